Background: an optimization exercise with open tools, aiming at small area. Do not read the settings as production practice. In this exercise RTL edits were held to simulation tests only and were not proved equivalent to the original. Order is by start time. A run may have started before the one above it ended, and the first run may already hold edits. The series may have gaps, and a smaller design here may also do less where the tests do not look. Power is estimated from default activity; no workload was simulated.

File: design/flow/run.sh
#!/bin/bash
# synth_recipe.tcl (not shown) runs the flow's synth.tcl, then flattens the netlist and writes it again
# the make line also repeats each setting of config.mk as NAME=value (left out here)
make -C /OpenROAD-flow-scripts/flow DESIGN_CONFIG=/design/flow/config.mk WORK_HOME=/design/flow/orfs CLKGATE_MAP_FILE= SYNTH_SCRIPT=/design/flow/synth_recipe.tcl finish
File: design/flow/constraint.sdc
create_clock -name core_clock -period 8.0 [get_ports {pclk}]
set_input_delay 1.6000 -clock core_clock [delete_from_list [all_inputs] [get_ports {pclk}]]
set_output_delay 1.6000 -clock core_clock [all_outputs]
set_load 0.01 [all_outputs]
File: design/flow/config.mk
export PLATFORM = sky130hd
export DESIGN_NAME = tank_renderer
export DESIGN_NICKNAME = tank_renderer
export VERILOG_FILES = /design/flow/design.v
export SDC_FILE = /design/flow/constraint.sdc
export NUM_CORES = 4
export LEC_CHECK = 0
export CAP_MARGIN = 20
export CORE_MARGIN = 2
export CORE_UTILIZATION = 40
export SLEW_MARGIN = 20
File: design/flow/design.v
package render_pkg;
    localparam int STATUS_HEIGHT = 8;
    localparam int GAME_Y_END    = 150;
    localparam int TANK_W        = 3;
    localparam int TANK_H        = 4;
    localparam int BULLET_SIZE   = 2;
    typedef logic [7:0]  coord_t;
    typedef logic [8:0]  row_t;
    typedef logic [1:0]  dir_t;
    typedef logic [1:0]  hp_t;
    typedef logic [11:0] rgb_t;
    localparam dir_t DIR_UP    = 2'd0;
    localparam dir_t DIR_DOWN  = 2'd1;
    localparam dir_t DIR_LEFT  = 2'd2;
    localparam dir_t DIR_RIGHT = 2'd3;
    localparam rgb_t COLOR_BG     = 12'hFFF;
    localparam rgb_t COLOR_WALL   = 12'h333;
    localparam rgb_t COLOR_P1     = 12'h0A0;
    localparam rgb_t COLOR_P2     = 12'h00A;
    localparam rgb_t COLOR_BULLET = 12'hF80;
    localparam rgb_t COLOR_HEART  = 12'hF00;
    localparam rgb_t COLOR_SHIELD = 12'h0FF;
    localparam rgb_t COLOR_TEXT   = 12'h000;
    localparam rgb_t COLOR_WIN_P1 = 12'h0F0;
    localparam rgb_t COLOR_WIN_P2 = 12'h00F;
    typedef logic [5:0]  reg_addr_t;
    typedef logic [16:0] reg_data_t;
    localparam reg_addr_t ADDR_CTRL        = 6'd0;
    localparam reg_addr_t ADDR_P1_POS      = 6'd1;
    localparam reg_addr_t ADDR_P1_ATTR     = 6'd2;
    localparam reg_addr_t ADDR_P2_POS      = 6'd3;
    localparam reg_addr_t ADDR_P2_ATTR     = 6'd4;
    localparam reg_addr_t ADDR_BULLET_BASE = 6'd32;
endpackage
`timescale 1ns/100ps
import render_pkg::*;
module scene_regs #(
    parameter int BULLET_NUM = 8
) (
    input  logic                     pclk,
    input  logic                     in_reset_hint,
    input  logic                     wr_req,
    input  render_pkg::reg_addr_t    wr_addr,
    input  render_pkg::reg_data_t    wr_data,
    output logic                     wr_ack,
    output render_pkg::coord_t       p1_x,
    output render_pkg::coord_t       p1_y,
    output render_pkg::coord_t       p2_x,
    output render_pkg::coord_t       p2_y,
    output render_pkg::dir_t         p1_dir,
    output render_pkg::dir_t         p2_dir,
    output render_pkg::hp_t          p1_hp,
    output render_pkg::hp_t          p2_hp,
    output logic                     p1_alive,
    output logic                     p2_alive,
    output logic                     p1_shield,
    output logic                     p2_shield,
    output logic [BULLET_NUM-1:0]    bullet_active,
    output logic [BULLET_NUM*8-1:0]  bullet_x,
    output logic [BULLET_NUM*8-1:0]  bullet_y,
    output logic                     game_over,
    output logic                     p1_win
);
    always_ff @(posedge pclk) begin
        if (in_reset_hint) begin
            wr_ack        <= 1'b0;
            {p1_x, p1_y, p2_x, p2_y} <= '0;
            {p1_dir, p1_hp, p1_alive, p1_shield} <= '0;
            {p2_dir, p2_hp, p2_alive, p2_shield} <= '0;
            bullet_active <= '0;
            bullet_x      <= '0;
            bullet_y      <= '0;
            game_over     <= 1'b0;
            p1_win        <= 1'b0;
        end else if (wr_req && !wr_ack) begin
            wr_ack <= 1'b1;
            case (wr_addr)
                ADDR_CTRL: begin
                    game_over <= wr_data[0];
                    p1_win    <= wr_data[1];
                end
                ADDR_P1_POS: {p1_x, p1_y} <= wr_data[15:0];
                ADDR_P1_ATTR: {p1_shield, p1_alive, p1_hp, p1_dir} <= wr_data[5:0];
                ADDR_P2_POS: {p2_x, p2_y} <= wr_data[15:0];
                ADDR_P2_ATTR: {p2_shield, p2_alive, p2_hp, p2_dir} <= wr_data[5:0];
                default: begin
                    for (int i = 0; i < BULLET_NUM; i++) begin
                        if (wr_addr == ADDR_BULLET_BASE + i) begin
                            bullet_active[i]   <= wr_data[16];
                            bullet_x[i*8 +: 8] <= wr_data[15:8];
                            bullet_y[i*8 +: 8] <= wr_data[7:0];
                        end
                    end
                end
            endcase
        end else if (!wr_req) begin
            wr_ack <= 1'b0;
        end
    end
endmodule
`timescale 1ns/100ps
import render_pkg::*;
module tank_sprite (
    input  render_pkg::coord_t pixel_x,
    input  render_pkg::row_t   game_y,
    input  logic               in_game,
    input  render_pkg::coord_t tank_x,
    input  render_pkg::coord_t tank_y,
    input  render_pkg::dir_t   tank_dir,
    input  logic               alive,
    input  logic               shield,
    output logic               body_pixel,
    output logic               shield_pixel
);
    logic [8:0] ox, oy;
    logic [8:0] col, row;
    logic       in_box, in_ring_box, shape;
    assign ox = {1'b0, pixel_x} + 9'd1 - {1'b0, tank_x};
    assign oy = game_y + 9'd1 - {1'b0, tank_y};
    assign col = ox - 9'd1;
    assign row = oy - 9'd1;
    assign in_box      = (col < TANK_W) && (row < TANK_H);
    assign in_ring_box = (ox < TANK_W + 2) && (oy < TANK_H + 2);
    always_comb begin
        case (tank_dir)
            DIR_UP:    shape = (row[1:0] != 2'd0) || (col[1:0] == 2'd1);
            DIR_DOWN:  shape = (row[1:0] != 2'd3) || (col[1:0] == 2'd1);
            DIR_LEFT:  shape = (col[1:0] == 2'd0) ? (row[1:0] == 2'd1) : (row[1:0] <= 2'd2);
            default:   shape = (col[1:0] == 2'd2) ? (row[1:0] == 2'd1) : (row[1:0] <= 2'd2);
        endcase
    end
    assign body_pixel   = alive && in_game && in_box && shape;
    assign shield_pixel = alive && shield && in_game && in_ring_box && !in_box;
endmodule
`timescale 1ns/100ps
import render_pkg::*;
module bullet_hit #(
    parameter int BULLET_NUM = 8
) (
    input  render_pkg::coord_t      pixel_x,
    input  render_pkg::row_t        game_y,
    input  logic                    in_game,
    input  logic [BULLET_NUM-1:0]   bullet_active,
    input  logic [BULLET_NUM*8-1:0] bullet_x,
    input  logic [BULLET_NUM*8-1:0] bullet_y,
    output logic                    any_bullet
);
    logic [BULLET_NUM-1:0] hit;
    for (genvar i = 0; i < BULLET_NUM; i++) begin : g_bullet
        logic [8:0] dx, dy;
        assign dx = {1'b0, pixel_x} - {1'b0, bullet_x[i*8 +: 8]};
        assign dy = game_y - {1'b0, bullet_y[i*8 +: 8]};
        assign hit[i] = bullet_active[i] && (dx < BULLET_SIZE) && (dy < BULLET_SIZE);
    end
    assign any_bullet = in_game && (|hit);
endmodule
`timescale 1ns/100ps
import render_pkg::*;
module win_banner (
    input  render_pkg::coord_t pixel_x,
    input  render_pkg::row_t   pixel_y,
    input  logic               game_over,
    input  logic               p1_win,
    output logic               in_box,
    output logic               text_pixel
);
    function automatic logic [34:0] glyph(input logic [2:0] c);
        case (c)
            3'd0:    glyph = 35'b11110_10001_10001_11110_10000_10000_10000;   
            3'd1:    glyph = 35'b00100_01100_00100_00100_00100_00100_01110;   
            3'd2:    glyph = 35'b01110_10001_00001_00110_01000_10000_11111;   
            3'd3:    glyph = 35'b10001_10001_10001_10101_10101_10101_01010;   
            3'd4:    glyph = 35'b01110_00100_00100_00100_00100_00100_01110;   
            3'd5:    glyph = 35'b10001_11001_10101_10101_10011_10001_10001;   
            default: glyph = 35'b0;
        endcase
    endfunction
    function automatic logic [7:0] slot_x(input int s);
        case (s)
            0:       slot_x = 8'd78;
            1:       slot_x = 8'd84;
            2:       slot_x = 8'd92;
            3:       slot_x = 8'd98;
            default: slot_x = 8'd104;
        endcase
    endfunction
    logic [2:0] slot_code [5];
    logic [2:0] code;
    logic [2:0] col;
    logic [2:0] text_row;
    logic       in_slot;
    logic       in_text_rows;
    logic [4:0] line;
    logic [34:0] glyph_bits;
    assign slot_code[0] = 3'd0;
    assign slot_code[1] = p1_win ? 3'd1 : 3'd2;
    assign slot_code[2] = 3'd3;
    assign slot_code[3] = 3'd4;
    assign slot_code[4] = 3'd5;
    assign in_box = game_over && (pixel_x >= 8'd70) && (pixel_x <= 8'd129) &&
                    (pixel_y >= 9'd60) && (pixel_y <= 9'd89);
    assign in_text_rows = (pixel_y >= 9'd70) && (pixel_y <= 9'd76);
    assign text_row = 3'(pixel_y - 9'd70);
    always_comb begin
        in_slot = 1'b0;
        code    = 3'd0;
        col     = 3'd0;
        for (int s = 0; s < 5; s++) begin
            if (pixel_x >= slot_x(s) && pixel_x < slot_x(s) + 5) begin
                in_slot = 1'b1;
                code    = slot_code[s];
                col     = 3'(pixel_x - slot_x(s));
            end
        end
    end
    assign glyph_bits = glyph(code);
    assign line = glyph_bits[34 - 5*text_row -: 5];
    assign text_pixel = game_over && in_text_rows && in_slot && line[3'd4 - col];
endmodule
`timescale 1ns/100ps
import render_pkg::*;
module pixel_compose (
    input  logic               pclk,
    input  logic               in_reset_hint,
    input  logic               in_display,
    input  render_pkg::coord_t pixel_x,
    input  render_pkg::row_t   pixel_y,
    input  logic               in_game,
    input  render_pkg::hp_t    p1_hp,
    input  render_pkg::hp_t    p2_hp,
    input  logic               p1_win,
    input  logic               any_bullet,
    input  logic               p1_body,
    input  logic               p2_body,
    input  logic               p1_shield_px,
    input  logic               p2_shield_px,
    input  logic               map_wall,
    input  logic               banner_box,
    input  logic               banner_text,
    output render_pkg::rgb_t   rgb
);
    logic heart_row, p1_heart, p2_heart, status_line;
    function automatic logic in_span(input logic [7:0] x, input logic [7:0] left);
        in_span = ({1'b0, x} >= {1'b0, left}) && ({1'b0, x} < {1'b0, left} + 9'd5);
    endfunction
    assign heart_row = (pixel_y >= 9'd2) && (pixel_y <= 9'd5);
    assign p1_heart = (in_span(pixel_x, 8'd2) && p1_hp >= 2'd1) ||
                      (in_span(pixel_x, 8'd9) && p1_hp >= 2'd2) ||
                      (in_span(pixel_x, 8'd16) && p1_hp >= 2'd3);
    assign p2_heart = (in_span(pixel_x, 8'd179) && p2_hp >= 2'd1) ||
                      (in_span(pixel_x, 8'd186) && p2_hp >= 2'd2) ||
                      (in_span(pixel_x, 8'd193) && p2_hp >= 2'd3);
    assign status_line = (pixel_y == STATUS_HEIGHT - 1);
    always_ff @(posedge pclk) begin
        if (in_reset_hint || !in_display) rgb <= '0;
        else if (banner_text) rgb <= COLOR_TEXT;
        else if (banner_box) rgb <= p1_win ? COLOR_WIN_P1 : COLOR_WIN_P2;
        else if (any_bullet) rgb <= COLOR_BULLET;
        else if (p1_shield_px || p2_shield_px) rgb <= COLOR_SHIELD;
        else if (p1_body) rgb <= COLOR_P1;
        else if (p2_body) rgb <= COLOR_P2;
        else if (in_game && map_wall) rgb <= COLOR_WALL;
        else if (heart_row && (p1_heart || p2_heart)) rgb <= COLOR_HEART;
        else if (status_line) rgb <= COLOR_WALL;
        else rgb <= COLOR_BG;
    end
endmodule
`timescale 1ns/100ps
import render_pkg::*;
module tank_renderer #(
    parameter int BULLET_NUM = 8
) (
    input  logic                  pclk,
    input  logic                  in_reset_hint,
    input  logic                  wr_req,
    input  render_pkg::reg_addr_t wr_addr,
    input  render_pkg::reg_data_t wr_data,
    output logic                  wr_ack,
    input  render_pkg::coord_t    pixel_x,
    input  render_pkg::row_t      pixel_y,
    input  logic                  in_display,
    output render_pkg::coord_t    map_rd_x,
    output render_pkg::coord_t    map_rd_y,
    input  logic                  map_wall,
    output render_pkg::rgb_t      rgb
);
    logic [7:0]              p1_x, p1_y, p2_x, p2_y;
    logic [1:0]              p1_dir, p2_dir;
    logic [1:0]              p1_hp, p2_hp;
    logic                    p1_alive, p2_alive, p1_shield, p2_shield;
    logic [BULLET_NUM-1:0]   bullet_active;
    logic [BULLET_NUM*8-1:0] bullet_x, bullet_y;
    logic                    game_over, p1_win;
    logic [8:0]              game_y;
    logic                    in_game;
    logic                    any_bullet, p1_body, p2_body, p1_shield_px, p2_shield_px;
    logic                    banner_box, banner_text;
    assign game_y   = pixel_y - STATUS_HEIGHT;
    assign in_game  = (pixel_y >= STATUS_HEIGHT) && (pixel_y < GAME_Y_END);
    assign map_rd_x = pixel_x;
    assign map_rd_y = game_y[7:0];
    scene_regs #(.BULLET_NUM(BULLET_NUM)) u_regs (
        .pclk, .in_reset_hint, .wr_req, .wr_addr, .wr_data, .wr_ack,
        .p1_x, .p1_y, .p2_x, .p2_y, .p1_dir, .p2_dir, .p1_hp, .p2_hp,
        .p1_alive, .p2_alive, .p1_shield, .p2_shield,
        .bullet_active, .bullet_x, .bullet_y, .game_over, .p1_win
    );
    tank_sprite u_p1_sprite (
        .pixel_x, .game_y, .in_game, .tank_x(p1_x), .tank_y(p1_y), .tank_dir(p1_dir),
        .alive(p1_alive), .shield(p1_shield), .body_pixel(p1_body), .shield_pixel(p1_shield_px)
    );
    tank_sprite u_p2_sprite (
        .pixel_x, .game_y, .in_game, .tank_x(p2_x), .tank_y(p2_y), .tank_dir(p2_dir),
        .alive(p2_alive), .shield(p2_shield), .body_pixel(p2_body), .shield_pixel(p2_shield_px)
    );
    bullet_hit #(.BULLET_NUM(BULLET_NUM)) u_bullets (
        .pixel_x, .game_y, .in_game, .bullet_active, .bullet_x, .bullet_y, .any_bullet
    );
    win_banner u_banner (
        .pixel_x, .pixel_y, .game_over, .p1_win, .in_box(banner_box), .text_pixel(banner_text)
    );
    pixel_compose u_compose (
        .pclk, .in_reset_hint, .in_display, .pixel_x, .pixel_y, .in_game,
        .p1_hp, .p2_hp, .p1_win, .any_bullet, .p1_body, .p2_body,
        .p1_shield_px, .p2_shield_px, .map_wall, .banner_box, .banner_text, .rgb
    );
endmodule
==> results_dict.tcl, run 1 <==
set metrics [dict create \
    synth_nets 2651 \
    max_slew.worst_pin.slew_ps 1140 \
    cts_sinks 193 \
    ys_types 93 \
    cts_tree "done" \
    post_cts_resize_count 0 \
    cts_hold_buf 0 \
    vias 17800 \
    hold_viol 0 \
    ioPinCount 74 \
    die_y_um 214 \
    io_buffer_count 73 \
    wl_per_cell_um 21.5 \
    path_clk_slew_ps 70 \
    netlist_area_sq_um 17600 \
    die_area_sq_um 45700 \
    synth-edff-count 0 \
    yosys_warnings 5 \
    avgViaCountPerCell 5.89 \
    arrival_ps 7070 \
    crit_required_ps 8360 \
    synth_area_per_cell_sq_um 7.30 \
    diodes 0 \
    critPathKind "in2reg" \
    fp-row-count 76 \
    endpoint_kind "flop" \
    finalCriticalPeriod_ps 6710 \
    postRouteWirelength_um 64700 \
    die_x_um 214 \
    dp_cells 2982 \
    clkLatencyLatePin_ps 490 \
    cts_setup_buffers 0 \
    grt_pass1_vias 16800 \
    worstPathMaxFanout 9 \
    slew_violations 0 \
    cap_violations 0 \
    synth_cells 2409 \
    grt_max_degree 82 \
    seqCellArea_sq_um 3860 \
    tns_ps 0 \
    finalNetCount 2659 \
    coreArea_sq_um 43300 \
    drive_gt1_share_pct 4.69 \
    post-route-period-util_pct 83.9 \
    start_util_pct 40.7 \
    grt_pass1_wl_um 98400 \
    relSlewSlack_pct 23.5 \
    multi_input_area_sq_um 12400 \
    ys_seq_area_share_pct 22.0 \
    postRouteAntennaNets 0 \
    status "complete, no violations" \
    fin_cells 3015 \
    clockBufferDepth 2 \
    fmaxAchievable_ghz 0.149 \
    synthFlopType "dfxtp_1" \
    setup_viol 0 \
    ys_async_sr_fraction_pct 0 \
    area_growth_syn_to_layout_pct 10.8 \
    gp_congestion 0.957 \
    mostFrequentLayoutCells "nand2_1, a21oi_1, inv_1, dfxtp_1, ha_1" \
    finish.utilization_pct 45.0 \
    cts-root-buf "clkbuf_16" \
    htree_levels 4 \
    dp_hpwl_um 46400 \
    leakage_nw 7.09 \
    power_density_nw_per_um2 143 \
    max-vdd-ir-drop_v 0.000176 \
    antenna_found_initial 1 \
    numCtsBuffers 17 \
    first_pass_iters 6 \
    drc 0 \
    grt_use_total_pct 28.7 \
    final_common_cell "nand2_1" \
    fill_cells 4394 \
    hp-class "reg2reg" \
    rsz0062_at_grt "false" \
    ys_ff_latch 193 \
    drt_iter0_drc 1390 \
    overflow 0 \
    finalClockSkew_ps 6.62 \
    crit_path_start_kind "primary input" \
]
[area by class of cell]
class / instances / share of cell area (%)
clock buffer: 20 / 2.34
clock inverter: 12 / 0.918
inverter: 214 / 4.12
multi-input combinational: 1880 / 63.8
sequential: 193 / 19.8
tap: 585 / 3.76
timing repair buffer: 111 / 5.18
[layer usage]
| layer | routed length [um] | track usage [%] |
|---|---|---|
| met1 | 28100 | 36.1 |
| met4 | 3020 | 14.2 |
| met2 | 30000 | 48.1 |
| met3 | 3580 | 4.07 |
| met5 | 15 | 0 |
[registers in the layout (all words and copies together), names as in the netlist]
signal and cells:
u_compose.rgb 10, u_regs.bullet_active 8, u_regs.bullet_x 64, u_regs.bullet_y 64, u_regs.game_over 1, u_regs.p1_alive 1
u_regs.p1_dir 2, u_regs.p1_hp 2, u_regs.p1_shield 1, u_regs.p1_win 1, u_regs.p1_x 8, u_regs.p1_y 8
u_regs.p2_alive 1, u_regs.p2_dir 2, u_regs.p2_hp 2, u_regs.p2_shield 1, u_regs.p2_x 8, u_regs.p2_y 8
u_regs.wr_ack 1
[cell usage after synthesis, types with 9 or more instances]
| library cell | n | area (sq um) |
|---|---|---|
| a2111oi_0 | 17 | 149 |
| a211o_1 | 10 | 87.6 |
| a211oi_1 | 30 | 225 |
| a21boi_0 | 9 | 67.6 |
| a21o_1 | 19 | 143 |
| a21oi_1 | 269 | 1350 |
| a221oi_1 | 14 | 123 |
| a31oi_1 | 29 | 181 |
| and2_1 | 9 | 56.3 |
| and3_1 | 16 | 100 |
| buf_2 | 11 | 55.1 |
| buf_4 | 13 | 97.6 |
| clkbuf_1 | 93 | 349 |
| dfxtp_1 | 193 | 3860 |
| fa_1 | 20 | 400 |
| ha_1 | 177 | 2210 |
| inv_1 | 213 | 800 |
| mux2i_1 | 42 | 420 |
| nand2_1 | 407 | 1530 |
| nand2b_1 | 31 | 194 |
| nand3_1 | 49 | 245 |
| nand3b_1 | 12 | 90.1 |
| nand4_1 | 18 | 113 |
| nor2_1 | 134 | 503 |
| nor2b_1 | 47 | 294 |
| nor3_1 | 50 | 250 |
| nor3b_1 | 25 | 188 |
| nor4_1 | 23 | 144 |
| o2111ai_1 | 16 | 140 |
| o211ai_1 | 20 | 150 |
| o21a_1 | 26 | 195 |
| o21ai_0 | 83 | 415 |
| o21bai_1 | 9 | 67.6 |
| o221ai_1 | 9 | 78.8 |
| o22ai_1 | 11 | 68.8 |
| o31ai_1 | 10 | 75.1 |
| or3_1 | 11 | 68.8 |
| xnor2_1 | 49 | 429 |
| xor2_1 | 31 | 272 |
[power by group]
part | switching (mW) | internal (mW)
clock | 0.421 | 0.542
combinational | 0.531 | 0.311
sequential | 0.00474 | 0.968
[path summary, 6_finish.rpt]
check                            from             endpoint  slack [ps]  cells past startpoint
hold / removal    u_regs.bullet_x[46]  u_regs.bullet_x[46]         450                      2
hold reg to reg   u_regs.bullet_x[46]  u_regs.bullet_x[46]         450                      2
setup reg to reg  u_regs.bullet_x[40]     u_compose.rgb[5]        3980                     12
setup / recovery           pixel_y[4]     u_compose.rgb[5]        1290                     17
[through the flow]
step	hold WS (ps)	power (mW)	setup slack [ps]	cell area [sq um]
2_1_floorplan	427	1.54	2110	17600
3_3_place_gp	436	1.81	1170	18800
3_5_place_dp	443	1.82	1010	18800
4_1_cts	453	2.78	1490	19500
5_1_grt	465	2.90	965	19500
6_report	452	2.78	1290	19500
[kinds of logic after synthesis]
group | Yosys count | synth area share [%]
buffers and inverters | 336 | 7.57
muxes | 47 | 2.71
AOI/OAI and AO/OA | 671 | 24.8
xor gates and xnor gates | 81 | 4.12
adders and majority gates | 197 | 14.9
DFF | 193 | 22.0
and+or+nand+nor | 884 | 24.0
[critical path: stages]
cell and delay (ps):
clkdlybuf4s50_1 560, inv_1 180, ha_1 280, or3b_2 500, xor2_1 280, inv_1 80
buf_4 230, ha_1 400, o22ai_1 100, or4_1 500, nor4_1 300, o311ai_0 200
a2111oi_0 680, a221oi_1 380, a41oi_1 540, o31a_1 210, nor2_1 40
==> inputs of run 2 (changes only) <==
==> design/flow/design.v (replaced) <==
package render_pkg;
    localparam int STATUS_HEIGHT = 8;
    localparam int GAME_Y_END    = 150;
    localparam int TANK_W        = 3;
    localparam int TANK_H        = 4;
    localparam int BULLET_SIZE   = 2;
    typedef logic [7:0]  coord_t;
    typedef logic [8:0]  row_t;
    typedef logic [1:0]  dir_t;
    typedef logic [1:0]  hp_t;
    typedef logic [11:0] rgb_t;
    localparam dir_t DIR_UP    = 2'd0;
    localparam dir_t DIR_DOWN  = 2'd1;
    localparam dir_t DIR_LEFT  = 2'd2;
    localparam dir_t DIR_RIGHT = 2'd3;
    localparam rgb_t COLOR_BG     = 12'hFFF;
    localparam rgb_t COLOR_WALL   = 12'h333;
    localparam rgb_t COLOR_P1     = 12'h0A0;
    localparam rgb_t COLOR_P2     = 12'h00A;
    localparam rgb_t COLOR_BULLET = 12'hF80;
    localparam rgb_t COLOR_HEART  = 12'hF00;
    localparam rgb_t COLOR_SHIELD = 12'h0FF;
    localparam rgb_t COLOR_TEXT   = 12'h000;
    localparam rgb_t COLOR_WIN_P1 = 12'h0F0;
    localparam rgb_t COLOR_WIN_P2 = 12'h00F;
    typedef logic [5:0]  reg_addr_t;
    typedef logic [16:0] reg_data_t;
    localparam reg_addr_t ADDR_CTRL        = 6'd0;
    localparam reg_addr_t ADDR_P1_POS      = 6'd1;
    localparam reg_addr_t ADDR_P1_ATTR     = 6'd2;
    localparam reg_addr_t ADDR_P2_POS      = 6'd3;
    localparam reg_addr_t ADDR_P2_ATTR     = 6'd4;
    localparam reg_addr_t ADDR_BULLET_BASE = 6'd32;
endpackage
`timescale 1ns/100ps
import render_pkg::*;
module scene_regs #(
    parameter int BULLET_NUM = 8
) (
    input  logic                     pclk,
    input  logic                     in_reset_hint,
    input  logic                     wr_req,
    input  render_pkg::reg_addr_t    wr_addr,
    input  render_pkg::reg_data_t    wr_data,
    output logic                     wr_ack,
    output render_pkg::coord_t       p1_x,
    output render_pkg::coord_t       p1_y,
    output render_pkg::coord_t       p2_x,
    output render_pkg::coord_t       p2_y,
    output render_pkg::dir_t         p1_dir,
    output render_pkg::dir_t         p2_dir,
    output render_pkg::hp_t          p1_hp,
    output render_pkg::hp_t          p2_hp,
    output logic                     p1_alive,
    output logic                     p2_alive,
    output logic                     p1_shield,
    output logic                     p2_shield,
    output logic [BULLET_NUM-1:0]    bullet_active,
    output logic [BULLET_NUM*8-1:0]  bullet_xd,
    output logic [BULLET_NUM*8-1:0]  bullet_yd,
    output logic                     game_over,
    output logic                     p1_win
);
    logic        take;
    logic [16:0] wd;      
    logic [7:0]  xd, yd;  
    assign take = wr_req && !wr_ack;
    assign wd   = in_reset_hint ? 17'd0 : wr_data;
    assign xd   = {wr_data[15], wr_data[14:8] ^ wr_data[15:9]};
    assign yd   = {wr_data[7],  wr_data[6:0]  ^ wr_data[7:1]};
    always_ff @(posedge pclk)
        wr_ack <= wr_req && !in_reset_hint;
    always_ff @(posedge pclk) begin
        if (in_reset_hint || (take && wr_addr == ADDR_CTRL)) game_over <= wd[0];
        if (in_reset_hint || (take && wr_addr == ADDR_P1_POS)) {p1_x, p1_y} <= wd[15:0];
        if (in_reset_hint || (take && wr_addr == ADDR_P2_POS)) {p2_x, p2_y} <= wd[15:0];
        if (in_reset_hint || (take && wr_addr == ADDR_P1_ATTR)) {p1_alive, p1_hp} <= wd[4:2];
        if (in_reset_hint || (take && wr_addr == ADDR_P2_ATTR)) {p2_alive, p2_hp} <= wd[4:2];
    end
    always_ff @(posedge pclk) begin
        if (!in_reset_hint && take && wr_addr == ADDR_CTRL) p1_win <= wr_data[1];
        if (!in_reset_hint && take && wr_addr == ADDR_P1_ATTR) {p1_shield, p1_dir} <= {wr_data[5], wr_data[1:0]};
        if (!in_reset_hint && take && wr_addr == ADDR_P2_ATTR) {p2_shield, p2_dir} <= {wr_data[5], wr_data[1:0]};
    end
    for (genvar i = 0; i < BULLET_NUM; i++) begin : g_bullet
        logic we;
        assign we = take && wr_addr == ADDR_BULLET_BASE + i;
        always_ff @(posedge pclk) begin
            if (in_reset_hint || we) bullet_active[i] <= wd[16];
            if (!in_reset_hint && we) begin
                bullet_xd[i*8 +: 8] <= xd;
                bullet_yd[i*8 +: 8] <= yd;
            end
        end
    end
endmodule
`timescale 1ns/100ps
import render_pkg::*;
module tank_sprite (
    input  render_pkg::coord_t pixel_x,
    input  logic [7:0]         game_y,    
    input  logic               in_game,
    input  render_pkg::coord_t tank_x,
    input  render_pkg::coord_t tank_y,
    input  render_pkg::dir_t   tank_dir,
    input  logic               alive,
    input  logic               shield,
    output logic               body_pixel,
    output logic               shield_pixel
);
    function automatic logic [8:0] sub9(input logic [8:0] a, input logic [8:0] b);   
        logic br;
        br = 1'b0;
        for (int k = 0; k < 9; k++) begin
            sub9[k] = a[k] ^ b[k] ^ br;
            br = (~a[k] & b[k]) | (~(a[k] ^ b[k]) & br);
        end
    endfunction
    logic [8:0] col, row;
    logic       in_box, in_ring_box, shape;
    assign col = sub9({1'b0, pixel_x}, {1'b0, tank_x});
    assign row = sub9({1'b0, game_y}, {1'b0, tank_y});
    assign in_box      = (col[8:2] == 7'd0) && (col[1:0] != 2'd3) && (row[8:2] == 7'd0);
    assign in_ring_box = ((col[8:2] == 7'd0) || (&col)) &&
                         (((row[8:3] == 6'd0) && (row[2:0] <= 3'd4)) || (&row));
    always_comb begin
        case (tank_dir)
            DIR_UP:    shape = (row[1:0] != 2'd0) || (col[1:0] == 2'd1);
            DIR_DOWN:  shape = (row[1:0] != 2'd3) || (col[1:0] == 2'd1);
            DIR_LEFT:  shape = (col[1:0] == 2'd0) ? (row[1:0] == 2'd1) : (row[1:0] <= 2'd2);
            default:   shape = (col[1:0] == 2'd2) ? (row[1:0] == 2'd1) : (row[1:0] <= 2'd2);
        endcase
    end
    assign body_pixel   = alive && in_game && in_box && shape;
    assign shield_pixel = alive && shield && in_game && in_ring_box && !in_box;
endmodule
`timescale 1ns/100ps
import render_pkg::*;
module win2 (
    input  logic [7:0] p,
    output logic [7:0] q,     
    output logic [7:0] j      
);
    assign q = {p[7], p[6:0] ^ p[7:1]};
    always_comb begin
        logic seen;
        seen = 1'b0;
        for (int k = 0; k < 8; k++) begin
            j[k] = p[k] & ~seen;
            seen = seen | p[k];
        end
    end
endmodule
module bullet_hit #(
    parameter int BULLET_NUM = 8
) (
    input  render_pkg::coord_t      pixel_x,
    input  logic [7:0]              game_y,
    input  logic                    in_game,
    input  logic [BULLET_NUM-1:0]   bullet_active,
    input  logic [BULLET_NUM*8-1:0] bullet_xd,
    input  logic [BULLET_NUM*8-1:0] bullet_yd,
    output logic                    any_bullet
);
    logic [7:0] qx, jx, qy, jy;
    logic [BULLET_NUM-1:0] hit;
    win2 u_wx (.p(pixel_x), .q(qx), .j(jx));
    win2 u_wy (.p(game_y),  .q(qy), .j(jy));
    for (genvar i = 0; i < BULLET_NUM; i++) begin : g_bullet
        assign hit[i] = bullet_active[i] &&
                        (&((bullet_xd[i*8 +: 8] ~^ qx) | jx)) &&
                        (&((bullet_yd[i*8 +: 8] ~^ qy) | jy));
    end
    assign any_bullet = in_game && (|hit);
endmodule
`timescale 1ns/100ps
import render_pkg::*;
module win_banner (
    input  render_pkg::coord_t pixel_x,
    input  render_pkg::row_t   pixel_y,
    input  logic               game_over,
    input  logic               p1_win,
    output logic               in_box,
    output logic               text_pixel
);
    function automatic logic ge_c(input logic [8:0] x, input logic [8:0] c);   
        logic r;
        r = 1'b1;
        for (int k = 0; k < 9; k++) r = c[k] ? (x[k] & r) : (x[k] | r);
        ge_c = r;
    endfunction
    logic [6:0] column, row_hot;
    always_comb begin
        case (pixel_x)
            8'd78: column = 7'b1111111;
            8'd79: column = 7'b0001001;
            8'd80: column = 7'b0001001;
            8'd81: column = 7'b0001001;
            8'd82: column = 7'b0000110;
            8'd92: column = 7'b0111111;
            8'd93: column = 7'b1000000;
            8'd94: column = 7'b0111000;
            8'd95: column = 7'b1000000;
            8'd96: column = 7'b0111111;
            8'd98: column = 7'b0000000;
            8'd99: column = 7'b1000001;
            8'd100: column = 7'b1111111;
            8'd101: column = 7'b1000001;
            8'd102: column = 7'b0000000;
            8'd104: column = 7'b1111111;
            8'd105: column = 7'b0000010;
            8'd106: column = 7'b0001100;
            8'd107: column = 7'b0010000;
            8'd108: column = 7'b1111111;
            8'd84: column = p1_win ? 7'b0000000 : 7'b1100010;
            8'd85: column = p1_win ? 7'b1000010 : 7'b1010001;
            8'd86: column = p1_win ? 7'b1111111 : 7'b1001001;
            8'd87: column = p1_win ? 7'b1000000 : 7'b1001001;
            8'd88: column = p1_win ? 7'b0000000 : 7'b1000110;
            default: column = 7'b0;
        endcase
    end
    always_comb begin
        for (int r = 0; r < 7; r++) row_hot[r] = (pixel_y == 9'd70 + r);
    end
    assign in_box = game_over && ge_c({1'b0, pixel_x}, 9'd70) && !ge_c({1'b0, pixel_x}, 9'd130) &&
                    ge_c(pixel_y, 9'd60) && !ge_c(pixel_y, 9'd90);
    assign text_pixel = game_over && |(column & row_hot);
endmodule
`timescale 1ns/100ps
import render_pkg::*;
module pixel_compose (
    input  logic               pclk,
    input  logic               in_reset_hint,
    input  logic               in_display,
    input  render_pkg::coord_t pixel_x,
    input  render_pkg::row_t   pixel_y,
    input  logic               in_game,
    input  render_pkg::hp_t    p1_hp,
    input  render_pkg::hp_t    p2_hp,
    input  logic               p1_win,
    input  logic               any_bullet,
    input  logic               p1_body,
    input  logic               p2_body,
    input  logic               p1_shield_px,
    input  logic               p2_shield_px,
    input  logic               map_wall,
    input  logic               banner_box,
    input  logic               banner_text,
    output render_pkg::rgb_t   rgb
);
    function automatic logic ge_c(input logic [8:0] x, input logic [8:0] c);   
        logic r;
        r = 1'b1;
        for (int k = 0; k < 9; k++) r = c[k] ? (x[k] & r) : (x[k] | r);
        ge_c = r;
    endfunction
    logic heart_row, p1_heart, p2_heart, status_line;
    function automatic logic in_span(input logic [7:0] x, input logic [7:0] left);
        in_span = ge_c({1'b0, x}, {1'b0, left}) && !ge_c({1'b0, x}, {1'b0, left} + 9'd5);
    endfunction
    assign heart_row = (pixel_y[8:1] == 8'd1) || (pixel_y[8:1] == 8'd2);
    assign p1_heart = (in_span(pixel_x, 8'd2) && p1_hp >= 2'd1) ||
                      (in_span(pixel_x, 8'd9) && p1_hp >= 2'd2) ||
                      (in_span(pixel_x, 8'd16) && p1_hp >= 2'd3);
    assign p2_heart = (in_span(pixel_x, 8'd179) && p2_hp >= 2'd1) ||
                      (in_span(pixel_x, 8'd186) && p2_hp >= 2'd2) ||
                      (in_span(pixel_x, 8'd193) && p2_hp >= 2'd3);
    assign status_line = (pixel_y == STATUS_HEIGHT - 1);
    always_ff @(posedge pclk) begin
        if (in_reset_hint || !in_display) rgb <= '0;
        else if (banner_text) rgb <= COLOR_TEXT;
        else if (banner_box) rgb <= p1_win ? COLOR_WIN_P1 : COLOR_WIN_P2;
        else if (any_bullet) rgb <= COLOR_BULLET;
        else if (p1_shield_px || p2_shield_px) rgb <= COLOR_SHIELD;
        else if (p1_body) rgb <= COLOR_P1;
        else if (p2_body) rgb <= COLOR_P2;
        else if (in_game && map_wall) rgb <= COLOR_WALL;
        else if (heart_row && (p1_heart || p2_heart)) rgb <= COLOR_HEART;
        else if (status_line) rgb <= COLOR_WALL;
        else rgb <= COLOR_BG;
    end
endmodule
`timescale 1ns/100ps
import render_pkg::*;
module tank_renderer #(
    parameter int BULLET_NUM = 8
) (
    input  logic                  pclk,
    input  logic                  in_reset_hint,
    input  logic                  wr_req,
    input  render_pkg::reg_addr_t wr_addr,
    input  render_pkg::reg_data_t wr_data,
    output logic                  wr_ack,
    input  render_pkg::coord_t    pixel_x,
    input  render_pkg::row_t      pixel_y,
    input  logic                  in_display,
    output render_pkg::coord_t    map_rd_x,
    output render_pkg::coord_t    map_rd_y,
    input  logic                  map_wall,
    output render_pkg::rgb_t      rgb
);
    function automatic logic ge_c(input logic [8:0] x, input logic [8:0] c);   
        logic r;
        r = 1'b1;
        for (int k = 0; k < 9; k++) r = c[k] ? (x[k] & r) : (x[k] | r);
        ge_c = r;
    endfunction
    function automatic logic [8:0] sub9(input logic [8:0] a, input logic [8:0] b);   
        logic br;
        br = 1'b0;
        for (int k = 0; k < 9; k++) begin
            sub9[k] = a[k] ^ b[k] ^ br;
            br = (~a[k] & b[k]) | (~(a[k] ^ b[k]) & br);
        end
    endfunction
    logic [7:0]              p1_x, p1_y, p2_x, p2_y;
    logic [1:0]              p1_dir, p2_dir;
    logic [1:0]              p1_hp, p2_hp;
    logic                    p1_alive, p2_alive, p1_shield, p2_shield;
    logic [BULLET_NUM-1:0]   bullet_active;
    logic [BULLET_NUM*8-1:0] bullet_xd, bullet_yd;
    logic                    game_over, p1_win;
    logic [8:0]              game_y;
    logic                    in_game;
    logic                    any_bullet, p1_body, p2_body, p1_shield_px, p2_shield_px;
    logic                    banner_box, banner_text;
    assign game_y   = sub9(pixel_y, 9'd8);
    assign in_game  = ge_c(pixel_y, 9'd8) && !ge_c(pixel_y, 9'd150);
    assign map_rd_x = pixel_x;
    assign map_rd_y = game_y[7:0];
    scene_regs #(.BULLET_NUM(BULLET_NUM)) u_regs (
        .pclk, .in_reset_hint, .wr_req, .wr_addr, .wr_data, .wr_ack,
        .p1_x, .p1_y, .p2_x, .p2_y, .p1_dir, .p2_dir, .p1_hp, .p2_hp,
        .p1_alive, .p2_alive, .p1_shield, .p2_shield,
        .bullet_active, .bullet_xd, .bullet_yd, .game_over, .p1_win
    );
    tank_sprite u_p1_sprite (
        .pixel_x, .game_y(game_y[7:0]), .in_game, .tank_x(p1_x), .tank_y(p1_y), .tank_dir(p1_dir),
        .alive(p1_alive), .shield(p1_shield), .body_pixel(p1_body), .shield_pixel(p1_shield_px)
    );
    tank_sprite u_p2_sprite (
        .pixel_x, .game_y(game_y[7:0]), .in_game, .tank_x(p2_x), .tank_y(p2_y), .tank_dir(p2_dir),
        .alive(p2_alive), .shield(p2_shield), .body_pixel(p2_body), .shield_pixel(p2_shield_px)
    );
    bullet_hit #(.BULLET_NUM(BULLET_NUM)) u_bullets (
        .pixel_x, .game_y(game_y[7:0]), .in_game, .bullet_active, .bullet_xd, .bullet_yd,
        .any_bullet
    );
    win_banner u_banner (
        .pixel_x, .pixel_y, .game_over, .p1_win, .in_box(banner_box), .text_pixel(banner_text)
    );
    pixel_compose u_compose (
        .pclk, .in_reset_hint, .in_display, .pixel_x, .pixel_y, .in_game,
        .p1_hp, .p2_hp, .p1_win, .any_bullet, .p1_body, .p2_body,
        .p1_shield_px, .p2_shield_px, .map_wall, .banner_box, .banner_text, .rgb
    );
endmodule
==> run 2 against run 1 <==
Against the previous run: sequential share of layout area up 22 points; non-clock buffer count down 4; power down 8.1%; clock skew up 4.5 ps; first-iteration DRC count down 12%; setup slack better by 46 ps; flip-flop and latch count unchanged; clock-buffer cell count down 2; synthesized cell count down 54%.
==> results_dict.tcl, run 2 <==
set metrics [dict create \
    status "complete, no violations" \
    crit_slowest_cell "fa_1" \
    post-route-period-util_pct 83.3 \
    postRouteWirelength_um 40100 \
    critical_path.max_stage_delay_ps 430 \
    cap_violations 0 \
    grt_use_total_pct 26.1 \
    pwr-share-seq_pct 45.3 \
    synth.most_common_cell "edfxtp_1" \
    finalNetCount 1276 \
    place_ws_ps 849 \
    post_cts_resize_count 0 \
    clockPowerShare_pct 33.3 \
    netlist_area_sq_um 12000 \
    grt_pass1_wl_um 58900 \
    yosys_warnings 6 \
    fin_cells 1572 \
    finalClockSkew_ps 11.2 \
    gp_congestion 0.966 \
    worstPathMaxFanout 11 \
    path_clk_slew_ps 70 \
    drt_iter0_drc 1229 \
    coreArea_sq_um 29600 \
    crit_top_cell "fa_1" \
    rsz0062_at_grt "false" \
    synth_top_cells_by_count "edfxtp_1, xnor2_1, nor2_1" \
    grt_pass1_vias 9139 \
    cts_tree "done" \
    synthFlopType "edfxtp_1" \
    cts_hold_buf 0 \
    dp_cells 1540 \
    first_pass_iters 6 \
    tns_ps 0 \
    hold_ws_ps 758 \
    grt_max_degree 35 \
    htree_levels 4 \
    overflow 0 \
    antenna_found_initial 0 \
    synth_cells 1114 \
    fmaxAchievable_ghz 0.150 \
    finalCriticalPeriod_ps 6670 \
    hold_viol 0 \
    cts-root-buf "clkbuf_16" \
    ys_ff_latch 193 \
    worst_slack_ps 1330 \
    start_util_pct 40.5 \
    ys_seq_area_share_pct 47.5 \
    ys_async_sr_fraction_pct 0 \
    diodes 0 \
    setup_viol 0 \
    p_sw_mw 0.764 \
    ys_types 79 \
    wl_per_cell_um 25.5 \
    vias 9569 \
    max_slew.worst_pin.slew_ps 1190 \
    switching_share_pct 30.0 \
    ioPinCount 74 \
    crit_required_ps 8330 \
    max-vdd-ir-drop_v 0.000140 \
    largestRegisters "u_regs.bullet_xd x64, u_regs.bullet_yd x64, u_compose.rgb x10" \
    worstPathCellList "clkdlybuf4s50_1 > buf_4 > inv_1 > ha_1 > inv_1 > fa_1 > fa_1 > inv_1 > fa_1 > inv_1 > fa_1 > fa_1 > fa_1 > inv_1 > fa_1 > nor4b_1 > nand2_1 > nor4bb_1 > nand4b_1 > o21ai_0 > a31oi_1 > o21ai_0 > nand2_1" \
    avgViaCountPerCell 6.09 \
    clkLatencyLatePin_ps 450 \
    synthTopCellsByArea "edfxtp_1, xnor2_1, fa_1" \
    endpoint_kind "flop" \
    synth_area_per_cell_sq_um 10.8 \
    crit_path_start_kind "primary input" \
    clockBufferDepth 2 \
    fp-row-count 63 \
    p_int_mw 1.79 \
    yosys.area.top_type "edfxtp_1" \
    drc 0 \
    power_density_nw_per_um2 186 \
    relSlewSlack_pct 20.4 \
    die_y_um 177 \
    mostFrequentLayoutCells "edfxtp_1, xnor2_1, nor2_1, clkdlybuf4s50_1, inv_1" \
    slew_violations 0 \
    final_common_cell "edfxtp_1" \
    critPathKind "in2reg" \
    r2r_setup_slack_ps 2920 \
    cts_setup_buffers 0 \
    synth_top_area_share_pct 45.6 \
    synth-edff-count 182 \
    cts_sinks 193 \
    numCtsBuffers 17 \
    die_x_um 177 \
    hp-class "reg2reg" \
    arrival_ps 6990 \
    pwr-share-comb_pct 21.3 \
    fill_cells 2736 \
    area_growth_syn_to_layout_pct 14.3 \
    postRouteAntennaNets 0 \
    drive_gt1_share_pct 7.36 \
    leakage_nw 4.64 \
    io_buffer_count 73 \
    synth_nets 1221 \
    dp_hpwl_um 29800 \
    die_area_sq_um 31400 \
]
run 2: power by group through the flow:
stage | Clock (mW) | Sequential, mW | Combinational, mW
floorplan | 0 | 1.18 | 0.328
global placement | 0 | 1.18 | 0.528
detailed placement | 0 | 1.18 | 0.531
CTS | 0.862 | 1.16 | 0.534
global route | 0.899 | 1.16 | 0.587
finish | 0.851 | 1.16 | 0.544
run 2: per-layer routing:
layer | global-route usage (%) | vias up | wire length (um)
li1 | - | 4255 | -
met3 | 4.49 | 88 | 3720
met2 | 41.5 | 560 | 18400
met5 | 0 | - | 0
met4 | 11.1 | 0 | 1640
met1 | 35.1 | 4666 | 16400
run 2: final cells by class:
class,count,area [sq um],area share [%]
clock inverter,14,141,1.03
timing repair buffer,107,986,7.20
inverter,69,259,1.89
tap,390,488,3.56
multi-input combinational,781,5710,41.7
sequential,193,5690,41.5
clock buffer,18,429,3.13
run 2: stage by stage:
step | total power [mW] | instance area, sq um | util, %
final | 2.55 | 13700 | 46.3
after global routing | 2.64 | 13700 | 46.3
after CTS | 2.55 | 13700 | 46.3
after detailed placement | 1.71 | 13100 | 44.4
after global placement | 1.71 | 13100 | 44.4
after floorplan | 1.50 | 12000 | -
run 2: path summary, 6_finish.rpt:
| kind | endpoint | startpoint | depth (start not counted) |
|---|---|---|---|
| worst max-delay path | u_compose.rgb[4] | pixel_x[0] | 23 |
| worst min-delay path | u_regs.p2_dir[1] | u_regs.wr_ack | 3 |
| worst max register to register | u_compose.rgb[1] | u_regs.p1_y[0] | 20 |
| worst min register to register | u_regs.p2_dir[1] | u_regs.wr_ack | 3 |
run 2: logic make-up after synthesis:
logic type	Yosys count	share of synthesized area, %
xor gates and xnor gates	123	9.11
and+or+nand+nor	356	15.9
adders and majority gates	62	8.23
AOI/OAI and AO/OA	238	14.1
buffers and inverters	140	4.99
DFF	193	47.5
muxes	2	0.178
run 2: worst max-delay path, delay by kind of cell:
family | cells | cell delay (ps)
buffers and inverters | 7 | 1090
AND/OR/NAND/NOR | 5 | 1150
AO/OA/AOI/OAI | 3 | 550
adder cells (fa/ha/maj) | 8 | 2600
==> inputs of run 3 (changes only) <==
--- a/design/flow/design.v
+++ b/design/flow/design.v
@@ -138,9 +138,10 @@
 import render_pkg::*;
 module win2 (
     input  logic [7:0] p,
-    output logic [7:0] q,     
-    output logic [7:0] j      
+    output logic [7:0] a,     
+    output logic [7:0] b      
 );
+    logic [7:0] q, j;
     assign q = {p[7], p[6:0] ^ p[7:1]};
     always_comb begin
         logic seen;
@@ -150,6 +151,8 @@
             seen = seen | p[k];
         end
     end
+    assign a = q | j;
+    assign b = ~q | j;
 endmodule
 module bullet_hit #(
     parameter int BULLET_NUM = 8
@@ -162,14 +165,19 @@
     input  logic [BULLET_NUM*8-1:0] bullet_yd,
     output logic                    any_bullet
 );
-    logic [7:0] qx, jx, qy, jy;
+    logic [7:0] ax, bx, ay, by;
     logic [BULLET_NUM-1:0] hit;
-    win2 u_wx (.p(pixel_x), .q(qx), .j(jx));
-    win2 u_wy (.p(game_y),  .q(qy), .j(jy));
+    win2 u_wx (.p(pixel_x), .a(ax), .b(bx));
+    win2 u_wy (.p(game_y),  .a(ay), .b(by));
     for (genvar i = 0; i < BULLET_NUM; i++) begin : g_bullet
-        assign hit[i] = bullet_active[i] &&
-                        (&((bullet_xd[i*8 +: 8] ~^ qx) | jx)) &&
-                        (&((bullet_yd[i*8 +: 8] ~^ qy) | jy));
+        logic [7:0] sx, sy, tx, ty;
+        assign sx = bullet_xd[i*8 +: 8];
+        assign sy = bullet_yd[i*8 +: 8];
+        for (genvar k = 0; k < 8; k++) begin : g_bit
+            assign tx[k] = sx[k] ? ax[k] : bx[k];
+            assign ty[k] = sy[k] ? ay[k] : by[k];
+        end
+        assign hit[i] = bullet_active[i] && (&tx) && (&ty);
     end
     assign any_bullet = in_game && (|hit);
 endmodule
--- a/design/flow/config.mk
+++ b/design/flow/config.mk
@@ -5,7 +5,9 @@
 export SDC_FILE = /design/flow/constraint.sdc
 export NUM_CORES = 4
 export LEC_CHECK = 0
+export ABC_AREA = 1
 export CAP_MARGIN = 20
 export CORE_MARGIN = 2
-export CORE_UTILIZATION = 40
+export CORE_UTILIZATION = 70
+export CTS_BUF_LIST = sky130_fd_sc_hd__clkbuf_4 sky130_fd_sc_hd__clkbuf_8
 export SLEW_MARGIN = 20
==> run 3 against run 2 <==
Against the previous run: clock-buffer cell count down 1; via count up 17%; wire length down 3.8%; critical path depth up 2; largest power group unchanged; global-route usage up 17 points; first-iteration DRC count up 45%; power down 10%; flip-flop and latch count unchanged; clock skew up 4.3 ps; setup slack better by 390 ps; combinational power down 7.7%.
==> results_dict.tcl, run 3 <==
set metrics [dict create \
    synth_top_area_share_pct 44.8 \
    wl_met3_um 5940 \
    numCtsBuffers 17 \
    synthTopCellsByArea "edfxtp_1, nand2_1, nor2_1" \
    rsz0062_at_grt "false" \
    synth_cells 1507 \
    ys_async_sr_fraction_pct 0 \
    ys_seq_area_share_pct 46.6 \
    finalCriticalPeriod_ps 6280 \
    area_growth_syn_to_layout_pct 10.5 \
    synth_area_per_cell_sq_um 8.10 \
    status "complete, no violations" \
    slew_violations 0 \
    mostFrequentLayoutCells "nand2_1, inv_1, nor2_1, edfxtp_1, nand3_1" \
    first_pass_iters 6 \
    synthFlopType "edfxtp_1" \
    arrival_ps 6700 \
    max-vdd-ir-drop_v 0.000124 \
    setup_viol 0 \
    fp-row-count 48 \
    hp-class "reg2reg" \
    start_util_pct 71.1 \
    die_y_um 136 \
    synth_top_cells_by_count "nand2_1, nor2_1, inv_1" \
    finalClockSkew_ps 15.5 \
    finalNetCount 1673 \
    diodes 0 \
    total_power_mw 2.29 \
    cts_sinks 193 \
    fill_cells 1187 \
    final_common_cell "nand2_1" \
    htree_levels 4 \
    io_buffer_count 73 \
    cap_violations 0 \
    wl_per_cell_um 21.3 \
    avgViaCountPerCell 6.20 \
    worstPathMaxFanout 7 \
    postRouteWirelength_um 38600 \
    crit_required_ps 8420 \
    synth.most_common_cell "nand2_1" \
    post_cts_resize_count 0 \
    cts_hold_buf 0 \
    tns_ps 0 \
    coreArea_sq_um 17200 \
    fmaxAchievable_ghz 0.159 \
    dp_hpwl_um 29600 \
    multi_input_area_sq_um 5460 \
    cts_tree "done" \
    clkLatencyLatePin_ps 490 \
    grt_max_degree 32 \
    drt_iter0_drc 1779 \
    yosys_warnings 6 \
    vias 11200 \
    synth_nets 1606 \
    relSlewSlack_pct 25.7 \
    crit_path_start_kind "primary input" \
    netlist_area_sq_um 12200 \
    r2r_cells 23 \
    leakage_nw 6.09 \
    yosys.area.top_type "edfxtp_1" \
    largestRegisters "u_regs.bullet_xd x64, u_regs.bullet_yd x64, u_compose.rgb x10" \
    min_path_cells 3 \
    ioPinCount 74 \
    path_clk_slew_ps 110 \
    drive_gt1_share_pct 4.10 \
    gp_congestion 1.04 \
    highest_layer "met5" \
    antenna_found_initial 1 \
    max_slew.worst_pin.slew_ps 1100 \
    seqCellArea_sq_um 5690 \
    post-route-period-util_pct 78.5 \
    overflow 0 \
    synth-edff-count 182 \
    hold_viol 0 \
    ys_ff_latch 193 \
    grt_use_total_pct 42.9 \
    grt_pass1_vias 10200 \
    clockBufferDepth 2 \
    drc 0 \
    endpoint_kind "flop" \
    die_x_um 136 \
    met1_length_um 14300 \
    critPathKind "in2reg" \
    postRouteAntennaNets 0 \
    grt_pass1_wl_um 57600 \
    ys_types 47 \
    power_density_nw_per_um2 170 \
    wl_met2_um 16500 \
    cts_setup_buffers 0 \
    cts-root-buf "clkbuf_8" \
    die_area_sq_um 18500 \
]
## run 3: stage by stage
stage	std cells	util, %	instance area (sq um)	setup slack [ps]	hold slack [ps]
2_1_floorplan	1507	-	12200	2410	608
3_3_place_gp	1780	76.2	13100	1470	681
3_5_place_dp	1780	76.2	13100	1250	709
4_1_cts	1812	78.5	13500	1760	738
5_1_grt	1812	78.5	13500	1430	774
6_report	1812	78.5	13500	1720	745
## run 3: cell families after synthesis
kind of cell	synth area share, %
fa+ha+maj	7.26
buf+inv	8.79
simple gates	30.7
flops	46.6
xor+xnor	1.29
mux	0.492
compound gates	4.88
## run 3: final cells by class
class	instances	share of cell area, %
inverters	234	6.51
well taps	225	2.09
flip-flops and latches	193	42.2
clock buffers	17	1.73
clock inverters	15	1.20
repair buffers	80	5.81
multi-input cells	1048	40.5
## run 3: worst paths after layout
kind,startpoint,to,slack (ps)
max,pixel_x[0],u_compose.rgb[1],1720
min,u_regs.wr_ack,u_regs.p1_win,740
max reg2reg,u_regs.p2_x[0],u_compose.rgb[1],3270
min reg2reg,u_regs.wr_ack,u_regs.p1_win,740
## run 3: per-layer routing
layer,GRT usage [%],up-vias
li1,-,5041
met3,10.2,152
met1,61.3,5058
met5,0,-
met4,15.5,2
met2,64.5,984
## run 3: power breakdown
part	internal [mW]	total, mW	leakage, nW	switching (mW)
registers	1.14	1.15	1.76	0.0107
logic	0.159	0.502	4.13	0.343
clock network	0.235	0.640	0.200	0.404
total	1.53	2.29	6.09	0.758
## run 3: critical path, cell delays in order
cell and delay [ps]:
clkdlybuf4s50_1 580, inv_2 200, ha_1 160, inv_1 50, fa_1 410, fa_1 400, inv_1 90, fa_1 180
inv_1 60, fa_1 420, fa_1 450, fa_1 410, inv_1 90, fa_1 450, nand3_1 110, nor2_1 80
nand3_1 120, nand2_1 60, inv_1 70, nand4_1 100, nand2_1 160, inv_1 90, a21oi_1 150, nand2_1 70
a21oi_1 130
==> inputs of run 4 (changes only) <==
==> design/flow/flow/run.sh (new file) <==
#!/bin/bash
# The standard layout (standard.sh), with two changes: synthesis maps logic with an
# area-oriented abc script, and the port buffers are the smallest buffer cell.
set -euo pipefail
W=$(pwd)
export FLOW_ABC_SCRIPT=$W/flow/area.abc
export BUFFER_PORTS_ARGS="-buffer_cell sky130_fd_sc_hd__buf_1"
sed -e "s#SYNTH_SCRIPT=[^ ]*#SYNTH_SCRIPT=$W/flow/synth.tcl #" standard.sh > $W/flow_standard.sh
grep -q "SYNTH_SCRIPT=$W/flow/synth.tcl" $W/flow_standard.sh
bash $W/flow_standard.sh > $W/flow_make.log 2>&1
==> design/flow/flow/area.abc (new file) <==
strash
dch
map -a
topo
stime -c
==> design/flow/flow/synth.tcl (new file) <==
# The standard synthesis script (synth_recipe.tcl), with the abc mapping step given an
# area-oriented script ($::env(FLOW_ABC_SCRIPT)) in place of ORFS's; registers are untouched
proc synth {args} { yosys synth -nofsm -noshare {*}$args }
proc abc {args} {
  set i [lsearch -exact $args -script]
  if { $i >= 0 } { lset args [expr {$i + 1}] $::env(FLOW_ABC_SCRIPT) }
  yosys abc {*}$args
}
source $::env(SCRIPTS_DIR)/synth.tcl
# left out here: clear keep_hierarchy, flatten, clean up, hide names made inside functions, write 1_2_yosys.v
==> design/flow/standard.sh (new file) <==
#!/bin/bash
# synth_recipe.tcl (not shown) runs the flow's synth.tcl, then flattens the netlist and writes it again
# the make line also repeats each setting of config.mk as NAME=value (left out here)
make -C /OpenROAD-flow-scripts/flow DESIGN_CONFIG=/design/flow/config.mk WORK_HOME=/design/flow/orfs CLKGATE_MAP_FILE= SYNTH_SCRIPT=/design/flow/synth_recipe.tcl "${@:-finish}"
removed: design/flow/run.sh
==> run 4 against run 3 <==
Against the previous run: non-clock buffer count is 11 higher; critical path depth stayed put; still clean; worst hold slack worse by 18 ps; global-route usage is 4.9 points lower; power is 4.9% lower; largest power group unchanged; highest routed layer is now met4; register-to-register slack worse by 870 ps; cell count is 29% lower; sequential share of layout area is 8.4 points higher; clock skew is 0.84 ps lower.
==> results_dict.tcl, run 4 <==
set metrics [dict create \
    max-vdd-ir-drop_v 0.000153 \
    synth_top_area_share_pct 53.3 \
    path_buf_inv 9 \
    synth-edff-count 182 \
    critPathKind "in2reg" \
    worst_slack_ps 1250 \
    diodes 0 \
    netlist_area_sq_um 10300 \
    crit_path_start_kind "primary input" \
    synth_area_per_cell_sq_um 10.3 \
    die_y_um 125 \
    drive_gt1_share_pct 5.62 \
    synthTopCellsByArea "edfxtp_1, clkinv_1, fa_1" \
    synth_adder_area_share_pct 8.64 \
    status "complete, no violations" \
    die_x_um 125 \
    io_buffer_count 73 \
    clockBufferDepth 2 \
    synth_comb_area_leader "simple AND/OR/NAND/NOR gates" \
    p_int_mw 1.52 \
    pwr-share-seq_pct 52.8 \
    overflow 0 \
    fp-row-count 44 \
    p_sw_mw 0.662 \
    cts-root-buf "clkbuf_8" \
    path_clk_slew_ps 100 \
    critical_path.max_stage_delay_ps 640 \
    setup_viol 0 \
    drt_iter0_drc 1217 \
    hold_viol 0 \
    ys_async_sr_fraction_pct 0 \
    leakage_nw 3.80 \
    fin_area_sq_um 11200 \
    wl_per_cell_um 22.7 \
    coreArea_sq_um 14400 \
    worstPathMaxFanout 5 \
    postRouteWirelength_um 29300 \
    grt_pass1_vias 8135 \
    synthXorXnorAreaFrac_pct 1.37 \
    ioPinCount 74 \
    grt_use_total_pct 38.0 \
    yosys.area.top_type "edfxtp_1" \
    antenna_found_initial 0 \
    gp_congestion 1.03 \
    avgViaCountPerCell 6.62 \
    crit_slowest_cell "nor3_1" \
    arrival_ps 7130 \
    largestRegisters "u_regs.bullet_xd x64, u_regs.bullet_yd x64, u_compose.rgb x10" \
    place_ws_ps 892 \
    synth_top_cells_by_count "edfxtp_1, clkinv_1, nor2_1" \
    grt_max_degree 31 \
    max_slew.worst_pin.slew_ps 1060 \
    finalCriticalPeriod_ps 6750 \
    tns_ps 0 \
    grt_pass1_wl_um 44300 \
    first_pass_iters 11 \
    numCtsBuffers 17 \
    post_cts_resize_count 0 \
    pwr-share-comb_pct 17.4 \
    synth_cells 994 \
    post-route-period-util_pct 84.4 \
    power_density_nw_per_um2 194 \
    place_area_sq_um 10800 \
    cts_sinks 193 \
    ys_types 44 \
    clkLatencyLatePin_ps 490 \
    mostFrequentLayoutCells "edfxtp_1, clkinv_1, nor2_1, nand2_1, buf_1" \
    synth.most_common_cell "edfxtp_1" \
    cts_setup_buffers 0 \
    synth_simple_gate_area_share_pct 14.9 \
    finalNetCount 1190 \
    postRouteAntennaNets 0 \
    slew_violations 0 \
    synth_compound_area_share_pct 12.7 \
    clockPowerShare_pct 29.8 \
    htree_levels 4 \
    relSlewSlack_pct 28.3 \
    dp_hpwl_um 21800 \
    rsz0062_at_grt "false" \
    ys_ff_latch 193 \
    cp_top_family "adder cells" \
    final_common_cell "edfxtp_1" \
    endpoint_kind "flop" \
    ys_seq_area_share_pct 55.4 \
    cts_hold_buf 0 \
    synth_mux_area_share_pct 0.293 \
    hp-class "reg2reg" \
    crit_top_cell "clkinv_1" \
    finalClockSkew_ps 14.6 \
    fmaxAchievable_ghz 0.148 \
    switching_share_pct 30.4 \
    crit_required_ps 8380 \
    cap_violations 0 \
    area_growth_syn_to_layout_pct 9.56 \
    vias 8529 \
    synth_nets 1093 \
    synthFlopType "edfxtp_1" \
    die_area_sq_um 15600 \
    drc 0 \
    start_util_pct 71.1 \
    yosys_warnings 6 \
    cts_tree "done" \
]
[run 4: area by class of cell]
class	count	area (sq um)
Inverter	155	582
Tap cell	184	230
Clock inverter	14	171
Fill cell	974	3190
Timing Repair Buffer	91	409
Multi-Input combinational cell	633	3920
Clock buffer	18	241
Sequential cell	193	5690
[run 4: metal layers]
layer | global-route usage (%) | vias up | part of all wire [%]
met5 | 0 | - | 0
met4 | 19.6 | 0 | 5.8
met3 | 7.36 | 133 | 11
met2 | 62.9 | 646 | 47
met1 | 48.3 | 4013 | 36
li1 | - | 3737 | -
[run 4: final timing paths]
path                      endpoint  cells after the start  slack [ps]           start
setup / recovery  u_compose.rgb[6]                     25        1250      pixel_y[0]
hold / removal    u_compose.rgb[5]                      2         730   u_regs.p1_win
hold reg to reg   u_compose.rgb[5]                      2         730   u_regs.p1_win
setup reg to reg  u_compose.rgb[6]                     23        2400  u_regs.p1_x[0]
[run 4: cells by family after synthesis]
family	Yosys count
buf+inv	168
simple gates	360
xor+xnor	16
fa+ha+maj	54
compound gates	200
mux	3
flops	193
[run 4: worst reg2reg max path: stages, from the launching register on]
cell      delay [ps]
edfxtp_1         350
ha_1             140
clkinv_1          70
fa_1             430
fa_1             420
clkinv_1          70
fa_1             180
clkinv_1          90
fa_1             420
fa_1             430
fa_1             400
clkinv_1          80
fa_1             180
clkinv_1          90
nor4_1           290
clkinv_1         130
nor4_1           320
clkinv_1         130
nor3_1           640
clkinv_1         220
nand2_1          110
nand2_1           50
a21oi_1          180
nor2_1            70
[run 4: power groups by stage]
stage / sequential, mW / clock (mW) / combinational [mW]
2_1_floorplan: 1.17 / 0 / 0.225
3_3_place_gp: 1.17 / 0 / 0.350
3_5_place_dp: 1.17 / 0 / 0.364
4_1_cts: 1.15 / 0.645 / 0.368
5_1_grt: 1.15 / 0.678 / 0.409
6_report: 1.15 / 0.650 / 0.379
[run 4: metrics by stage]
stage | hold WS (ps) | util (%) | power [mW] | instances
6_report | 727 | 77.9 | 2.18 | 1288
5_1_grt | 749 | 77.9 | 2.24 | 1288
4_1_cts | 712 | 77.9 | 2.16 | 1288
3_5_place_dp | 696 | 75.1 | 1.54 | 1256
3_3_place_gp | 682 | 75.1 | 1.52 | 1256
2_1_floorplan | 614 | - | 1.40 | 994
==> inputs of run 5 (changes only) <==
--- a/design/flow/design.v
+++ b/design/flow/design.v
@@ -55,7 +55,6 @@
     output logic                     p2_alive,
     output logic                     p1_shield,
     output logic                     p2_shield,
-    output logic [BULLET_NUM-1:0]    bullet_active,
     output logic [BULLET_NUM*8-1:0]  bullet_xd,
     output logic [BULLET_NUM*8-1:0]  bullet_yd,
     output logic                     game_over,
@@ -67,7 +66,8 @@
     assign take = wr_req && !wr_ack;
     assign wd   = in_reset_hint ? 17'd0 : wr_data;
     assign xd   = {wr_data[15], wr_data[14:8] ^ wr_data[15:9]};
-    assign yd   = {wr_data[7],  wr_data[6:0]  ^ wr_data[7:1]};
+    assign yd   = in_reset_hint ? 8'h80 :
+                  wr_data[16] ? {wr_data[7], wr_data[6:0] ^ wr_data[7:1]} : 8'h80;
     always_ff @(posedge pclk)
         wr_ack <= wr_req && !in_reset_hint;
     always_ff @(posedge pclk) begin
@@ -86,11 +86,8 @@
         logic we;
         assign we = take && wr_addr == ADDR_BULLET_BASE + i;
         always_ff @(posedge pclk) begin
-            if (in_reset_hint || we) bullet_active[i] <= wd[16];
-            if (!in_reset_hint && we) begin
-                bullet_xd[i*8 +: 8] <= xd;
-                bullet_yd[i*8 +: 8] <= yd;
-            end
+            if (in_reset_hint || we) bullet_yd[i*8 +: 8] <= yd;
+            if (!in_reset_hint && we) bullet_xd[i*8 +: 8] <= xd;
         end
     end
 endmodule
@@ -160,7 +157,6 @@
     input  render_pkg::coord_t      pixel_x,
     input  logic [7:0]              game_y,
     input  logic                    in_game,
-    input  logic [BULLET_NUM-1:0]   bullet_active,
     input  logic [BULLET_NUM*8-1:0] bullet_xd,
     input  logic [BULLET_NUM*8-1:0] bullet_yd,
     output logic                    any_bullet
@@ -177,7 +173,7 @@
             assign tx[k] = sx[k] ? ax[k] : bx[k];
             assign ty[k] = sy[k] ? ay[k] : by[k];
         end
-        assign hit[i] = bullet_active[i] && (&tx) && (&ty);
+        assign hit[i] = (&tx) && (&ty);
     end
     assign any_bullet = in_game && (|hit);
 endmodule
@@ -197,43 +193,54 @@
         for (int k = 0; k < 9; k++) r = c[k] ? (x[k] & r) : (x[k] | r);
         ge_c = r;
     endfunction
-    logic [6:0] column, row_hot;
+    assign in_box = game_over && ge_c({1'b0, pixel_x}, 9'd70) && !ge_c({1'b0, pixel_x}, 9'd130) &&
+                    ge_c(pixel_y, 9'd60) && !ge_c(pixel_y, 9'd90);
+    logic [6:0] column;
+    logic [2:0] r;
+    logic rows_ok, colsel;
     always_comb begin
-        case (pixel_x)
-            8'd78: column = 7'b1111111;
-            8'd79: column = 7'b0001001;
-            8'd80: column = 7'b0001001;
-            8'd81: column = 7'b0001001;
-            8'd82: column = 7'b0000110;
-            8'd92: column = 7'b0111111;
-            8'd93: column = 7'b1000000;
-            8'd94: column = 7'b0111000;
-            8'd95: column = 7'b1000000;
-            8'd96: column = 7'b0111111;
-            8'd98: column = 7'b0000000;
-            8'd99: column = 7'b1000001;
-            8'd100: column = 7'b1111111;
-            8'd101: column = 7'b1000001;
-            8'd102: column = 7'b0000000;
-            8'd104: column = 7'b1111111;
-            8'd105: column = 7'b0000010;
-            8'd106: column = 7'b0001100;
-            8'd107: column = 7'b0010000;
-            8'd108: column = 7'b1111111;
-            8'd84: column = p1_win ? 7'b0000000 : 7'b1100010;
-            8'd85: column = p1_win ? 7'b1000010 : 7'b1010001;
-            8'd86: column = p1_win ? 7'b1111111 : 7'b1001001;
-            8'd87: column = p1_win ? 7'b1000000 : 7'b1001001;
-            8'd88: column = p1_win ? 7'b0000000 : 7'b1000110;
+        case (pixel_x[5:0])
+            6'd14: column = 7'b1111111;
+            6'd15: column = 7'b0001001;
+            6'd16: column = 7'b0001001;
+            6'd17: column = 7'b0001001;
+            6'd18: column = 7'b0000110;
+            6'd28: column = 7'b0111111;
+            6'd29: column = 7'b1000000;
+            6'd30: column = 7'b0111000;
+            6'd31: column = 7'b1000000;
+            6'd32: column = 7'b0111111;
+            6'd34: column = 7'b0000000;
+            6'd35: column = 7'b1000001;
+            6'd36: column = 7'b1111111;
+            6'd37: column = 7'b1000001;
+            6'd38: column = 7'b0000000;
+            6'd40: column = 7'b1111111;
+            6'd41: column = 7'b0000010;
+            6'd42: column = 7'b0001100;
+            6'd43: column = 7'b0010000;
+            6'd44: column = 7'b1111111;
+            6'd20: column = p1_win ? 7'b0000000 : 7'b1100010;
+            6'd21: column = p1_win ? 7'b1000010 : 7'b1010001;
+            6'd22: column = p1_win ? 7'b1111111 : 7'b1001001;
+            6'd23: column = p1_win ? 7'b1000000 : 7'b1001001;
+            6'd24: column = p1_win ? 7'b0000000 : 7'b1000110;
             default: column = 7'b0;
         endcase
     end
+    assign rows_ok = (pixel_y[8:4] == 5'd4) && ge_c({5'd0, pixel_y[3:0]}, 9'd6) && !ge_c({5'd0, pixel_y[3:0]}, 9'd13);
     always_comb begin
-        for (int r = 0; r < 7; r++) row_hot[r] = (pixel_y == 9'd70 + r);
+        case (pixel_y[3:0])
+            4'd6: colsel = column[0];
+            4'd7: colsel = column[1];
+            4'd8: colsel = column[2];
+            4'd9: colsel = column[3];
+            4'd10: colsel = column[4];
+            4'd11: colsel = column[5];
+            default: colsel = column[6];
+        endcase
     end
-    assign in_box = game_over && ge_c({1'b0, pixel_x}, 9'd70) && !ge_c({1'b0, pixel_x}, 9'd130) &&
-                    ge_c(pixel_y, 9'd60) && !ge_c(pixel_y, 9'd90);
-    assign text_pixel = game_over && |(column & row_hot);
+    assign text_pixel = game_over && (pixel_x[7:6] == 2'b01) && rows_ok && colsel;
 endmodule
 `timescale 1ns/100ps
 import render_pkg::*;
@@ -275,19 +282,31 @@
                       (in_span(pixel_x, 8'd186) && p2_hp >= 2'd2) ||
                       (in_span(pixel_x, 8'd193) && p2_hp >= 2'd3);
     assign status_line = (pixel_y == STATUS_HEIGHT - 1);
+    logic [3:0] code;
+    logic       c333;
     always_ff @(posedge pclk) begin
-        if (in_reset_hint || !in_display) rgb <= '0;
-        else if (banner_text) rgb <= COLOR_TEXT;
-        else if (banner_box) rgb <= p1_win ? COLOR_WIN_P1 : COLOR_WIN_P2;
-        else if (any_bullet) rgb <= COLOR_BULLET;
-        else if (p1_shield_px || p2_shield_px) rgb <= COLOR_SHIELD;
-        else if (p1_body) rgb <= COLOR_P1;
-        else if (p2_body) rgb <= COLOR_P2;
-        else if (in_game && map_wall) rgb <= COLOR_WALL;
-        else if (heart_row && (p1_heart || p2_heart)) rgb <= COLOR_HEART;
-        else if (status_line) rgb <= COLOR_WALL;
-        else rgb <= COLOR_BG;
+        if (in_reset_hint || !in_display || banner_text) code <= 4'b0000;    
+        else if (banner_box) code <= p1_win ? 4'b0101 : 4'b0011;           
+        else if (any_bullet) code <= 4'b1100;                               
+        else if (p1_shield_px || p2_shield_px) code <= 4'b0111;             
+        else if (p1_body) code <= 4'b0100;                                  
+        else if (p2_body) code <= 4'b0010;                                  
+        else if (in_game && map_wall) code <= 4'b0001;                      
+        else if (heart_row && (p1_heart || p2_heart)) code <= 4'b1000;      
+        else if (status_line) code <= 4'b0001;                              
+        else code <= 4'b1111;                                               
     end
+    assign c333 = code == 4'b0001;
+    assign rgb[11:10] = {2{code[3]}};
+    assign rgb[9:8]   = {2{code[3] | c333}};
+    assign rgb[7]     = code[2];
+    assign rgb[6]     = code[2] & code[0];
+    assign rgb[5]     = (code[2] & (code[1] | !code[3])) | c333;
+    assign rgb[4]     = (code[2] & code[0]) | c333;
+    assign rgb[3]     = code[1];
+    assign rgb[2]     = code[1] & code[0];
+    assign rgb[1]     = code[1] | c333;
+    assign rgb[0]     = (code[1] & code[0]) | c333;
 endmodule
 `timescale 1ns/100ps
 import render_pkg::*;
@@ -326,7 +345,6 @@
     logic [1:0]              p1_dir, p2_dir;
     logic [1:0]              p1_hp, p2_hp;
     logic                    p1_alive, p2_alive, p1_shield, p2_shield;
-    logic [BULLET_NUM-1:0]   bullet_active;
     logic [BULLET_NUM*8-1:0] bullet_xd, bullet_yd;
     logic                    game_over, p1_win;
     logic [8:0]              game_y;
@@ -341,7 +359,7 @@
         .pclk, .in_reset_hint, .wr_req, .wr_addr, .wr_data, .wr_ack,
         .p1_x, .p1_y, .p2_x, .p2_y, .p1_dir, .p2_dir, .p1_hp, .p2_hp,
         .p1_alive, .p2_alive, .p1_shield, .p2_shield,
-        .bullet_active, .bullet_xd, .bullet_yd, .game_over, .p1_win
+        .bullet_xd, .bullet_yd, .game_over, .p1_win
     );
     tank_sprite u_p1_sprite (
         .pixel_x, .game_y(game_y[7:0]), .in_game, .tank_x(p1_x), .tank_y(p1_y), .tank_dir(p1_dir),
@@ -352,7 +370,7 @@
         .alive(p2_alive), .shield(p2_shield), .body_pixel(p2_body), .shield_pixel(p2_shield_px)
     );
     bullet_hit #(.BULLET_NUM(BULLET_NUM)) u_bullets (
-        .pixel_x, .game_y(game_y[7:0]), .in_game, .bullet_active, .bullet_xd, .bullet_yd,
+        .pixel_x, .game_y(game_y[7:0]), .in_game, .bullet_xd, .bullet_yd,
         .any_bullet
     );
     win_banner u_banner (
==> design/flow/flow/run.sh (replaced) <==
#!/bin/bash
# The standard layout (standard.sh) with these changes:
# - synthesis maps logic with an area-oriented abc script (area.abc), and leaves adders to abc
#   instead of mapping them to adder cells first; registers are mapped as in the standard flow
# - the port buffers are the smallest buffer cell
# - clock tree synthesis uses clkbuf_8 and no dummy loads
set -euo pipefail
W=$(pwd)
export FLOW_ABC_SCRIPT=$W/flow/area.abc
export BUFFER_PORTS_ARGS="-buffer_cell sky130_fd_sc_hd__buf_1"
export CTS_ARGS="-sink_clustering_enable -repair_clock_nets -buf_list sky130_fd_sc_hd__clkbuf_8 -dont_use_dummy_load"
sed -e "s#SYNTH_SCRIPT=[^ ]*#SYNTH_SCRIPT=$W/flow/synth.tcl ADDER_MAP_FILE= #" standard.sh > $W/flow_standard.sh
grep -q "SYNTH_SCRIPT=$W/flow/synth.tcl ADDER_MAP_FILE=" $W/flow_standard.sh
bash $W/flow_standard.sh > $W/flow_make.log 2>&1
==> design/flow/flow/area.abc (replaced) <==
strash
&get -n
&st
&dch -f
&nf -p -a -F 10 -A 10 -C 32 -R 1000
&put
--- a/design/flow/config.mk
+++ b/design/flow/config.mk
@@ -8,6 +8,5 @@
 export ABC_AREA = 1
 export CAP_MARGIN = 20
 export CORE_MARGIN = 2
-export CORE_UTILIZATION = 70
-export CTS_BUF_LIST = sky130_fd_sc_hd__clkbuf_4 sky130_fd_sc_hd__clkbuf_8
+export CORE_UTILIZATION = 72
 export SLEW_MARGIN = 20
==> run 5 against run 4 <==
Against the previous run: still clean; worst hold slack improved by 32 ps; sequential share of layout area rose by 1.0 points; utilization rose by 0.95 points; clock-buffer cell count fell by 1; setup slack improved by 230 ps; register-to-register slack improved by 350 ps; synthesized area fell by 6.7%; global-route usage rose by 4.9 points; critical path depth fell by 12; via count fell by 1.0%; maximum frequency rose by 3.5%; critical path type unchanged.
==> results_dict.tcl, run 5 <==
set metrics [dict create \
    status "complete, no violations" \
    dp_cells 1131 \
    drc 0 \
    cts_tree "done" \
    ys_types 52 \
    cts-root-buf "clkbuf_8" \
    hp-class "reg2reg" \
    worstPathMaxFanout 14 \
    die_area_sq_um 14200 \
    synth_top_cells_by_count "edfxtp_1, nor2_1, nand2_1" \
    finalClockSkew_ps 33.6 \
    critPathKind "in2reg" \
    final_common_cell "edfxtp_1" \
    fp-row-count 42 \
    largestRegisters "u_regs.bullet_xd x64, u_regs.bullet_yd x64" \
    pwr-share-seq_pct 56.6 \
    coreArea_sq_um 13100 \
    cap_violations 0 \
    die_x_um 119 \
    relSlewSlack_pct 14.8 \
    grt_pass1_vias 8124 \
    max-vdd-ir-drop_v 0.000197 \
    antenna_found_initial 0 \
    cts_hold_buf 0 \
    start_util_pct 73.1 \
    synth_nets 926 \
    fin_cells 1148 \
    drive_gt1_share_pct 3.81 \
    postRouteWirelength_um 30300 \
    synth_top_area_share_pct 54.6 \
    place_ws_ps 1180 \
    yosys_warnings 6 \
    place_area_sq_um 10100 \
    wl_per_cell_um 26.4 \
    overflow 0 \
    max_slew.worst_pin.slew_ps 1250 \
    htree_levels 4 \
    gp_congestion 1.07 \
    power_density_nw_per_um2 191 \
    synthTopCellsByArea "edfxtp_1, xnor2_1, nor2_1" \
    netlist_area_sq_um 9570 \
    vias 8443 \
    synthFlopType "edfxtp_1" \
    ys_seq_area_share_pct 55.6 \
    synth.most_common_cell "edfxtp_1" \
    grt_use_total_pct 42.9 \
    pwr-share-comb_pct 19.9 \
    fmaxAchievable_ghz 0.153 \
    grt_max_degree 44 \
    synth-edff-count 174 \
    post-route-period-util_pct 81.6 \
    endpoint_kind "flop" \
    clockPowerShare_pct 23.4 \
    synth_cells 881 \
    fill_cells 791 \
    clockBufferDepth 2 \
    p_sw_mw 0.573 \
    diodes 0 \
    hold_viol 0 \
    clkLatencyLatePin_ps 470 \
    synth_area_per_cell_sq_um 10.9 \
    die_y_um 119 \
    leakage_nw 3.23 \
    fin_area_sq_um 10300 \
    p_int_mw 1.40 \
    cts_setup_buffers 0 \
    io_buffer_count 73 \
    switching_share_pct 29.0 \
    area_growth_syn_to_layout_pct 7.83 \
    crit_path_start_kind "primary input" \
    ys_ff_latch 179 \
    arrival_ps 6890 \
    ioPinCount 74 \
    path_clk_slew_ps 80 \
    numCtsBuffers 17 \
    yosys.area.top_type "edfxtp_1" \
    first_pass_iters 9 \
    dp_hpwl_um 21200 \
    grt_pass1_wl_um 45300 \
    ys_async_sr_fraction_pct 0 \
    cts_sinks 179 \
    post_cts_resize_count 0 \
    drt_iter0_drc 1507 \
    slew_violations 0 \
    setup_viol 0 \
    rsz0062_at_grt "false" \
    worst_slack_ps 1470 \
    finalCriticalPeriod_ps 6530 \
    tns_ps 0 \
    mostFrequentLayoutCells "edfxtp_1, nor2_1, nand2_1, buf_1, o21ai_0" \
    finalNetCount 1019 \
    postRouteAntennaNets 0 \
    avgViaCountPerCell 7.35 \
    crit_required_ps 8370 \
]
## run 5: cell types whose count changed after synthesis, moves of 25 or more
cell / delta
nor2b_1: +25
clkinv_1: -131
nor2_1: -33
maj3_1: +26
xnor2_1: +55
ha_1: -26
fa_1: -28
nand2_1: -35
## run 5: power groups by stage
stage,clock network (mW),registers [mW],logic (mW)
after CTS,0.451,1.11,0.375
final,0.463,1.12,0.394
after global placement,0,1.13,0.357
after floorplan,0,1.12,0.243
after global routing,0.481,1.12,0.415
after detailed placement,0,1.14,0.370
## run 5: layout make-up
type	count	area, sq um	area share, %
inverter	24	90.1	0.873
sequential	179	5330	51.6
multi-input combinational	662	4050	39.2
tap	176	220	2.13
timing repair buffer	90	403	3.90
clock buffer	17	234	2.27
## run 5: kinds of logic after synthesis
| group | share of synthesized area (%) |
|---|---|
| and+or+nand+nor | 16.5 |
| buffers and inverters | 2.20 |
| muxes | 0.105 |
| adders and majority gates | 2.72 |
| xor gates and xnor gates | 7.87 |
| DFF | 55.6 |
| AOI/OAI and AO/OA | 15.0 |
## run 5: worst paths after layout
kind	start	to	slack (ps)	cells after the start
worst max-delay path	pixel_x[1]	u_compose.code[1]	1470	13
worst max register to register	u_regs.p1_x[0]	u_compose.code[1]	2750	14
worst min-delay path	u_regs.p2_shield	u_compose.code[2]	760	4
worst min register to register	u_regs.p2_shield	u_compose.code[2]	760	4
## run 5: stage by stage
step                      power, mW  util [%]  hold slack [ps]
final                          1.97      78.9              759
after global routing           2.02      78.9              807
after CTS                      1.94      78.8              752
after detailed placement       1.51      77.0              710
after global placement         1.49      77.0              690
after floorplan                1.37         -              612
## run 5: worst max-delay path: stages
cell and delay (ps):
buf_1 390, or2_0 840, nor2_1 320, a21oi_1 890, a221oi_1 310, o2111ai_1 320, a2111oi_0 120, or4_1 580
o41ai_1 810, clkinv_1 140, o21ai_0 310, nor2_1 80, nor3_1 170
## run 5: routing by layer
metal	vias up	global-route usage [%]	part of all wire, %
li1	3520	-	-
met4	0	27.7	8.2
met3	222	8.38	12
met1	3864	52.5	32
met5	-	0	0
met2	837	70.1	47
==> inputs of run 6 (changes only) <==
--- a/design/flow/design.v
+++ b/design/flow/design.v
@@ -68,12 +68,14 @@
     assign xd   = {wr_data[15], wr_data[14:8] ^ wr_data[15:9]};
     assign yd   = in_reset_hint ? 8'h80 :
                   wr_data[16] ? {wr_data[7], wr_data[6:0] ^ wr_data[7:1]} : 8'h80;
+    logic [7:0] p1_xn, p1_yn, p2_xn, p2_yn;
+    assign {p1_x, p1_y, p2_x, p2_y} = ~{p1_xn, p1_yn, p2_xn, p2_yn};
     always_ff @(posedge pclk)
         wr_ack <= wr_req && !in_reset_hint;
     always_ff @(posedge pclk) begin
         if (in_reset_hint || (take && wr_addr == ADDR_CTRL)) game_over <= wd[0];
-        if (in_reset_hint || (take && wr_addr == ADDR_P1_POS)) {p1_x, p1_y} <= wd[15:0];
-        if (in_reset_hint || (take && wr_addr == ADDR_P2_POS)) {p2_x, p2_y} <= wd[15:0];
+        if (in_reset_hint || (take && wr_addr == ADDR_P1_POS)) {p1_xn, p1_yn} <= ~wd[15:0];
+        if (in_reset_hint || (take && wr_addr == ADDR_P2_POS)) {p2_xn, p2_yn} <= ~wd[15:0];
         if (in_reset_hint || (take && wr_addr == ADDR_P1_ATTR)) {p1_alive, p1_hp} <= wd[4:2];
         if (in_reset_hint || (take && wr_addr == ADDR_P2_ATTR)) {p2_alive, p2_hp} <= wd[4:2];
     end
==> design/flow/flow/run.sh (replaced) <==
#!/bin/bash
# The standard layout (standard.sh) with these changes:
# - synthesis maps logic with an area-oriented abc script (area.abc), and leaves adders to abc
#   instead of mapping them to adder cells first; registers are mapped as in the standard flow
# - the port buffers, and the buffers synthesis puts on wires from port to port, are the
#   smallest buffer cell
# - clock tree synthesis uses clkbuf_8 and no dummy loads
set -euo pipefail
W=$(pwd)
export FLOW_ABC_SCRIPT=$W/flow/area.abc
export BUFFER_PORTS_ARGS="-buffer_cell sky130_fd_sc_hd__buf_1"
export CTS_ARGS="-sink_clustering_enable -repair_clock_nets -buf_list sky130_fd_sc_hd__clkbuf_8 -dont_use_dummy_load"
sed -e "s#SYNTH_SCRIPT=[^ ]*#SYNTH_SCRIPT=$W/flow/synth.tcl ADDER_MAP_FILE= 'MIN_BUF_CELL_AND_PORTS=sky130_fd_sc_hd__buf_1 A X' #" standard.sh > $W/flow_standard.sh
grep -q "SYNTH_SCRIPT=$W/flow/synth.tcl ADDER_MAP_FILE=" $W/flow_standard.sh
bash $W/flow_standard.sh > $W/flow_make.log 2>&1
==> design/flow/flow/area.abc (replaced) <==
strash
&get -n
&st
&dch -f
&nf -p -a -F 10 -A 10 -C 32 -R 1000
&put
strash
&get -n
&st
&dch -f
&nf -p -a -F 10 -A 10 -C 32 -R 1000
&put
--- a/design/flow/config.mk
+++ b/design/flow/config.mk
@@ -9,4 +9,5 @@
 export CAP_MARGIN = 20
 export CORE_MARGIN = 2
 export CORE_UTILIZATION = 72
+export GPL_TIMING_DRIVEN = 0
 export SLEW_MARGIN = 20
==> run 6 against run 5 <==
Against the previous run: power shrank 1.4%; largest cell class unchanged; sequential share of layout area grew 0.57 points; setup slack lost 39 ps; combinational power shrank 6.6%.
==> results_dict.tcl, run 6 <==
set metrics [dict create \
    status "complete, no violations" \
    diodes 0 \
    netlist_area_sq_um 9420 \
    r2r_cells 15 \
    overflow 0 \
    path_buf_inv 2 \
    first_pass_iters 6 \
    critPathKind "in2reg" \
    grt_use_total_pct 39.8 \
    arrival_ps 6890 \
    synth_mux_area_share_pct 0 \
    vias 8222 \
    synth-edff-count 174 \
    ys_seq_area_share_pct 56.5 \
    ys_ff_latch 179 \
    synth_top_area_share_pct 55.5 \
    multi_input_area_sq_um 4020 \
    synth.most_common_cell "edfxtp_1" \
    fill_cells 796 \
    r2r_setup_slack_ps 3090 \
    worstPathCellList "buf_1 > nor2_1 > clkinv_1 > nor3_1 > a21oi_1 > a221oi_1 > o2111ai_1 > a211oi_1 > nand4_1 > nor3_1 > a222oi_1 > o221ai_1 > o21ai_0 > o21ai_0 > o21bai_1 > a311oi_1" \
    max-vdd-ir-drop_v 0.000156 \
    synth_comb_area_leader "compound AO/OA/AOI/OAI gates" \
    clkLatencyLatePin_ps 480 \
    die_x_um 118 \
    crit_path_start_kind "primary input" \
    relSlewSlack_pct 22.5 \
    crit_required_ps 8320 \
    synthXorXnorAreaFrac_pct 6.04 \
    postRouteWirelength_um 27400 \
    seqCellArea_sq_um 5330 \
    max_slew.worst_pin.slew_ps 1160 \
    synth_top_cells_by_count "edfxtp_1, nor2_1, nand2_1" \
    largestRegisters "u_regs.bullet_xd x64, u_regs.bullet_yd x64" \
    synth_adder_area_share_pct 1.91 \
    cts_tree "done" \
    cts-root-buf "clkbuf_8" \
    clockBufferDepth 2 \
    cts_hold_buf 0 \
    hold_viol 0 \
    rsz0062_at_grt "false" \
    area_growth_syn_to_layout_pct 8.37 \
    grt_pass1_wl_um 41800 \
    post-route-period-util_pct 82.1 \
    ioPinCount 74 \
    synth_compound_area_share_pct 17.5 \
    min_path_cells 4 \
    synth_area_per_cell_sq_um 10.7 \
    finalNetCount 1019 \
    synthTopCellsByArea "edfxtp_1, nor2_1, xnor2_1" \
    finalClockSkew_ps 26.0 \
    worstPathMaxFanout 14 \
    cts_setup_buffers 0 \
    fp-row-count 41 \
    hp-class "reg2reg" \
    numCtsBuffers 17 \
    synth_simple_gate_area_share_pct 16.8 \
    setup_viol 0 \
    post_cts_resize_count 0 \
    drc 0 \
    critical_path.max_stage_delay_ps 940 \
    timing.rr.start "u_regs.p2_xn[0]" \
    path_clk_slew_ps 60 \
    io_buffer_count 73 \
    power_density_nw_per_um2 191 \
    grt_pass1_vias 7523 \
    antenna_found_initial 0 \
    synth_nets 924 \
    start_util_pct 74.3 \
    endpoint_kind "flop" \
    wl_per_cell_um 24.0 \
    tns_ps 0 \
    mostFrequentLayoutCells "edfxtp_1, nor2_1, nand2_1, buf_1, a21oi_1" \
    grt_max_degree 44 \
    hold_end "u_compose.code[0]" \
    synthFlopType "edfxtp_1" \
    leakage_nw 3.16 \
    ys_types 52 \
    die_y_um 118 \
    htree_levels 4 \
    slew_violations 0 \
    cts_sinks 179 \
    cap_violations 0 \
    synth_cells 879 \
    gp_congestion 1.00 \
    ys_async_sr_fraction_pct 0 \
    hp-start "u_regs.p2_shield" \
    crit_slowest_cell "nor2_1" \
    coreArea_sq_um 12700 \
    total_power_mw 1.95 \
    yosys.area.top_type "edfxtp_1" \
    dp_hpwl_um 19600 \
    fmaxAchievable_ghz 0.152 \
    yosys_warnings 6 \
    finalCriticalPeriod_ps 6560 \
    avgViaCountPerCell 7.19 \
    drt_iter0_drc 1449 \
    drive_gt1_share_pct 2.98 \
    postRouteAntennaNets 0 \
    cp_top_family "compound AO/OA/AOI/OAI gates" \
    die_area_sq_um 14000 \
    reg2reg_to "u_compose.code[1]" \
    final_common_cell "edfxtp_1" \
]
run 6: cell count changes after synthesis, sizes merged, moves of 8 or more:
cell	change
nand2	-8
a21oi	+22
o2111ai	-8
nor2b	-9
o22ai	+10
maj3	-8
xnor2	-15
nand2b	+19
clkinv	-9
run 6: cell families (layout without fill, tap and decap cells):
family | Yosys count | after routing
buf+inv | 31 | 124
simple gates | 329 | 329
flops | 179 | 179
fa+ha+maj | 18 | 18
compound gates | 257 | 257
xor+xnor | 65 | 65
run 6: layout make-up:
type,instances,area share (%)
clock buffer,17,2.29
inverter,15,0.552
buffer,16,0.588
tap,172,2.11
sequential,179,52.2
timing repair buffer,76,2.94
multi-input combinational,669,39.3
run 6: tightest hold or removal path, stage by stage, from the launching register on:
cell and delay [ps]:
edfxtp_1 360, nand4_1 80, o32ai_1 90, nand2_1 120, a31oi_1 90
run 6: worst max path at each step:
stage,slack (ps),depth (start not counted),to,start
after detailed placement,1310,16,u_compose.code[1],pixel_y[1]
after global placement,1140,18,u_compose.code[2],pixel_y[3]
after global routing,1280,18,u_compose.code[2],pixel_y[1]
final,1440,16,u_compose.code[1],pixel_y[1]
after floorplan,2540,17,u_compose.code[1],pixel_x[0]
after CTS,1820,16,u_compose.code[1],pixel_y[1]
run 6: metal layers:
layer | part of all wire, % | global-route usage (%) | vias up
li1 | - | - | 3564
met2 | 45 | 60.6 | 724
met5 | 0 | 0 | -
met1 | 37 | 55.5 | 3838
met4 | 3.5 | 14.2 | 0
met3 | 14 | 10.9 | 96
run 6: power breakdown:
part	internal, mW	leakage, nW	switching [mW]	total, mW
clock	0.188	0.122	0.277	0.465
combinational	0.113	1.35	0.254	0.368
sequential	1.08	1.68	0.0289	1.11
run 6: per-stage QoR:
stage | setup slack, ps | utilization [%] | cell area, sq um | hold WS, ps | cells
CTS | 1820 | 80.5 | 10200 | 773 | 1144
floorplan | 2540 | - | 9420 | 703 | 879
detailed placement | 1310 | 78.7 | 9970 | 761 | 1127
finish | 1440 | 80.6 | 10200 | 786 | 1144
global route | 1280 | 80.6 | 10200 | 812 | 1144
global placement | 1140 | 78.2 | 9910 | 755 | 1124
==> inputs of run 7 (changes only) <==
==> design/flow/flow/run.sh (replaced) <==
#!/bin/bash
# The standard layout (standard.sh) with these changes:
# - synthesis maps logic with an area-oriented abc script (area.abc), and leaves adders to abc
#   instead of mapping them to adder cells first; registers are mapped as in the standard flow
# - the port buffers are the smallest buffer cell
# - clock tree synthesis uses clkbuf_8 and no dummy loads
set -euo pipefail
W=$(pwd)
export FLOW_ABC_SCRIPT=$W/flow/area.abc
export BUFFER_PORTS_ARGS="-buffer_cell sky130_fd_sc_hd__buf_1"
export CTS_ARGS="-sink_clustering_enable -repair_clock_nets -buf_list sky130_fd_sc_hd__clkbuf_8 -dont_use_dummy_load"
sed -e "s#SYNTH_SCRIPT=[^ ]*#SYNTH_SCRIPT=$W/flow/synth.tcl ADDER_MAP_FILE= #" standard.sh > $W/flow_standard.sh
grep -q "SYNTH_SCRIPT=$W/flow/synth.tcl ADDER_MAP_FILE=" $W/flow_standard.sh
bash $W/flow_standard.sh > $W/flow_make.log 2>&1
--- a/design/flow/config.mk
+++ b/design/flow/config.mk
@@ -9,5 +9,4 @@
 export CAP_MARGIN = 20
 export CORE_MARGIN = 2
 export CORE_UTILIZATION = 72
-export GPL_TIMING_DRIVEN = 0
 export SLEW_MARGIN = 20
==> run 7 against run 6 <==
Against the previous run: wire length rose by 4.8%; power rose by 0.37%; register-to-register slack improved by 130 ps; setup slack improved by 490 ps; still clean; synthesized area rose by 0.64%; clock-buffer cell count did not move; die area rose by 0.62%; sequential power barely moved; maximum frequency rose by 8.0%; largest cell class unchanged; critical endpoint is now u_compose.code[2]; utilization barely moved; sequential share of layout area fell by 0.18 points; design area rose by 0.34%.
==> results_dict.tcl, run 7 <==
set metrics [dict create \
    postRouteAntennaNets 0 \
    fmaxAchievable_ghz 0.164 \
    relSlewSlack_pct 27.0 \
    finalCriticalPeriod_ps 6080 \
    synth.most_common_cell "edfxtp_1" \
    ys_async_sr_fraction_pct 0 \
    finalClockSkew_ps 32.5 \
    setup_viol 0 \
    synthFlopType "edfxtp_1" \
    drive_gt1_share_pct 3.91 \
    yosys_warnings 6 \
    post-route-period-util_pct 76.0 \
    synth_area_per_cell_sq_um 10.8 \
    antenna_found_initial 0 \
    place_area_sq_um 10000 \
    io_buffer_count 73 \
    fin_area_sq_um 10200 \
    yosys.area.top_type "edfxtp_1" \
    die_y_um 119 \
    status "complete, no violations" \
    coreArea_sq_um 12700 \
    first_pass_iters 8 \
    dp_cells 1126 \
    ys_ff_latch 179 \
    postRouteWirelength_um 28700 \
    ys_types 52 \
    crit_path_start_kind "primary input" \
    drc 0 \
    fp-row-count 41 \
    wl_per_cell_um 25.1 \
    arrival_ps 6470 \
    vias 8381 \
    slew_violations 0 \
    die_x_um 119 \
    max_slew.worst_pin.slew_ps 1100 \
    htree_levels 4 \
    final_common_cell "edfxtp_1" \
    leakage_nw 3.20 \
    cts-root-buf "clkbuf_8" \
    synthTopCellsByArea "edfxtp_1, nor2_1, xnor2_1" \
    die_area_sq_um 14100 \
    synth_nets 924 \
    finalNetCount 1018 \
    mostFrequentLayoutCells "edfxtp_1, nor2_1, nand2_1, buf_1, a21oi_1" \
    ys_seq_area_share_pct 56.2 \
    finish.utilization_pct 80.5 \
    synth_top_cells_by_count "edfxtp_1, nor2_1, nand2_1" \
    netlist_area_sq_um 9480 \
    fin_cells 1143 \
    cts_hold_buf 0 \
    clockBufferDepth 2 \
    worstPathMaxFanout 15 \
    cts_sinks 179 \
    ioPinCount 74 \
    numCtsBuffers 17 \
    cap_violations 0 \
    grt_pass1_vias 7701 \
    area_growth_syn_to_layout_pct 8.05 \
    critPathKind "in2reg" \
    grt_use_total_pct 41.4 \
    gp_congestion 0.951 \
    cts_setup_buffers 0 \
    endpoint_kind "flop" \
    crit_required_ps 8390 \
    avgViaCountPerCell 7.33 \
    cts_tree "done" \
    diodes 0 \
    hold_ws_ps 799 \
    max-vdd-ir-drop_v 0.000146 \
    clkLatencyLatePin_ps 480 \
    start_util_pct 74.5 \
    synth_top_area_share_pct 55.1 \
    power_density_nw_per_um2 191 \
    post_cts_resize_count 0 \
    hold_viol 0 \
    fill_cells 819 \
    hp-class "reg2reg" \
    largestRegisters "u_regs.bullet_xd x64, u_regs.bullet_yd x64" \
    tns_ps 0 \
    overflow 0 \
    dp_hpwl_um 20500 \
    synth_cells 879 \
    grt_max_degree 44 \
    grt_pass1_wl_um 43400 \
    drt_iter0_drc 1666 \
    rsz0062_at_grt "false" \
    synth-edff-count 174 \
    path_clk_slew_ps 70 \
]
==> run 7: through the flow <==
| stage | setup WS, ps | power [mW] |
|---|---|---|
| 6_report | 1920 | 1.95 |
| 3_5_place_dp | 1790 | 1.49 |
| 5_1_grt | 1810 | 2.01 |
| 2_1_floorplan | 2540 | 1.35 |
| 3_3_place_gp | 2030 | 1.47 |
| 4_1_cts | 2240 | 1.93 |
==> run 7: worst paths after layout <==
path	startpoint	end	slack, ps	depth (start not counted)
worst max register to register	u_regs.p1_xn[0]	u_compose.code[1]	3220	13
worst min-delay path	u_regs.p1_shield	u_compose.code[0]	800	4
worst max-delay path	pixel_y[3]	u_compose.code[2]	1920	18
worst min register to register	u_regs.p1_shield	u_compose.code[0]	800	4
==> run 7: routing by layer <==
metal	wire length [um]	part of all wire (%)	up-vias	global-route usage, %
li1	-	-	3573	-
met5	0	0	-	0
met1	10500	36	3886	58.8
met3	4270	15	138	9.75
met2	12900	45	784	62.4
met4	1120	3.9	0	16.0
==> run 7: cells by family after synthesis <==
group	after synthesis	synth area share, %
buffers and inverters	31	1.86
and+or+nand+nor	329	16.7
xor gates and xnor gates	65	6.01
adders and majority gates	18	1.90
DFF	179	56.2
AOI/OAI and AO/OA	257	17.4
==> run 7: where the power goes <==
part / internal [mW] / switching, mW / total (mW)
sequential: 1.08 / 0.0300 / 1.11
clock: 0.188 / 0.274 / 0.462
combinational: 0.119 / 0.258 / 0.377
total: 1.39 / 0.562 / 1.95
==> run 7: area by class of cell <==
type	count	area (sq um)	area share [%]
multi-input cells	669	4000	39.1
well taps	172	215	2.10
inverters	15	56.3	0.550
flip-flops and latches	179	5330	52.0
clock buffers	17	234	2.28
repair buffers	91	409	3.99
==> run 7: worst max-delay path: stages <==
cell       delay, ps
buf_1            570
clkinv_1         440
nor3_1           570
a21oi_1          140
buf_4            200
a221oi_1         260
o2111ai_1        210
a211oi_1         570
nand4_1          190
nor3_1           470
a222oi_1         230
o221ai_1         130
o21ai_0          210
o21ai_0          240
nor2_1           110
o31ai_1           90
a21oi_1          120
nor2_1           110
==> inputs of run 8 (changes only) <==
==> design/flow/flow/run.sh (replaced) <==
#!/bin/bash
# The standard layout (standard.sh) with these changes:
# - synthesis maps logic with an area-oriented abc script (area.abc), and leaves adders to abc
#   instead of mapping them to adder cells first; registers are mapped as in the standard flow
# - the port buffers, and the buffers synthesis puts on wires from port to port, are the
#   smallest buffer cell
# - clock tree synthesis uses clkbuf_8 and no dummy loads
set -euo pipefail
W=$(pwd)
export FLOW_ABC_SCRIPT=$W/flow/area.abc
export BUFFER_PORTS_ARGS="-buffer_cell sky130_fd_sc_hd__buf_1"
export CTS_ARGS="-sink_clustering_enable -repair_clock_nets -buf_list sky130_fd_sc_hd__clkbuf_8 -dont_use_dummy_load"
sed -e "s#SYNTH_SCRIPT=[^ ]*#SYNTH_SCRIPT=$W/flow/synth.tcl ADDER_MAP_FILE= 'MIN_BUF_CELL_AND_PORTS=sky130_fd_sc_hd__buf_1 A X' #" standard.sh > $W/flow_standard.sh
grep -q "SYNTH_SCRIPT=$W/flow/synth.tcl ADDER_MAP_FILE=" $W/flow_standard.sh
bash $W/flow_standard.sh > $W/flow_make.log 2>&1
==> design/flow/flow/area.abc (replaced) <==
strash
&get -n
&st
&dch -f
&nf -p -a -F 10 -A 10 -C 32 -R 1000
&put
strash
&get -n
&st
&dch -f
&nf -p -a -F 10 -A 10 -C 32 -R 1000
&put
strash
&get -n
&st
&dch -f
&nf -p -a -F 10 -A 10 -C 32 -R 1000
&put
--- a/design/flow/config.mk
+++ b/design/flow/config.mk
@@ -9,4 +9,5 @@
 export CAP_MARGIN = 20
 export CORE_MARGIN = 2
 export CORE_UTILIZATION = 72
+export GPL_TIMING_DRIVEN = 0
 export SLEW_MARGIN = 20
==> run 8 against run 7 <==
Against the previous run: clock power grew 2%; highest routed layer unchanged; critical path type unchanged; die area shrank 0.96%; register-to-register slack hardly changed; cell count decreased by 0.70%; synthesized area is 0.99% lower.
==> results_dict.tcl, run 8 <==
set metrics [dict create \
    status "complete, no violations" \
    post-route-period-util_pct 79.7 \
    hp-start "u_regs.game_over" \
    grt_max_degree 44 \
    place_area_sq_um 9930 \
    netlist_area_sq_um 9390 \
    avgViaCountPerCell 7.30 \
    postRouteAntennaNets 0 \
    die_x_um 118 \
    ys_types 54 \
    antenna_found_initial 0 \
    fp-row-count 41 \
    gp_congestion 0.947 \
    synth_nets 914 \
    drive_gt1_share_pct 3.22 \
    synth_top_area_share_pct 55.7 \
    area_growth_syn_to_layout_pct 8.53 \
    pwr-share-seq_pct 57.1 \
    cap_violations 0 \
    synth_cells 869 \
    dp_hpwl_um 20300 \
    drc 0 \
    grt_use_total_pct 41.4 \
    switching_share_pct 29.1 \
    ys_async_sr_fraction_pct 0 \
    cts_setup_buffers 0 \
    yosys.area.top_type "edfxtp_1" \
    clockBufferDepth 2 \
    yosys_warnings 6 \
    ys_ff_latch 179 \
    max_slew.worst_pin.slew_ps 1290 \
    vias 8280 \
    rsz0062_at_grt "false" \
    r2r_cells 15 \
    hp-class "reg2reg" \
    clockPowerShare_pct 24.1 \
    slew_violations 0 \
    ys_seq_area_share_pct 56.7 \
    synth-edff-count 174 \
    htree_levels 4 \
    relSlewSlack_pct 13.9 \
    clkLatencyLatePin_ps 490 \
    hold_viol 0 \
    setup_viol 0 \
    grt_pass1_vias 7664 \
    crit_path_start_kind "primary input" \
    power_density_nw_per_um2 192 \
    finalClockSkew_ps 25.3 \
    worstPathMaxFanout 16 \
    r2r_setup_slack_ps 3210 \
    critPathKind "in2reg" \
    cts_hold_buf 0 \
    postRouteWirelength_um 28500 \
    finalNetCount 1010 \
    mostFrequentLayoutCells "edfxtp_1, nor2_1, buf_1, nand2_1, o21ai_0" \
    synth_top_cells_by_count "edfxtp_1, nor2_1, nand2_1" \
    timing.rr.start "u_regs.p1_xn[0]" \
    max-vdd-ir-drop_v 0.000131 \
    arrival_ps 6770 \
    grt_pass1_wl_um 43200 \
    cts_tree "done" \
    fin_area_sq_um 10200 \
    synth.most_common_cell "edfxtp_1" \
    leakage_nw 3.17 \
    start_util_pct 74.1 \
    numCtsBuffers 17 \
    endpoint_kind "flop" \
    fmaxAchievable_ghz 0.157 \
    drt_iter0_drc 1488 \
    synthFlopType "edfxtp_1" \
    fill_cells 805 \
    finalCriticalPeriod_ps 6370 \
    post_cts_resize_count 0 \
    coreArea_sq_um 12700 \
    wl_per_cell_um 25.1 \
    reg2reg_to "u_compose.code[2]" \
    die_y_um 118 \
    overflow 0 \
    die_area_sq_um 14000 \
    path_clk_slew_ps 70 \
    hold_end "u_compose.code[1]" \
    io_buffer_count 73 \
    cts_sinks 179 \
    largestRegisters "u_regs.bullet_xd x64, u_regs.bullet_yd x64" \
    p_int_mw 1.38 \
    synthTopCellsByArea "edfxtp_1, o21ai_0, nor2_1" \
    first_pass_iters 6 \
    pwr-share-comb_pct 18.8 \
    diodes 0 \
    min_path_cells 2 \
    crit_required_ps 8390 \
    p_sw_mw 0.568 \
    tns_ps 0 \
    cts-root-buf "clkbuf_8" \
    ioPinCount 74 \
    final_common_cell "edfxtp_1" \
    synth_area_per_cell_sq_um 10.8 \
]
[run 8: critical path, stage by stage]
cell       delay (ps)
buf_1             680
clkinv_1          450
nor2_1            510
nand3_1           160
nor2b_1           290
a221oi_1          390
o211ai_1          140
a221oi_1          560
o2111ai_1         220
nor3_1            500
o2111ai_1         220
o311ai_0          210
o41ai_1           280
o21ai_0           190
nand3b_1          160
mux2i_1            70
nor2_1            130
[run 8: worst max-delay path by stage]
| stage | startpoint | end | slack, ps | cells after the start |
|---|---|---|---|---|
| after CTS | pixel_x[0] | u_compose.code[2] | 1940 | 16 |
| after detailed placement | pixel_x[0] | u_compose.code[2] | 1470 | 16 |
| after floorplan | pixel_x[0] | u_compose.code[3] | 2610 | 13 |
| after global placement | pixel_y[1] | u_compose.code[2] | 1000 | 17 |
| final | pixel_y[3] | u_compose.code[2] | 1630 | 17 |
| after global routing | pixel_y[3] | u_compose.code[2] | 1310 | 17 |
[run 8: cell type report]
cell class              count  area [sq um]  share of cell area (%)
plain buffers              16          60.1                   0.590
repair buffers             77           303                    2.97
inverters                  17          63.8                   0.626
well taps                 172           215                    2.11
flip-flops and latches    179          5330                    52.3
clock buffers              17           234                    2.30
multi-input cells         657          3990                    39.1
[run 8: layer usage]
layer	wire length [um]	part of all wire, %	track usage [%]	vias to the layer above
met2	12800	45	62.5	792
met4	838	2.9	12.9	0
met3	4680	16	12.4	89
met5	0	0	0.735	-
li1	-	-	-	3580
met1	10100	36	58.4	3819
[run 8: metrics by stage]
step                      cells  hold WS, ps  util (%)  setup WS (ps)  total power, mW
after global placement     1114          714      77.9            998             1.46
final                      1135          755      80.4           1630             1.95
after detailed placement   1117          719      78.4           1470             1.48
after floorplan             869          631         -           2610             1.34
after CTS                  1134          728      80.3           1940             1.92
after global routing       1135          780      80.4           1310             2.00
[run 8: logic make-up after synthesis]
kind of cell,after synthesis,share of synthesized area (%)
AND/OR/NAND/NOR,331,17.1
adder cells (fa/ha/maj),15,1.60
XOR/XNOR,49,4.57
multiplexers,4,0.427
AO/OA/AOI/OAI,258,18.2
flip-flops,179,56.7
buffers and inverters,33,1.32
[run 8: power by group through the flow]
stage,combinational (mW),sequential (mW),clock (mW)
final,0.366,1.11,0.471
after global routing,0.392,1.12,0.489
after CTS,0.351,1.11,0.459
after detailed placement,0.349,1.13,0
after global placement,0.333,1.13,0
after floorplan,0.219,1.12,0
==> inputs of run 9 (changes only) <==
--- a/design/flow/flow/run.sh
+++ b/design/flow/flow/run.sh
@@ -1,6 +1,7 @@
 #!/bin/bash
 # The standard layout (standard.sh) with these changes:
-# - synthesis maps logic with an area-oriented abc script (area.abc), and leaves adders to abc
+# - synthesis maps logic with an area-oriented abc script (area.abc: deepsyn, then three
+#   rounds of choice computation and area-oriented mapping), and leaves adders to abc
 #   instead of mapping them to adder cells first; registers are mapped as in the standard flow
 # - the port buffers, and the buffers synthesis puts on wires from port to port, are the
 #   smallest buffer cell
--- a/design/flow/flow/area.abc
+++ b/design/flow/flow/area.abc
@@ -1,3 +1,7 @@
+strash
+&get -n
+&deepsyn -T 10
+&put
 strash
 &get -n
 &st
==> run 9 against run 8 <==
Against the previous run: still clean; sequential power is essentially flat; register-to-register slack worse by 260 ps; synthesized area decreased by 2.4%; synthesized cell count fell by 3.9%; flip-flop and latch count stayed put; maximum frequency fell by 3.2%; first-iteration DRC count shrank 1.3%; utilization shrank 0.81 points; die area down 2.3%; setup slack worse by 210 ps; largest cell class unchanged; largest power group unchanged.
==> results_dict.tcl, run 9 <==
set metrics [dict create \
    grt_pass1_wl_um 39800 \
    dp_hpwl_um 19500 \
    cts_hold_buf 0 \
    finalCriticalPeriod_ps 6590 \
    clockBufferDepth 2 \
    hp-class "reg2reg" \
    crit_slowest_cell "nor2_1" \
    worstPathMaxFanout 13 \
    hp-start "u_regs.p1_win" \
    overflow 0 \
    place_area_sq_um 9730 \
    crit_path_start_kind "primary input" \
    synthFlopType "edfxtp_1" \
    max_slew.worst_pin.slew_ps 1150 \
    post_cts_resize_count 0 \
    min_path_cells 1 \
    numCtsBuffers 17 \
    cts-root-buf "clkbuf_8" \
    multi_input_area_sq_um 3740 \
    endpoint_kind "flop" \
    mostFrequentLayoutCells "edfxtp_1, nor2_1, nand2_1, buf_1, a21oi_1" \
    gp_congestion 1.00 \
    area_growth_syn_to_layout_pct 8.74 \
    postRouteWirelength_um 26800 \
    synth_nets 880 \
    rsz0062_at_grt "false" \
    grt_max_degree 31 \
    final_common_cell "edfxtp_1" \
    fill_cells 804 \
    max-vdd-ir-drop_v 0.000163 \
    total_power_mw 1.93 \
    vias 7978 \
    fp-row-count 41 \
    r2r_cells 15 \
    die_x_um 117 \
    tns_ps 0 \
    ys_seq_area_share_pct 58.1 \
    status "complete, no violations" \
    leakage_nw 3.09 \
    crit_required_ps 8340 \
    yosys.area.top_type "edfxtp_1" \
    die_y_um 117 \
    cts_sinks 179 \
    first_pass_iters 7 \
    wl_per_cell_um 24.3 \
    slew_violations 0 \
    avgViaCountPerCell 7.23 \
    hold_viol 0 \
    drive_gt1_share_pct 3.01 \
    antenna_found_initial 0 \
    finalClockSkew_ps 27.5 \
    yosys_warnings 6 \
    ys_ff_latch 179 \
    synth_top_cells_by_count "edfxtp_1, nor2_1, nand2_1" \
    place_ws_ps 1240 \
    fin_area_sq_um 9960 \
    io_buffer_count 73 \
    finalNetCount 978 \
    reg2reg_to "u_compose.code[1]" \
    coreArea_sq_um 12500 \
    postRouteAntennaNets 0 \
    path_clk_slew_ps 70 \
    die_area_sq_um 13600 \
    worst_slack_ps 1410 \
    post-route-period-util_pct 82.4 \
    hold_ws_ps 696 \
    arrival_ps 6930 \
    switching_share_pct 28.4 \
    ys_async_sr_fraction_pct 0 \
    p_int_mw 1.38 \
    largestRegisters "u_regs.bullet_xd x64, u_regs.bullet_yd x64" \
    drt_iter0_drc 1468 \
    p_sw_mw 0.550 \
    critical_path.max_stage_delay_ps 960 \
    htree_levels 4 \
    clockPowerShare_pct 23.9 \
    r2r_setup_slack_ps 2950 \
    worstPathCellList "buf_1 > nor2_1 > nand3b_1 > a22oi_1 > a21boi_0 > nand2_1 > o21ai_0 > nor4b_1 > a41oi_1 > o311ai_0 > o21ai_0 > and2_0 > nand2_1 > a221oi_1" \
    setup_viol 0 \
    ioPinCount 74 \
    start_util_pct 73.2 \
    drc 0 \
    synth_cells 835 \
    seqCellArea_sq_um 5330 \
    hold_end "u_compose.code[1]" \
    ys_types 56 \
    diodes 0 \
    grt_pass1_vias 7316 \
    cts_setup_buffers 0 \
    synth-edff-count 174 \
    clkLatencyLatePin_ps 470 \
    power_density_nw_per_um2 194 \
    synthTopCellsByArea "edfxtp_1, nor2_1, nand2_1" \
    synth_area_per_cell_sq_um 11.0 \
    timing.rr.start "u_regs.p1_xn[1]" \
    fmaxAchievable_ghz 0.152 \
    synth_top_area_share_pct 57.0 \
    cts_tree "done" \
    pwr-share-comb_pct 18.6 \
    critPathKind "in2reg" \
    relSlewSlack_pct 23.6 \
    pwr-share-seq_pct 57.4 \
    cap_violations 0 \
    netlist_area_sq_um 9160 \
    synth.most_common_cell "edfxtp_1" \
    grt_use_total_pct 40.4 \
]
==> run 9: cell count changes after synthesis, sizes merged, moves of 7 or more <==
| cell | previous run | this run |
|---|---|---|
| nand2b | 40 | 17 |
| o21ai | 68 | 51 |
| a21oi | 53 | 67 |
| a221oi | 19 | 10 |
| a222oi | 0 | 8 |
| nand2 | 82 | 90 |
| a31oi | 10 | 3 |
==> run 9: area by class of cell <==
cell class	instances	area share (%)
Multi-Input combinational cell	624	37.5
Buffer	16	0.603
Inverter	16	0.603
Tap cell	172	2.16
Clock buffer	17	2.35
Timing Repair Buffer	79	3.28
Sequential cell	179	53.5
==> run 9: cell families after synthesis <==
| group | count (synthesis) | share of synthesized area, % |
|---|---|---|
| xor+xnor | 43 | 4.11 |
| buf+inv | 32 | 1.31 |
| mux | 5 | 0.574 |
| compound gates | 248 | 18.5 |
| simple gates | 313 | 15.7 |
| fa+ha+maj | 15 | 1.64 |
| flops | 179 | 58.1 |
==> run 9: worst max-delay path: cells and delay by family <==
family                 cells  cell delay (ps)
AO/OA/AOI/OAI              7             3170
buffers and inverters      1              290
AND/OR/NAND/NOR            6             1860
==> run 9: routing by layer <==
| layer | global-route usage, % | part of all wire [%] | vias up |
|---|---|---|---|
| li1 | - | - | 3471 |
| met1 | 54.6 | 37 | 3732 |
| met2 | 60.9 | 44 | 686 |
| met3 | 15.6 | 16 | 89 |
| met4 | 13.6 | 2.7 | 0 |
| met5 | 0 | 0 | - |
==> run 9: worst max-delay path by stage <==
stage                from           endpoint  cells past startpoint
5_1_grt        pixel_y[1]  u_compose.code[1]                     14
3_3_place_gp   pixel_y[1]  u_compose.code[1]                     14
3_5_place_dp   pixel_y[1]  u_compose.code[1]                     14
6_report       pixel_y[1]  u_compose.code[1]                     14
4_1_cts        pixel_y[1]  u_compose.code[1]                     14
2_1_floorplan  pixel_x[0]  u_compose.code[1]                     14
==> run 9: metrics by stage <==
stage          cells  util (%)
6_report        1103      79.6
5_1_grt         1103      79.6
4_1_cts         1103      79.6
3_5_place_dp    1086      77.7
3_3_place_gp    1080      77.1
2_1_floorplan    835         -
==> run 9: power groups by stage <==
stage	clock network (mW)	logic, mW	registers (mW)
6_report	0.463	0.361	1.11
5_1_grt	0.490	0.386	1.11
4_1_cts	0.459	0.346	1.11
3_5_place_dp	0	0.344	1.13
3_3_place_gp	0	0.327	1.13
2_1_floorplan	0	0.221	1.12
==> inputs of run 10 (changes only) <==
--- a/design/flow/config.mk
+++ b/design/flow/config.mk
@@ -8,6 +8,6 @@
 export ABC_AREA = 1
 export CAP_MARGIN = 20
 export CORE_MARGIN = 2
-export CORE_UTILIZATION = 72
+export CORE_UTILIZATION = 60
 export GPL_TIMING_DRIVEN = 0
 export SLEW_MARGIN = 20
==> run 10 against run 9 <==
Against the previous run: still clean on timing, DRC and antenna; global-route usage decreased by 5.6 points; wire length rose by 2.7%; via count shrank 3.4%; flip-flop and latch count unchanged; first-iteration DRC count is 25% lower; cell count increased by 1.5%; clock-buffer cell count is the same; die area grew 19%; design area rose by 0.39%; sequential power barely moved; maximum frequency fell by 4.7%; highest routed layer is now met5.
==> results_dict.tcl, run 10 <==
set metrics [dict create \
    avgViaCountPerCell 6.89 \
    clkLatencyLatePin_ps 470 \
    ys_ff_latch 179 \
    pwr-share-comb_pct 18.6 \
    p_int_mw 1.38 \
    synth.most_common_cell "edfxtp_1" \
    die_y_um 128 \
    cts_setup_buffers 0 \
    first_pass_iters 6 \
    drive_gt1_share_pct 3.01 \
    arrival_ps 7260 \
    synthTopCellsByArea "edfxtp_1, nor2_1, nand2_1" \
    ioPinCount 74 \
    p_sw_mw 0.559 \
    total_power_mw 1.94 \
    endpoint_kind "flop" \
    synth_cells 835 \
    critPathKind "in2reg" \
    slew_violations 0 \
    hold_viol 0 \
    drt_iter0_drc 1108 \
    largestRegisters "u_regs.bullet_xd x64, u_regs.bullet_yd x64" \
    synth_adder_area_share_pct 1.64 \
    fp-row-count 45 \
    cts_tree "done" \
    tns_ps 0 \
    cts-root-buf "clkbuf_8" \
    hp-class "reg2reg" \
    finalClockSkew_ps 19.2 \
    worstPathMaxFanout 13 \
    final_common_cell "edfxtp_1" \
    status "complete, no violations" \
    max-vdd-ir-drop_v 0.000126 \
    cts_sinks 179 \
    gp_congestion 0.984 \
    finalCriticalPeriod_ps 6910 \
    postRouteAntennaNets 0 \
    hold_ws_ps 727 \
    path_clk_slew_ps 70 \
    synth_top_cells_by_count "edfxtp_1, nor2_1, nand2_1" \
    synthFlopType "edfxtp_1" \
    grt_max_degree 31 \
    synth_comb_area_leader "compound AO/OA/AOI/OAI gates" \
    area_growth_syn_to_layout_pct 9.17 \
    synth_nets 880 \
    grt_use_total_pct 34.8 \
    antenna_found_initial 0 \
    netlist_area_sq_um 9160 \
    fmaxAchievable_ghz 0.145 \
    io_buffer_count 73 \
    clockBufferDepth 2 \
    die_area_sq_um 16300 \
    dp_cells 1100 \
    yosys.area.top_type "edfxtp_1" \
    pwr-share-seq_pct 57.1 \
    rsz0062_at_grt "false" \
    synth_area_per_cell_sq_um 11.0 \
    leakage_nw 3.10 \
    cts_hold_buf 0 \
    synthXorXnorAreaFrac_pct 4.11 \
    switching_share_pct 28.8 \
    dp_hpwl_um 20000 \
    overflow 0 \
    relSlewSlack_pct 20.8 \
    post-route-period-util_pct 86.4 \
    start_util_pct 60.9 \
    die_x_um 128 \
    setup_viol 0 \
    wl_per_cell_um 24.6 \
    yosys_warnings 6 \
    ys_async_sr_fraction_pct 0 \
    grt_pass1_wl_um 41700 \
    power_density_nw_per_um2 194 \
    ys_types 56 \
    postRouteWirelength_um 27500 \
    clockPowerShare_pct 24.3 \
    finalNetCount 977 \
    synth_compound_area_share_pct 18.5 \
    fin_area_sq_um 10000 \
    fill_cells 1180 \
    coreArea_sq_um 15000 \
    crit_required_ps 8340 \
    cap_violations 0 \
    synth_top_area_share_pct 57.0 \
    drc 0 \
    synth_mux_area_share_pct 0.574 \
    synth-edff-count 174 \
    crit_path_start_kind "primary input" \
    place_area_sq_um 9730 \
    ys_seq_area_share_pct 58.1 \
    fin_cells 1119 \
    post_cts_resize_count 0 \
    mostFrequentLayoutCells "edfxtp_1, nor2_1, nand2_1, buf_1, a21oi_1" \
    synth_simple_gate_area_share_pct 15.7 \
    grt_pass1_vias 7188 \
    vias 7707 \
    numCtsBuffers 17 \
    max_slew.worst_pin.slew_ps 1180 \
    htree_levels 4 \
]
[run 10: changes by cell type in the layout (fill, tap and decap cells not counted), sizes merged]
cell    before  now
clkbuf      17   18
buf         95   93
diode        0    1
[run 10: logic make-up (layout without fill, tap and decap cells)]
logic type / after synthesis / count (layout)
simple gates: 313 / 313
compound gates: 248 / 248
flops: 179 / 179
xor+xnor: 43 / 43
buf+inv: 32 / 127
fa+ha+maj: 15 / 15
mux: 5 / 5
other cells: 0 / 1
[run 10: cell type report]
cell class,count,area (sq um),share of cell area [%]
clock buffers,17,234,2.34
flip-flops and latches,179,5330,53.3
plain buffers,16,60.1,0.601
inverters,16,60.1,0.601
repair buffers,78,337,3.37
multi-input cells,624,3750,37.5
diodes,1,2.50,0.0250
well taps,188,235,2.35
[run 10: final timing paths]
check                  startpoint           endpoint  slack, ps  depth (start not counted)
setup / recovery       pixel_y[1]  u_compose.code[1]       1090                         14
hold / removal      u_regs.p1_win  u_compose.code[2]        730                          2
setup reg to reg  u_regs.p2_xn[0]  u_compose.code[1]       2920                         14
hold reg to reg     u_regs.p1_win  u_compose.code[2]        730                          2
[run 10: power by group through the flow]
| stage | clock [mW] | combinational [mW] | sequential, mW |
|---|---|---|---|
| after detailed placement | 0 | 0.348 | 1.13 |
| final | 0.472 | 0.362 | 1.11 |
| after CTS | 0.472 | 0.350 | 1.11 |
| after global placement | 0 | 0.336 | 1.13 |
| after floorplan | 0 | 0.221 | 1.12 |
| after global routing | 0.504 | 0.391 | 1.11 |
[run 10: layer usage]
layer | vias up | global-route usage [%] | part of all wire [%]
li1 | 3460 | - | -
met1 | 3677 | 49.3 | 41
met2 | 527 | 50.1 | 43
met3 | 41 | 13.4 | 14
met4 | 2 | 9.37 | 1.5
met5 | - | 3.72 | 0.28
[run 10: worst max-delay path, stage by stage]
cell and delay, ps:
buf_1 290, nor2_1 910, nand3b_1 260, a22oi_1 850
a21boi_0 1000, nand2_1 110, o21ai_0 320, nor4b_2 220
a41oi_1 340, o311ai_0 230, o21ai_0 450, and2_0 250
nand2_1 80, a221oi_1 320
[run 10: per-stage QoR]
stage,utilization (%),setup slack [ps]
2_1_floorplan,-,2550
3_3_place_gp,64.3,1070
3_5_place_dp,64.7,876
4_1_cts,66.3,1270
5_1_grt,66.5,847
6_report,66.5,1090
==> inputs of run 11 (changes only) <==
==> design/flow/flow/run.sh (replaced) <==
#!/bin/bash
# The standard layout (standard.sh) with these changes:
# - synthesis maps logic with an area-oriented abc script (area.abc: deepsyn, then three
#   rounds of choice computation and area-oriented mapping), and leaves adders to abc
#   instead of mapping them to adder cells first; registers are mapped as in the standard flow
# - the port buffers are the smallest buffer cell, and synthesis puts no buffers on wires
#   from port to port (the port buffers already drive them)
# - clock tree synthesis uses clkbuf_8 and no dummy loads
set -euo pipefail
W=$(pwd)
export FLOW_ABC_SCRIPT=$W/flow/area.abc
export BUFFER_PORTS_ARGS="-buffer_cell sky130_fd_sc_hd__buf_1"
export CTS_ARGS="-sink_clustering_enable -repair_clock_nets -buf_list sky130_fd_sc_hd__clkbuf_8 -dont_use_dummy_load"
sed -e "s#SYNTH_SCRIPT=[^ ]*#SYNTH_SCRIPT=$W/flow/synth.tcl ADDER_MAP_FILE= SYNTH_INSBUF=0 #" standard.sh > $W/flow_standard.sh
grep -q "SYNTH_SCRIPT=$W/flow/synth.tcl ADDER_MAP_FILE=" $W/flow_standard.sh
bash $W/flow_standard.sh > $W/flow_make.log 2>&1
--- a/design/flow/config.mk
+++ b/design/flow/config.mk
@@ -8,6 +8,6 @@
 export ABC_AREA = 1
 export CAP_MARGIN = 20
 export CORE_MARGIN = 2
-export CORE_UTILIZATION = 60
+export CORE_UTILIZATION = 72
 export GPL_TIMING_DRIVEN = 0
 export SLEW_MARGIN = 20
==> run 11 against run 10 <==
Against the previous run: power about the same; setup slack improved by 260 ps; critical path type unchanged; cell count shrank 2.9%; design area fell by 1.1%; maximum frequency up 4.0%; utilization rose by 13 points; wire length shrank 0.34%; still clean on timing, DRC and antenna; sequential power about the same; highest routed layer is now met4; synthesized cell count is 1.9% lower; global-route usage is 7.5 points higher; non-clock buffer count decreased by 16; clock-buffer cell count stayed put.
==> results_dict.tcl, run 11 <==
set metrics [dict create \
    status "complete, no violations" \
    drt_iter0_drc 1705 \
    netlist_area_sq_um 9100 \
    synthFlopType "edfxtp_1" \
    finalNetCount 961 \
    pwr-share-seq_pct 57.3 \
    gp_congestion 1.03 \
    numCtsBuffers 17 \
    drc 0 \
    ys_async_sr_fraction_pct 0 \
    clkLatencyLatePin_ps 480 \
    dp_hpwl_um 19800 \
    overflow 0 \
    synth_area_per_cell_sq_um 11.1 \
    worstPathCellList "buf_1 > nor2_1 > nand3b_1 > a22oi_1 > a21boi_1 > nand2_1 > o21ai_0 > nor4b_1 > a41oi_1 > o311ai_0 > o21ai_0 > and2_0 > nand2_1 > a221oi_1" \
    post_cts_resize_count 0 \
    min_path_cells 1 \
    cts_hold_buf 0 \
    synth_top_area_share_pct 57.4 \
    cts_sinks 179 \
    path_buf_inv 1 \
    r2r_cells 14 \
    cap_violations 0 \
    avgViaCountPerCell 7.44 \
    finalClockSkew_ps 28.2 \
    wl_per_cell_um 25.3 \
    synth_cells 819 \
    endpoint_kind "flop" \
    relSlewSlack_pct 22.0 \
    rsz0062_at_grt "false" \
    largestRegisters "u_regs.bullet_xd x64, u_regs.bullet_yd x64" \
    use_met1_pct 58.2 \
    power_density_nw_per_um2 196 \
    antenna_found_initial 1 \
    yosys_warnings 6 \
    critical_path.max_stage_delay_ps 920 \
    fmaxAchievable_ghz 0.150 \
    max_slew.worst_pin.slew_ps 1160 \
    diodes 0 \
    drive_gt1_share_pct 2.95 \
    cts-root-buf "clkbuf_8" \
    ys_seq_area_share_pct 58.5 \
    fp-row-count 41 \
    post-route-period-util_pct 83.1 \
    max-vdd-ir-drop_v 0.000162 \
    grt_max_degree 31 \
    setup_viol 0 \
    ioPinCount 74 \
    critPathKind "in2reg" \
    synthTopCellsByArea "edfxtp_1, nor2_1, nand2_1" \
    synth_top_cells_by_count "edfxtp_1, nor2_1, nand2_1" \
    arrival_ps 7000 \
    hp-class "reg2reg" \
    dp_cells 1069 \
    die_area_sq_um 13600 \
    postRouteAntennaNets 0 \
    area_growth_syn_to_layout_pct 8.72 \
    finalCriticalPeriod_ps 6650 \
    first_pass_iters 8 \
    io_buffer_count 73 \
    die_x_um 116 \
    hold_viol 0 \
    synth_nets 864 \
    mostFrequentLayoutCells "edfxtp_1, nor2_1, nand2_1, buf_1, a21oi_1" \
    slew_violations 0 \
    start_util_pct 73.0 \
    pwr-share-comb_pct 18.5 \
    grt_pass1_vias 7511 \
    hold_ws_ps 729 \
    vias 8077 \
    leakage_nw 3.07 \
    path_depth 14 \
    grt_use_total_pct 42.2 \
    grt_use_met3_pct 18.4 \
    final_common_cell "edfxtp_1" \
    switching_share_pct 28.9 \
    crit_path_start_kind "primary input" \
    clockPowerShare_pct 24.3 \
    crit_slowest_cell "a22oi_1" \
    cts_tree "done" \
    synth.most_common_cell "edfxtp_1" \
    worstPathMaxFanout 13 \
    yosys.area.top_type "edfxtp_1" \
    clockBufferDepth 2 \
    p_int_mw 1.38 \
    ys_types 55 \
    p_sw_mw 0.561 \
    synth-edff-count 174 \
    coreArea_sq_um 12500 \
    crit_required_ps 8350 \
    path_clk_slew_ps 70 \
    cts_setup_buffers 0 \
    cp_top_family "compound AO/OA/AOI/OAI gates" \
    grt_busiest_layer "met2" \
    die_y_um 116 \
    grtUsageMet2_pct 61.5 \
    ys_ff_latch 179 \
    fill_cells 799 \
    fin_cells 1086 \
    tns_ps 0 \
    htree_levels 4 \
    grt_pass1_wl_um 41500 \
    postRouteWirelength_um 27400 \
]
==> run 11: cell types whose count changed in the layout (fill, tap and decap cells not counted), sizes merged <==
| cell | delta |
|---|---|
| buf | -15 |
| diode | -1 |
| clkbuf | -1 |
==> run 11: final cells by class <==
class                   count  area (sq um)  area share [%]
clock buffers              17           234            2.36
flip-flops and latches    179          5330            53.8
inverters                  16          60.1           0.607
repair buffers             78           319            3.22
well taps                 172           215            2.18
multi-input cells         624          3740            37.8
==> run 11: path summary, 6_finish.rpt <==
check             startpoint  slack [ps]                end
max               pixel_y[1]        1350  u_compose.code[1]
min            u_regs.p1_win         730  u_compose.code[1]
max reg2reg  u_regs.p2_xn[0]        2870  u_compose.code[1]
min reg2reg    u_regs.p1_win         730  u_compose.code[1]
==> run 11: metrics by stage <==
| step | utilization (%) | setup slack (ps) | area (sq um) | power (mW) |
|---|---|---|---|---|
| after floorplan | - | 2550 | 9100 | 1.34 |
| after global placement | 76.9 | 1100 | 9590 | 1.45 |
| after detailed placement | 77.5 | 1060 | 9660 | 1.47 |
| after CTS | 79.4 | 1510 | 9890 | 1.92 |
| after global routing | 79.4 | 1210 | 9890 | 1.99 |
| final | 79.4 | 1350 | 9890 | 1.94 |
==> run 11: cell families after synthesis <==
kind of cell             after synthesis  synth area share [%]
multiplexers                           5                 0.577
flip-flops                           179                  58.5
buffers and inverters                 16                 0.660
XOR/XNOR                              43                  4.14
AND/OR/NAND/NOR                      313                  15.9
AO/OA/AOI/OAI                        248                  18.6
adder cells (fa/ha/maj)               15                  1.65
==> run 11: power by group through the flow <==
stage / sequential (mW) / combinational [mW] / clock, mW
after floorplan: 1.12 / 0.216 / 0
after global placement: 1.13 / 0.324 / 0
after detailed placement: 1.13 / 0.341 / 0
after CTS: 1.11 / 0.344 / 0.461
after global routing: 1.12 / 0.385 / 0.492
final: 1.11 / 0.359 / 0.472
==> run 11: per-layer routing <==
layer	share of wire, %	up-vias
met4	2.8	0
met2	43	783
li1	-	3431
met3	18	98
met1	36	3765
met5	0	-
==> inputs of run 12 (changes only) <==
--- a/design/flow/config.mk
+++ b/design/flow/config.mk
@@ -6,8 +6,8 @@
 export NUM_CORES = 4
 export LEC_CHECK = 0
 export ABC_AREA = 1
-export CAP_MARGIN = 20
+export CAP_MARGIN = 12
 export CORE_MARGIN = 2
 export CORE_UTILIZATION = 72
 export GPL_TIMING_DRIVEN = 0
-export SLEW_MARGIN = 20
+export SLEW_MARGIN = 12
==> run 12 against run 11 <==
Against the previous run: die area unchanged; clock skew increased by 5.1 ps; via count about the same; setup slack got worse by 140 ps.
==> results_dict.tcl, run 12 <==
set metrics [dict create \
    dp_cells 1070 \
    slew_violations 0 \
    vias 8081 \
    diodes 0 \
    grt_max_degree 31 \
    area_growth_syn_to_layout_pct 8.77 \
    die_y_um 116 \
    max_slew.worst_pin.slew_ps 1190 \
    dp_hpwl_um 19800 \
    antenna_found_initial 1 \
    synth_area_per_cell_sq_um 11.1 \
    path_clk_slew_ps 70 \
    max-vdd-ir-drop_v 0.000210 \
    hold_end "u_compose.code[1]" \
    wl_per_cell_um 25.0 \
    drive_gt1_share_pct 3.06 \
    grt_pass1_wl_um 40700 \
    pwr-share-seq_pct 57.3 \
    crit_required_ps 8340 \
    clockBufferDepth 2 \
    p_int_mw 1.38 \
    cts_setup_buffers 0 \
    start_util_pct 73.0 \
    die_x_um 116 \
    synth_nets 864 \
    grt_pass1_vias 7492 \
    yosys.area.top_type "edfxtp_1" \
    ys_seq_area_share_pct 58.5 \
    reg2reg_to "u_compose.code[1]" \
    clockPowerShare_pct 24.2 \
    mostFrequentLayoutCells "edfxtp_1, nor2_1, nand2_1, buf_1, a21oi_1" \
    relSlewSlack_pct 20.1 \
    finalNetCount 962 \
    postRouteAntennaNets 0 \
    fin_cells 1087 \
    drc 0 \
    critPathKind "in2reg" \
    hp-start "u_regs.p1_win" \
    rsz0062_at_grt "false" \
    coreArea_sq_um 12500 \
    leakage_nw 3.07 \
    finalClockSkew_ps 33.3 \
    hp-class "reg2reg" \
    crit_path_start_kind "primary input" \
    htree_levels 4 \
    io_buffer_count 73 \
    yosys_warnings 6 \
    cap_violations 0 \
    status "complete, no violations" \
    r2r_setup_slack_ps 2990 \
    synth_top_cells_by_count "edfxtp_1, nor2_1, nand2_1" \
    post-route-period-util_pct 84.9 \
    ys_types 55 \
    ys_ff_latch 179 \
    worstPathMaxFanout 13 \
    min_path_cells 1 \
    finalCriticalPeriod_ps 6790 \
    synth_top_area_share_pct 57.4 \
    cts_sinks 179 \
    first_pass_iters 7 \
    cts_hold_buf 0 \
    synth.most_common_cell "edfxtp_1" \
    postRouteWirelength_um 27100 \
    die_area_sq_um 13600 \
    synth-edff-count 174 \
    ioPinCount 74 \
    tns_ps 0 \
    cts-root-buf "clkbuf_8" \
    gp_congestion 1.03 \
    hold_ws_ps 770 \
    cts_tree "done" \
    arrival_ps 7130 \
    overflow 0 \
    synth_cells 819 \
    p_sw_mw 0.557 \
    clkLatencyLatePin_ps 480 \
    setup_viol 0 \
    fmaxAchievable_ghz 0.147 \
    fp-row-count 41 \
    endpoint_kind "flop" \
    pwr-share-comb_pct 18.5 \
    switching_share_pct 28.7 \
    drt_iter0_drc 1656 \
    grt_use_total_pct 41.3 \
    timing.rr.start "u_regs.p2_xn[0]" \
    synthFlopType "edfxtp_1" \
    post_cts_resize_count 0 \
    final_common_cell "edfxtp_1" \
    avgViaCountPerCell 7.43 \
    r2r_cells 14 \
    power_density_nw_per_um2 196 \
    hold_viol 0 \
    ys_async_sr_fraction_pct 0 \
    netlist_area_sq_um 9100 \
    numCtsBuffers 17 \
    synthTopCellsByArea "edfxtp_1, nor2_1, nand2_1" \
    largestRegisters "u_regs.bullet_xd x64, u_regs.bullet_yd x64" \
]
## run 12: how the worst max path moves through the flow
| stage | from | to | slack (ps) | depth (start not counted) |
|---|---|---|---|---|
| CTS | pixel_y[1] | u_compose.code[1] | 1580 | 14 |
| floorplan | pixel_x[0] | u_compose.code[1] | 2550 | 14 |
| global route | pixel_y[1] | u_compose.code[1] | 1090 | 14 |
| global placement | pixel_y[3] | u_compose.code[3] | 1100 | 13 |
| detailed placement | pixel_y[1] | u_compose.code[1] | 1060 | 14 |
| finish | pixel_y[1] | u_compose.code[1] | 1210 | 14 |
## run 12: worst max-delay path, stage by stage
cell      delay [ps]
buf_1            290
nor2_1           870
nand3b_1         280
a22oi_1          860
a21boi_0        1010
nand2_1          100
o21ai_0          270
nor4b_1          270
a41oi_1          270
o311ai_0         220
o21ai_0          440
and2_0           260
nand2_1           80
a221oi_1         310
## run 12: logic make-up after synthesis
logic type / Yosys count / synth area share [%]
AND/OR/NAND/NOR: 313 / 15.9
AO/OA/AOI/OAI: 248 / 18.6
flip-flops: 179 / 58.5
XOR/XNOR: 43 / 4.14
buffers and inverters: 16 / 0.660
adder cells (fa/ha/maj): 15 / 1.65
multiplexers: 5 / 0.577
## run 12: per-layer routing
layer | part of all wire (%) | up-vias | track usage (%)
li1 | - | 3422 | -
met1 | 36 | 3752 | 56.2
met2 | 43 | 795 | 59.7
met3 | 17 | 110 | 17.9
met4 | 3.5 | 2 | 15.3
met5 | 0.048 | - | 0
## run 12: cell type report
class                           count  area, sq um
Sequential cell                   179         5330
Timing Repair Buffer               79          324
Inverter                           16         60.1
Clock buffer                       17          234
Tap cell                          172          215
Multi-Input combinational cell    624         3740
Fill cell                         796         2570
## run 12: metrics by stage
stage	setup WS [ps]	utilization, %	power (mW)	area (sq um)
4_1_cts	1580	79.4	1.92	9890
5_1_grt	1090	79.4	1.99	9900
6_report	1210	79.4	1.94	9900
3_5_place_dp	1060	77.5	1.47	9660
2_1_floorplan	2550	-	1.34	9100
3_3_place_gp	1100	76.9	1.45	9590
## run 12: power by group through the flow
stage | sequential [mW] | combinational, mW | clock (mW)
final | 1.11 | 0.359 | 0.469
after global routing | 1.12 | 0.384 | 0.491
after CTS | 1.11 | 0.344 | 0.461
after detailed placement | 1.13 | 0.342 | 0
after global placement | 1.13 | 0.324 | 0
after floorplan | 1.12 | 0.216 | 0

## re-timing with driven ports
In the flow no input, the clock included, has a driving cell. The finished layouts below were timed again as built, in two steps. Step 1, drivers: a clkbuf_16 drives pclk and a buf_2 each remaining input, both assumed. Step 2 moves the port delays by t, midway between the first and last clock arrival at a register: inputs arrive t later, outputs are due t later. That takes back most of the time a late clock gives input paths. Three values: ideal ports, drivers, drivers and shift; two values: the first two.
run | t (ns) | slack for setup (ns) | worst data-port slew with drivers (ns) | pins driven straight from the clock port
run 1 | 0.542 | 1.288 / 1.321 / 0.779 | 0.10 | 1
run 2 | 0.494 | 1.334 / 1.362 / 0.868 | 0.04 | 1
run 3 | 0.527 | 1.723 / 1.745 / 1.218 | 0.04 | 1
run 4 | 0.516 | 1.246 / 1.255 / 0.738 | 0.04 | 1
run 5 | 0.499 | 1.474 / 1.494 / 0.995 | 0.06 | 1
run 6 | 0.500 | 1.435 / 1.453 / 0.953 | 0.05 | 1
run 7 | 0.498 | 1.921 / 1.919 / 1.420 | 0.05 | 1
run 8 | 0.506 | 1.625 / 1.632 / 1.127 | 0.04 | 1
run 9 | 0.494 | 1.412 / 1.430 / 0.935 | 0.04 | 1
run 10 | 0.498 | 1.087 / 1.106 / 0.608 | 0.04 | 1
run 11 | 0.504 | 1.350 / 1.363 / 0.859 | 0.04 | 1
run 12 | 0.500 | 1.209 / 1.227 / 0.727 | 0.04 | 1
After both steps every run listed still meets setup and hold. For run 1, which loses most, drivers alone change the setup slack by +0.033 ns; drivers and shift together by -0.509 ns.
